Background: an optimization exercise with open tools, aiming at small area. Do not read the settings as production practice.
At most, simulation tests tie the RTL to the original design; equivalence was not proved.
Runs are listed by start time; runs that overlapped did not see each other's results, and the first one shown may already differ from the original design.
The series may have gaps, and a smaller design here may also do less where the tests do not look.
Only the layout flow was run in run 1; the RTL was not checked for function there.
Power figures rest on the tool's default switching activity, not on a simulated workload.

--- config.mk ---
export PLATFORM = sky130hd
export DESIGN_NAME = instruction_memory
export DESIGN_NICKNAME = instruction_memory
export VERILOG_FILES = /design/flow/design.v
export SDC_FILE = /design/flow/constraint.sdc
export NUM_CORES = 4
export LEC_CHECK = 0
export CAP_MARGIN = 20
export CORE_MARGIN = 2
export CORE_UTILIZATION = 40
export SLEW_MARGIN = 20
export SYNTH_HIERARCHICAL = 1
export SYNTH_MINIMUM_KEEP_SIZE = 0
--- constraint.sdc ---
create_clock -name core_clock -period 10.0 [get_ports {clk}]
set_input_delay 2.0000 -clock core_clock [delete_from_list [all_inputs] [get_ports {clk}]]
set_output_delay 2.0000 -clock core_clock [all_outputs]
set_load 0.01 [all_outputs]
--- design.v ---
module instruction_memory #(
  parameter int          DEPTH    = 64,
  parameter int          ADDR_W   = 32,
  parameter logic [31:0] NOP_WORD = 32'h00000013
) (
  input  logic              clk,
  input  logic              rst,
  input  logic [ADDR_W-1:0] addr,
  output logic [31:0]       instruction,
  output logic              misaligned,
  output logic              out_of_range,
  input  logic              we,
  input  logic [ADDR_W-1:0] waddr,
  input  logic [31:0]       wdata,
  input  logic [3:0]        wstrb
);
  localparam int IDX_W = $clog2(DEPTH);
  function automatic logic boot_bit(input int idx, input int k);
    logic [31:0] w;
    case (idx)
      0:       w = 32'h00500093;
      1:       w = 32'h00300113;
      2:       w = 32'h002081B3;
      default: w = NOP_WORD;
    endcase
    boot_bit = w[k];
  endfunction
  logic [DEPTH*32-1:0] r_mem;
  logic             w_rd_in_range;
  logic             w_wr_in_range;
  logic [3:0]       w_lane;
  logic [DEPTH-1:0] w_word;
  logic [DEPTH-1:0] w_rsel;
  logic [31:0]      w_d0;
  logic [31:0]      w_d1;
  logic [31:0]      w_rd;
  logic             w_unused;
  assign w_rd_in_range = ~|addr[ADDR_W-1:IDX_W+2];
  assign w_wr_in_range = ~|waddr[ADDR_W-1:IDX_W+2];
  assign w_unused      = &{1'b0, waddr[1:0]};
  assign misaligned   = |addr[1:0];
  assign out_of_range = ~w_rd_in_range;
  assign w_lane = ({4{we & w_wr_in_range}} & wstrb) | {4{rst}};
  assign w_d0   = wdata & {32{~rst}};
  assign w_d1   = wdata | {32{rst}};
  for (genvar i = 0; i < DEPTH; i++) begin : g_dec
    assign w_word[i] = (waddr[IDX_W+1:2] == IDX_W'(i)) | rst;
    assign w_rsel[i] = (addr[IDX_W+1:2] == IDX_W'(i)) & w_rd_in_range;
  end
  for (genvar i = 0; i < DEPTH; i++) begin : g_word
    for (genvar b = 0; b < 4; b++) begin : g_lane
      logic w_s;
      logic w_ns;
      im_lane u_lane (.w(w_word[i]), .l(w_lane[b]), .s(w_s), .ns(w_ns));
      for (genvar k = 8*b; k < 8*b+8; k++) begin : g_bit
        localparam logic BOOT = boot_bit(i, k);
        logic w_next;
        im_cell u_cell (
          .q(r_mem[32*i+k]), .s(w_s), .ns(w_ns),
          .wd(BOOT ? w_d1[k] : w_d0[k]), .d(w_next)
        );
        always_ff @(posedge clk) r_mem[32*i+k] <= w_next;
      end
    end
  end
  for (genvar k = 0; k < 32; k++) begin : g_rd
    logic [DEPTH-1:0] w_col;
    for (genvar i = 0; i < DEPTH; i++) begin : g_c
      assign w_col[i] = r_mem[32*i+k];
    end
    im_rdbit u_rd (.d(w_col), .s(w_rsel), .y(w_rd[k]));
  end
  assign instruction = w_rd | (NOP_WORD & {32{~w_rd_in_range}});
endmodule
module im_lane (
  input  logic w,
  input  logic l,
  output logic s,
  output logic ns
);
  logic w_ns;
  im_nand2 u_nand (.a(w), .b(l), .y(w_ns));
  im_inv   u_inv  (.a(w_ns), .y(s));
  assign ns = w_ns;
endmodule
module im_inv (
  input  logic a,
  output logic y
);
  assign y = ~a;
endmodule
module im_nand2 (
  input  logic a,
  input  logic b,
  output logic y
);
  assign y = ~(a & b);
endmodule
module im_nand3 (
  input  logic a,
  input  logic b,
  input  logic c,
  output logic y
);
  assign y = ~(a & b & c);
endmodule
module im_nand4 (
  input  logic a,
  input  logic b,
  input  logic c,
  input  logic d,
  output logic y
);
  assign y = ~(a & b & c & d);
endmodule
module im_nor2 (
  input  logic a,
  input  logic b,
  output logic y
);
  assign y = ~(a | b);
endmodule
module im_nor3 (
  input  logic a,
  input  logic b,
  input  logic c,
  output logic y
);
  assign y = ~(a | b | c);
endmodule
module im_aoi22 (
  input  logic [1:0] d,
  input  logic [1:0] s,
  output logic       y
);
  assign y = ~|(d & s);
endmodule
module im_aoi222 (
  input  logic [2:0] d,
  input  logic [2:0] s,
  output logic       y
);
  assign y = ~|(d & s);
endmodule
module im_cell (
  input  logic q,
  input  logic s,
  input  logic ns,
  input  logic wd,
  output logic d
);
  assign d = (q & ns) | (wd & s);
endmodule
module im_rdbit (
  input  logic [63:0] d,
  input  logic [63:0] s,
  output logic        y
);
  logic [21:0] w_l1;
  logic [5:0]  w_l2;
  logic [2:0]  w_l3;
  for (genvar g = 0; g < 21; g++) begin : g_a3
    im_aoi222 u_a (.d(d[3*g +: 3]), .s(s[3*g +: 3]), .y(w_l1[g]));
  end
  im_nand2 u_a21 (.a(d[63]), .b(s[63]), .y(w_l1[21]));
  im_nand4 u_n0 (.a(w_l1[0]),  .b(w_l1[1]),  .c(w_l1[2]),  .d(w_l1[3]),  .y(w_l2[0]));
  im_nand4 u_n1 (.a(w_l1[4]),  .b(w_l1[5]),  .c(w_l1[6]),  .d(w_l1[7]),  .y(w_l2[1]));
  im_nand4 u_n2 (.a(w_l1[8]),  .b(w_l1[9]),  .c(w_l1[10]), .d(w_l1[11]), .y(w_l2[2]));
  im_nand4 u_n3 (.a(w_l1[12]), .b(w_l1[13]), .c(w_l1[14]), .d(w_l1[15]), .y(w_l2[3]));
  im_nand3 u_n4 (.a(w_l1[16]), .b(w_l1[17]), .c(w_l1[18]), .y(w_l2[4]));
  im_nand3 u_n5 (.a(w_l1[19]), .b(w_l1[20]), .c(w_l1[21]), .y(w_l2[5]));
  im_nor2 u_o0 (.a(w_l2[0]), .b(w_l2[1]), .y(w_l3[0]));
  im_nor2 u_o1 (.a(w_l2[2]), .b(w_l2[3]), .y(w_l3[1]));
  im_nor2 u_o2 (.a(w_l2[4]), .b(w_l2[5]), .y(w_l3[2]));
  im_nand3 u_f (.a(w_l3[0]), .b(w_l3[1]), .c(w_l3[2]), .y(y));
endmodule
--- run.sh ---
#!/bin/bash
# synth_recipe.tcl (not shown) runs the flow's synth.tcl, then flattens the netlist and writes it again
# the make line also repeats each setting of config.mk as NAME=value (left out here)
make -C /OpenROAD-flow-scripts/flow DESIGN_CONFIG=/design/flow/config.mk WORK_HOME=/design/flow/orfs CLKGATE_MAP_FILE= SYNTH_SCRIPT=/design/flow/synth_recipe.tcl finish
==> results of run 1 <==
[kinds of logic (layout without fill, tap and decap cells)]
group / count (synthesis) / in the layout / share of synthesized area, %
AO/OA/AOI/OAI: 2788 / 2788 / 35.2
flip-flops: 2048 / 2048 / 57.4
AND/OR/NAND/NOR: 808 / 808 / 5.49
buffers and inverters: 326 / 874 / 1.88
other: 0 / 9 / 0
[how the worst max path moves through the flow]
stage / end / slack, ns / cells past startpoint / from
global route: instruction[15] / 1.30 / 11 / addr[12]
global placement: instruction[15] / 1.55 / 11 / addr[12]
detailed placement: instruction[1] / 1.55 / 11 / addr[7]
finish: instruction[1] / 1.32 / 11 / addr[7]
floorplan: instruction[0] / 2.18 / 9 / addr[20]
CTS: instruction[1] / 1.55 / 11 / addr[7]
[per-layer routing]
| metal | vias to the layer above | GRT usage, % |
|---|---|---|
| li1 | 26106 | - |
| met1 | 29637 | 35.7 |
| met2 | 2971 | 41.2 |
| met3 | 537 | 5.04 |
| met4 | 4 | 14.2 |
| met5 | - | 0.582 |
[cells in the final DEF (no fill, tap or decap), drive strengths merged]
cell and n:
or4 2, dfxtp 2048, and2 2, inv 263, buf 112, clkinvlp 5
bufinv 17, o21bai 20, a21o 44, clkinv 43, nand4 130, a22o 2048
nor4 59, or3 3, and4 1, clkdlybuf4s50 133, nor2 106, nor2b 35
diode 9, nand2 316, a41o 4, nor4b 5, clkbuf 301, nand2b 8
or2 17, nor3 20, a222oi 672, nand3 104
[Yosys stat by module (local to each module, per instance), a selection]
module,area (µm²),flip-flops and latches
im_nand2,3.75,0
im_nand3,5.00,0
im_nand4,6.26,0
im_nor2,3.75,0
im_inv,3.75,0
im_aoi222,10.0,0
im_cell,8.76,0
instruction_memory,43100,2048
[layout make-up]
type | instances | area [µm²]
sequential | 2048 | 41000
antenna | 9 | 22.5
timing repair buffer | 245 | 2200
tap | 2355 | 2950
clock inverter | 72 | 931
fill | 16120 | 94200
inverter | 256 | 961
multi-input combinational | 3596 | 29800
clock buffer | 301 | 6020
[per-stage QoR]
stage / util [%] / hold WS, ns
2_1_floorplan: - / 0.455
3_3_place_gp: 43.2 / 0.465
3_5_place_dp: 43.2 / 0.470
4_1_cts: 47.1 / 0.487
5_1_grt: 47.1 / 0.490
6_report: 47.1 / 0.485
[power by group]
part           switching [mW]  internal (mW)  total, mW
registers               0.532           9.12       9.65
clock network            3.32           4.61       7.93
logic                   0.820          0.804       1.62
total                    4.68           14.5       19.2
==> metrics.csv, run 1 <==
metric,value,unit
Critical Path RT,8.00,ns
largest net degree at the start of global routing,73,
clk buf depth,3,
Clock Sinks,2048,
share of flip-flops with an asynchronous set or reset,0,%
std cell rows,155,
clock latency (worst-skew pair),0.86,ns
CP Launch Type,input pin,
CTS tree,done,
Synth Instances,5970,
Final Setup Violations,0,
Final Critical Period,8.68,ns
DR pass1 iterations,13,
Final Max Tran Viols,0,
CP bufs+invs,4,
R2R Path End,r_mem[1929]$_DFF_P_,
sequential area share after synthesis,57.4,%
"Top FF cell, synth",dfxtp_1,
Die Y,427,µm
Yosys top cell area share,57.4,%
final estimated routing congestion in global placement,0.891,
Tightest Hold Check Type,flip-flop to flip-flop,
met3 wire length,20900,µm
Place WS,1.55,ns
via count,59255,
Worst IR Drop VDD,190,µV
Fin. Hold Viols,0,
Netlist Area Pre-Place,71400,µm²
nets@finish,6453,
Synth Register Bits,2048,
vias in the first global route,56511,
synth cell count leaders,"2,048 x a22o_1, 2,048 x dfxtp_1, 672 x a222oi_1",
post-placement cell count,8500,
Slew @ Worst Pin,1.23,ns
worst setup margin,1.32,ns
hold endpoint,r_mem[231]$_DFF_P_,
max_cap viols,0,
met1 WL,107000,µm
library cells used by synthesis,27,
initial antenna violation count,15,
Die Wd,427,µm
synthesized area per cell,12.0,µm²
# IOs,137,
Placed Area,76900,µm²
Clock Tree Root,clkbuf_16,
Vias/cell,6.67,
Setup Buffers After CTS,0,
drt total wl,256000,µm
Post-synth EDFFs,0,
GRT Util Overall,26.8,%
Initial Util,40.1,%
status,no timing/DRC/antenna violations,
reg2reg setup slack,9.31,ns
CP peak stage delay,0.74,ns
DRT iter0 DRCs,8919,
H-tree levels,4,
final instance area,83900,µm²
final clock skew,0,ns
worst r2r path cells,1,
worst rel slew slack,18.1,%
I/O Buffers,134,
Syn. warnings,7,
Final period util,86.8,%
CTS Hold Bufs,0,
Cell Pwr Density,229,nW/µm²
syn nets,6073,
Core Area,178000,µm²
WP data arrival,6.68,ns
fmax,115,MHz
uppermost routed layer,met5,
Die ar.,182000,µm²
Non-Filler Instances,8882,
Min-Delay Path Depth,1,
number of nets with antenna violations after routing,0,
max reg flops,2048,
total power,19.2,mW
RSZ-0062 raised after global routing,no,
Leakage Power,34.3,nW
CP max FO,32,
Biggest register,r_mem,
share of cells above drive strength 1,8.61,%
worst r2r src,r_mem[1929]$_DFF_P_,
clock slew at reported path FFs,0.06,ns
DRC viols,0,
setup TNS,0,ns
CTS resizes,0,
met2 wire len,114000,µm
Largest regs,r_mem: 2048 flops,
Area contributors post-synth,"dfxtp_1 57%, a22o_1 25%, a222oi_1 9.4%",
gr ovfl total,0,
hpwl dp,168000,µm
Synth area leader,dfxtp_1,
synthesis-to-finish area growth,17.4,%
critical path class,input pin to output port,
TritonCTS buffer count,203,
Hold Path Origin,r_mem[231]$_DFF_P_,
drt wl/cell,28.8,µm
Worst Setup End Kind,output port,
Top delay family on crit path,simple AND/OR/NAND/NOR gates,
Crit-path slowest cell,clkdlybuf4s50_1,
first-pass GRT wire length,373000,µm
"critical path, cell by cell",clkdlybuf4s50_1 > nand2b_1 > buf_4 > nor4_4 > buf_4 > a222oi_1 > nand4_1 > nor2_1 > nand3_1 > or3_1 > clkdlybuf4s50_1,
==> run 2: changes to the inputs <==
--- a/design.v
+++ b/design.v
@@ -26,6 +26,7 @@
     boot_bit = w[k];
   endfunction
   logic [DEPTH*32-1:0] r_mem;
+  logic                r_phase;
   logic             w_rd_in_range;
   logic             w_wr_in_range;
   logic [3:0]       w_lane;
@@ -33,16 +34,22 @@
   logic [DEPTH-1:0] w_rsel;
   logic [31:0]      w_d0;
   logic [31:0]      w_d1;
+  logic [31:0]      w_c0n;
+  logic [31:0]      w_c1n;
   logic [31:0]      w_rd;
+  logic             w_rd_phase;
   logic             w_unused;
   assign w_rd_in_range = ~|addr[ADDR_W-1:IDX_W+2];
   assign w_wr_in_range = ~|waddr[ADDR_W-1:IDX_W+2];
   assign w_unused      = &{1'b0, waddr[1:0]};
   assign misaligned   = |addr[1:0];
   assign out_of_range = ~w_rd_in_range;
+  always_ff @(posedge clk) r_phase <= ~r_phase & ~rst;
   assign w_lane = ({4{we & w_wr_in_range}} & wstrb) | {4{rst}};
   assign w_d0   = wdata & {32{~rst}};
   assign w_d1   = wdata | {32{rst}};
+  assign w_c0n  = ~(w_d0 ^ {32{~r_phase & ~rst}});
+  assign w_c1n  = ~(w_d1 ^ {32{~r_phase & ~rst}});
   for (genvar i = 0; i < DEPTH; i++) begin : g_dec
     assign w_word[i] = (waddr[IDX_W+1:2] == IDX_W'(i)) | rst;
     assign w_rsel[i] = (addr[IDX_W+1:2] == IDX_W'(i)) & w_rd_in_range;
@@ -57,7 +64,7 @@
         logic w_next;
         im_cell u_cell (
           .q(r_mem[32*i+k]), .s(w_s), .ns(w_ns),
-          .wd(BOOT ? w_d1[k] : w_d0[k]), .d(w_next)
+          .cn(BOOT ? w_c1n[k] : w_c0n[k]), .d(w_next)
         );
         always_ff @(posedge clk) r_mem[32*i+k] <= w_next;
       end
@@ -70,7 +77,8 @@
     end
     im_rdbit u_rd (.d(w_col), .s(w_rsel), .y(w_rd[k]));
   end
-  assign instruction = w_rd | (NOP_WORD & {32{~w_rd_in_range}});
+  assign w_rd_phase  = r_phase & w_rd_in_range;
+  assign instruction = (w_rd ^ {32{w_rd_phase}}) | (NOP_WORD & {32{~w_rd_in_range}});
 endmodule
 module im_lane (
   input  logic w,
@@ -146,10 +154,10 @@
   input  logic q,
   input  logic s,
   input  logic ns,
-  input  logic wd,
+  input  logic cn,
   output logic d
 );
-  assign d = (q & ns) | (wd & s);
+  assign d = ~((q | s) & (cn | ns));
 endmodule
 module im_rdbit (
   input  logic [63:0] d,
==> run 2 against run 1 <==
Count of clock-buffer cells in the layout fell by 4. Die area fell by 6.7%. Synthesized cell count rose by 0.28%. Sequential power rose by 7%. First-iteration DRC count fell by 0.94%. Clock skew rose by 0.032 ns. Critical path depth rose by 1. Via count rose by 1.3%. Final cell count fell by 1.5%. Fmax fell by 2.7%. Sequential cell count rose by 1. Highest routed layer unchanged.
==> metrics.csv, run 2 <==
metric,value,unit
Area contributors post-synth,"dfxtp_1 62%, o22ai_1 19%, a222oi_1 10%",
Non-Filler Instances,8751,
reg2reg setup slack,7.37,ns
Die Y,412,µm
"critical path, cell by cell",clkdlybuf4s50_1 > nor4_1 > and4_1 > nand2_4 > nor3_2 > buf_4 > a222oi_1 > nand4_1 > nor2_1 > nand3_1 > xnor2_1 > clkdlybuf4s50_1,
total power,19.9,mW
worst r2r path cells,4,
CTS resizes,0,
hold endpoint,r_mem[1039]$_DFF_P_,
CP peak stage delay,0.68,ns
share of cells above drive strength 1,8.36,%
hpwl dp,162000,µm
clock latency (worst-skew pair),0.83,ns
R2R Path End,r_mem[911]$_DFF_P_,
Worst IR Drop VDD,176,µV
Hold Path Origin,r_mem[1039]$_DFF_P_,
Die Wd,412,µm
Vias/cell,6.86,
critical path class,input pin to output port,
Leakage Power,30.2,nW
TritonCTS buffer count,200,
final estimated routing congestion in global placement,0.940,
GRT Util Overall,28.7,%
hold_ws,0.443,ns
std cell rows,149,
largest net degree at the start of global routing,90,
Tightest Hold Check Type,flip-flop to flip-flop,
WP data arrival,6.92,ns
CP max FO,54,
DRT iter0 DRCs,8835,
Synth Instances,5987,
syn nets,6090,
CP Launch Type,input pin,
via count,60031,
Final period util,89.2,%
vias in the first global route,57133,
final clock skew,0.0321,ns
initial antenna violation count,11,
"commonest non-fill, non-tap cells in the layout","2,048 x o22ai_1, 2,048 x dfxtp_1, 672 x a222oi_1, 300 x nand2_1, 256 x inv_1",
DRC viols,0,
"count leader, synth",dfxtp_1,
clk buf depth,3,
Initial Util,40.3,%
CTS tree,done,
Synth Register Bits,2049,
Util after Layout,47.7,%
Core Area,165000,µm²
nets@finish,6490,
drt wl/cell,29.1,µm
Setup Buffers After CTS,0,
Placed Area,71900,µm²
Crit-path slowest cell,nand2_4,
final instance area,78800,µm²
post-placement cell count,8374,
clock slew at reported path FFs,0.06,ns
Place WS,1.15,ns
CP dominant cell by count,clkdlybuf4s50_1,
share of flip-flops with an asynchronous set or reset,0,%
Clock Sinks,2049,
Slew @ Worst Pin,1.24,ns
Worst Setup End Kind,output port,
max_cap viols,0,
CP bufs+invs,3,
drt total wl,255000,µm
Fin. Hold Viols,0,
status,no timing/DRC/antenna violations,
# IOs,137,
Netlist Area Pre-Place,66600,µm²
Biggest register,r_mem,
Critical Path RT,8.00,ns
"Top FF cell, synth",dfxtp_1,
Die ar.,170000,µm²
CTS Hold Bufs,0,
sequential area share after synthesis,61.6,%
Syn. warnings,7,
Largest regs,"r_mem: 2048 flops, r_phase: 1 flops",
setup TNS,0,ns
RSZ-0062 raised after global routing,no,
Top delay family on crit path,simple AND/OR/NAND/NOR gates,
Yosys top cell area share,61.6,%
Final Critical Period,8.92,ns
I/O Buffers,134,
synthesis-to-finish area growth,18.2,%
worst setup margin,1.08,ns
Final Max Tran Viols,0,
synth cell count leaders,"2,049 x dfxtp_1, 2,048 x o22ai_1, 672 x a222oi_1",
first-pass GRT wire length,370000,µm
Synth area leader,dfxtp_1,
synthesized area per cell,11.1,µm²
gr ovfl total,0,
H-tree levels,4,
Post-synth EDFFs,0,
DR pass1 iterations,13,
Cell Pwr Density,253,nW/µm²
fmax,112,MHz
number of nets with antenna violations after routing,0,
worst r2r src,r_phase$_DFF_P_,
max reg flops,2048,
library cells used by synthesis,30,
Final Setup Violations,0,
Clock Tree Root,clkbuf_16,
Min-Delay Path Depth,1,
worst rel slew slack,16.8,%
-- run 2: logic make-up after synthesis --
logic type,Yosys count,share of synthesized area [%]
compound gates,2788,30.1
xor+xnor,64,0.954
buf+inv,294,1.76
flops,2049,61.6
simple gates,792,5.64
-- run 2: worst register-to-register path: cells and delay by family (launching register included) --
| kind | cells | cell delay (ns) |
|---|---|---|
| buf+inv | 1 | 0.29 |
| simple gates | 1 | 0.70 |
| xor+xnor | 1 | 0.80 |
| compound gates | 1 | 0.40 |
| flops | 1 | 0.32 |
-- run 2: worst max-delay path by stage --
stage | from | to | slack, ns | depth (start not counted)
3_5_place_dp | addr[17] | instruction[31] | 1.15 | 13
5_1_grt | addr[17] | instruction[31] | 1.03 | 13
3_3_place_gp | addr[17] | instruction[31] | 1.19 | 13
4_1_cts | addr[17] | instruction[31] | 1.15 | 13
2_1_floorplan | addr[17] | instruction[0] | 2.50 | 12
6_report | addr[10] | instruction[31] | 1.08 | 12
-- run 2: metal layers --
metal,part of all wire [%],track usage (%)
met1,39,37.7
met2,43,43.1
met3,11,6.89
met4,6.1,16.5
met5,0.021,0
-- run 2: area by class of cell --
cell class	instances	area, µm²
Sequential cell	2049	41000
Clock buffer	297	5910
Clock inverter	70	992
Inverter	256	961
Tap cell	2189	2740
Fill cell	15285	86400
Timing Repair Buffer	236	2100
Multi-Input combinational cell	3644	25000
Antenna cell	10	25.0
-- run 2: where the power goes --
group	total, mW	switching, mW	internal, mW
sequential	10.3	0.731	9.56
clock	7.86	3.22	4.63
combinational	1.79	1.08	0.709
total	19.9	5.03	14.9
-- run 2: per-module statistics from Yosys, one instance, submodules excluded, a selection --
module              flops+latches  copies in the design
im_nor2                         0                    96
im_inv                          0                   256
im_nand4                        0                   128
im_aoi222                       0                   672
im_cell                         0                  2048
im_nand2                        0                   288
instruction_memory           2049                     1
im_nand3                        0                    96
==> run 3: changes to the inputs <==
--- a/config.mk
+++ b/config.mk
@@ -7,7 +7,9 @@
 export LEC_CHECK = 0
 export CAP_MARGIN = 20
 export CORE_MARGIN = 2
-export CORE_UTILIZATION = 40
+export CORE_UTILIZATION = 60
+export CTS_CLUSTER_DIAMETER = 100
+export CTS_CLUSTER_SIZE = 25
 export SLEW_MARGIN = 20
 export SYNTH_HIERARCHICAL = 1
 export SYNTH_MINIMUM_KEEP_SIZE = 0
==> run 3 against run 2 <==
Still clean. Count of clock-buffer cells in the layout decreased by 201. Via count increased by 0.13%. Non-clock buffer count increased by 7. Total power decreased by 18%. Clock power decreased by 47%. Global-route usage increased by 13 points. First-iteration DRC count increased by 18%. Sequential cell count unchanged. Sequential power about the same. Clock skew decreased by 0.012 ns. Critical path type unchanged. Largest cell class unchanged. Largest power group unchanged. Highest routed layer unchanged.
==> metrics.csv, run 3 <==
metric,value,unit
Final period util,90.6,%
H-tree levels,3,
fmax,110,MHz
CP max FO,51,
critical path class,input pin to output port,
GRT Util Overall,41.4,%
number of nets with antenna violations after routing,0,
drt total wl,244000,µm
Setup Buffers After CTS,0,
Die Y,337,µm
clock latency (worst-skew pair),0.74,ns
via count,60112,
final estimated routing congestion in global placement,0.954,
drt wl/cell,31.4,µm
clk buf depth,3,
"Top FF cell, synth",dfxtp_1,
final instance area,73500,µm²
DR pass1 iterations,14,
"commonest non-fill, non-tap cells in the layout","2,048 x o22ai_1, 2,048 x dfxtp_1, 672 x a222oi_1, 300 x nand2_1, 256 x inv_1",
worst rel slew slack,13.4,%
Syn. warnings,7,
worst r2r path cells,4,
I/O Buffers,134,
library cells used by synthesis,30,
syn nets,6090,
DRT iter0 DRCs,10429,
Placed Area,71000,µm²
Synth Register Bits,2049,
synthesis-to-finish area growth,10.3,%
CTS tree,done,
nets@finish,6388,
Slew @ Worst Pin,1.30,ns
max reg flops,2048,
Worst Setup End Kind,output port,
first-pass GRT wire length,355000,µm
Clock Tree Root,clkbuf_16,
share of cells above drive strength 1,5.31,%
clock slew at reported path FFs,0.09,ns
reg2reg setup slack,7.26,ns
hold endpoint,r_mem[49]$_DFF_P_,
CP Launch Type,input pin,
Area contributors post-synth,"dfxtp_1 62%, o22ai_1 19%, a222oi_1 10%",
Min-Delay Path Depth,1,
CTS resizes,0,
vias in the first global route,55493,
Fin. Hold Viols,0,
Die Wd,337,µm
R2R Path End,r_mem[1719]$_DFF_P_,
Vias/cell,7.72,
setup TNS,0,ns
Clock Sinks,2049,
Netlist Area Pre-Place,66600,µm²
final clock skew,0.0202,ns
Initial Util,60.4,%
RSZ-0062 raised after global routing,no,
Hold Path Origin,r_mem[49]$_DFF_P_,
gr ovfl total,0,
std cell rows,122,
TritonCTS buffer count,91,
share of flip-flops with an asynchronous set or reset,0,%
Critical Path RT,8.00,ns
Leakage Power,28.1,nW
Synth area leader,dfxtp_1,
sequential area share after synthesis,61.6,%
Synth Instances,5987,
Cell Pwr Density,221,nW/µm²
"count leader, synth",dfxtp_1,
DRC viols,0,
Die ar.,114000,µm²
Core Area,110000,µm²
Post-synth EDFFs,0,
Final Critical Period,9.06,ns
synthesized area per cell,11.1,µm²
Worst IR Drop VDD,172,µV
largest net degree at the start of global routing,65,
worst r2r src,r_phase$_DFF_P_,
Yosys top cell area share,61.6,%
hpwl dp,155000,µm
synth cell count leaders,"2,049 x dfxtp_1, 2,048 x o22ai_1, 672 x a222oi_1",
WP data arrival,7.06,ns
status,no timing/DRC/antenna violations,
Largest regs,"r_mem: 2048 flops, r_phase: 1 flops",
CTS Hold Bufs,0,
worst setup path startpoint,addr[10],
Final Max Tran Viols,0,
Biggest register,r_mem,
# IOs,137,
Tightest Hold Check Type,flip-flop to flip-flop,
initial antenna violation count,24,
Final Setup Violations,0,
max_cap viols,0,
==> run 3: changes by cell type in the layout (fill, tap and decap cells not counted), sizes merged, moves of 7 or more <==
cell and delta:
bufinv -21, clkinv -32, clkinvlp -9, inv -7, clkbuf -201, buf +7
==> run 3: kinds of logic (layout without fill, tap and decap cells) <==
family                    after synthesis  in the layout  synth area share (%)
buffers and inverters                 294            596                  1.76
AOI/OAI and AO/OA                    2788           2788                  30.1
other                                   0             12                     0
DFF                                  2049           2049                  61.6
and+or+nand+nor                       792            792                  5.64
xor gates and xnor gates               64             64                 0.954
==> run 3: per-module statistics from Yosys, one instance, submodules excluded, a selection <==
module / copies in the design / cells inside / cell area, µm²
im_nand2: 288 / 1 / 3.75
im_nand3: 96 / 1 / 5.00
im_nor2: 96 / 1 / 3.75
im_aoi222: 672 / 1 / 10.0
im_cell: 2048 / 1 / 6.26
instruction_memory: 1 / 2403 / 43400
im_inv: 256 / 1 / 3.75
im_nand4: 128 / 1 / 6.26
==> run 3: final cells by class <==
class	count	area [µm²]
Clock inverter	1	8.76
Tap cell	1488	1860
Fill cell	8822	36900
Timing Repair Buffer	243	2160
Sequential cell	2049	41000
Antenna cell	12	30.0
Inverter	256	961
Multi-Input combinational cell	3644	25100
Clock buffer	96	2380
==> run 3: power by group <==
| group | total, mW | internal, mW | switching (mW) |
|---|---|---|---|
| sequential | 10.3 | 9.55 | 0.735 |
| clock | 4.20 | 1.70 | 2.50 |
| combinational | 1.78 | 0.711 | 1.07 |
| total | 16.3 | 12.0 | 4.30 |
==> run 3: layer usage <==
| metal | track usage [%] | wire, µm |
|---|---|---|
| met1 | 56.5 | 94700 |
| met2 | 58.5 | 101000 |
| met3 | 12.7 | 33200 |
| met4 | 22.5 | 15000 |
| met5 | 0 | 129 |
==> run 3: critical path, stage by stage <==
cell,delay (ns)
clkdlybuf4s50_1,0.49
nor4_1,0.05
and4_1,0.29
nand2_4,0.62
buf_4,0.39
nor3_2,0.12
buf_4,0.26
a222oi_1,0.59
nand3_1,0.13
nor2_1,0.46
nand3_1,0.17
xnor2_1,0.68
clkdlybuf4s50_1,0.68
==> run 3: stage by stage <==
step                      setup slack (ns)  hold WS [ns]  utilization [%]  power, mW  std cells
after detailed placement              1.21         0.436             64.4       12.2       7680
after global placement                1.26         0.429             64.4       12.0       7680
after CTS                             1.19         0.450             66.5       16.2       7777
after global routing                 0.971         0.457             66.5       16.8       7777
after floorplan                       2.50         0.421                -       11.4       5987
final                                0.938         0.447             66.6       16.3       7789
==> run 3: how the worst max path moves through the flow <==
stage	to	cells past startpoint
6_report	instruction[10]	13
5_1_grt	instruction[10]	13
4_1_cts	instruction[10]	13
3_5_place_dp	instruction[10]	13
3_3_place_gp	instruction[10]	13
2_1_floorplan	instruction[0]	12
==> run 4: changes to the inputs <==
--- a/config.mk
+++ b/config.mk
@@ -9,7 +9,7 @@
 export CORE_MARGIN = 2
 export CORE_UTILIZATION = 60
 export CTS_CLUSTER_DIAMETER = 100
-export CTS_CLUSTER_SIZE = 25
+export CTS_CLUSTER_SIZE = 30
 export SLEW_MARGIN = 20
 export SYNTH_HIERARCHICAL = 1
 export SYNTH_MINIMUM_KEEP_SIZE = 0
==> run 4 against run 3 <==
Largest cell class unchanged. Combinational power about the same. Count of clock-buffer cells in the layout down 15. Still clean. Non-clock buffer count unchanged.
==> metrics.csv, run 4 <==
metric,value,unit
critical path class,input pin to output port,
GRT Util Overall,41.3,%
Initial Util,60.4,%
Final Setup Violations,0,
Clock Sinks,2049,
Netlist Area Pre-Place,66600,µm²
Biggest register,r_mem,
synthesized area per cell,11.1,µm²
H-tree levels,3,
post-placement cell count,7680,
initial antenna violation count,22,
Synth area leader,dfxtp_1,
Final Critical Period,9.03,ns
CTS resizes,0,
CP max FO,51,
DR pass1 iterations,14,
Tightest Hold Check Type,flip-flop to flip-flop,
Post-synth EDFFs,0,
drt total wl,244000,µm
std cell rows,122,
"commonest non-fill, non-tap cells in the layout","2,048 x o22ai_1, 2,048 x dfxtp_1, 672 x a222oi_1, 300 x nand2_1, 256 x inv_1",
DRT iter0 DRCs,10633,
final estimated routing congestion in global placement,0.954,
sequential area share after synthesis,61.6,%
synthesis-to-finish area growth,9.84,%
largest net degree at the start of global routing,65,
CP Launch Type,input pin,
# IOs,137,
status,no timing/DRC/antenna violations,
clock latency (worst-skew pair),0.72,ns
max_cap viols,0,
CTS tree,done,
max reg flops,2048,
drt wl/cell,31.3,µm
Die Y,337,µm
hpwl dp,155000,µm
share of cells above drive strength 1,5.18,%
via count,59898,
TritonCTS buffer count,78,
Worst IR Drop VDD,165,µV
I/O Buffers,134,
share of flip-flops with an asynchronous set or reset,0,%
Syn. warnings,7,
RSZ-0062 raised after global routing,no,
fmax,111,MHz
Non-Filler Instances,7784,
WP data arrival,7.03,ns
CTS Hold Bufs,0,
Largest regs,"r_mem: 2048 flops, r_phase: 1 flops",
Core Area,110000,µm²
DRC viols,0,
clk buf depth,3,
Area contributors post-synth,"dfxtp_1 62%, o22ai_1 19%, a222oi_1 10%",
"count leader, synth",dfxtp_1,
worst rel slew slack,15.4,%
Synth Register Bits,2049,
Fin. Hold Viols,0,
nets@finish,6375,
Final period util,90.3,%
final clock skew,0.0209,ns
Setup Buffers After CTS,0,
Final Max Tran Viols,0,
vias in the first global route,55282,
Slew @ Worst Pin,1.27,ns
FILL cells,8831,
synth cell count leaders,"2,049 x dfxtp_1, 2,048 x o22ai_1, 672 x a222oi_1",
Yosys top cell area share,61.6,%
reg2reg setup slack,7.26,ns
Cell Pwr Density,218,nW/µm²
gr ovfl total,0,
Worst Setup End Kind,output port,
"Top FF cell, synth",dfxtp_1,
setup TNS,0,ns
Die Wd,337,µm
Die ar.,114000,µm²
Synth Instances,5987,
number of nets with antenna violations after routing,0,
Critical Path RT,8.00,ns
first-pass GRT wire length,354000,µm
syn nets,6090,
Vias/cell,7.70,
Leakage Power,27.9,nW
library cells used by synthesis,30,
Clock Tree Root,clkbuf_16,
clock slew at reported path FFs,0.11,ns
==> run 4: cell counts after synthesis <==
Identical to the previous run, type by type.
==> run 4: logic make-up after synthesis <==
group | synth area share (%)
simple gates | 5.64
xor+xnor | 0.954
flops | 61.6
buf+inv | 1.76
compound gates | 30.1
==> run 4: worst max-delay path, stage by stage <==
cell	delay [ns]
clkdlybuf4s50_1	0.49
nor4_1	0.05
and4_1	0.29
nand2_4	0.64
buf_4	0.39
nor3_2	0.12
buf_4	0.26
a222oi_1	0.56
nand3_1	0.13
nor2_1	0.47
nand3_1	0.17
xnor2_1	0.67
clkdlybuf4s50_1	0.68
==> run 4: final timing paths <==
path,startpoint,endpoint,depth (start not counted)
max,addr[10],instruction[10],13
min reg2reg,r_mem[1647]$_DFF_P_,r_mem[1647]$_DFF_P_,1
max reg2reg,r_phase$_DFF_P_,r_mem[857]$_DFF_P_,4
min,r_mem[1647]$_DFF_P_,r_mem[1647]$_DFF_P_,1
==> run 4: per-layer routing <==
layer | routed length, µm | vias up | GRT usage [%]
li1 | - | 25926 | -
met1 | 94700 | 29332 | 56.9
met2 | 102000 | 3993 | 58.4
met3 | 33300 | 631 | 12.0
met4 | 14000 | 16 | 22.0
met5 | 91 | - | 0
==> run 4: through the flow <==
stage                     util, %  instance area [µm²]  setup WS (ns)  hold slack [ns]  total power [mW]
after detailed placement     64.4                71000           1.21            0.436              12.2
after global placement       64.4                71000           1.26            0.429              12.0
after CTS                    66.3                73100           1.20            0.451              15.9
after floorplan                 -                66600           2.50            0.421              11.4
after global routing         66.3                73100          0.925            0.459              16.6
final                        66.3                73200          0.973            0.450              16.0
==> run 4: cell type report <==
| class | instances | area [µm²] | area share [%] |
|---|---|---|---|
| diodes | 17 | 42.5 | 0.0581 |
| clock buffers | 81 | 2030 | 2.77 |
| flip-flops and latches | 2049 | 41000 | 56.0 |
| well taps | 1488 | 1860 | 2.54 |
| multi-input cells | 3644 | 25100 | 34.2 |
| repair buffers | 243 | 2160 | 2.95 |
| inverters | 256 | 961 | 1.31 |
| clock inverters | 6 | 62.6 | 0.0855 |
==> run 4: report_power, final <==
part           internal [mW]  leakage, nW  switching, mW  total (mW)
sequential              9.55         17.3          0.737        10.3
clock                   1.48         1.03           2.45        3.93
combinational          0.711         9.61           1.07        1.78
total                   11.7         27.9           4.25        16.0
==> run 4: per-module statistics from Yosys, one instance, submodules excluded, excerpt <==
module / cells inside / copies in the design / area, µm²
im_aoi222: 1 / 672 / 10.0
im_cell: 1 / 2048 / 6.26
im_nand2: 1 / 288 / 3.75
im_nand3: 1 / 96 / 5.00
im_nand4: 1 / 128 / 6.26
im_nor2: 1 / 96 / 3.75
instruction_memory: 2403 / 1 / 43400
==> run 5: changes to the inputs <==
==> flow/run.sh (new file) <==
#!/bin/bash
# The standard layout (standard.sh, all stages), except that the port
# buffers that global placement puts on every input and output are the
# smallest buffer cell rather than the one buffer_ports picks by default.
set -euo pipefail
export BUFFER_PORTS_ARGS="-buffer_cell sky130_fd_sc_hd__buf_1"
bash standard.sh > standard.log 2>&1
==> standard.sh (new file) <==
#!/bin/bash
# synth_recipe.tcl (not shown) runs the flow's synth.tcl, then flattens the netlist and writes it again
# the make line also repeats each setting of config.mk as NAME=value (left out here)
make -C /OpenROAD-flow-scripts/flow DESIGN_CONFIG=/design/flow/config.mk WORK_HOME=/design/flow/orfs CLKGATE_MAP_FILE= SYNTH_SCRIPT=/design/flow/synth_recipe.tcl "${@:-finish}"
--- a/config.mk
+++ b/config.mk
@@ -9,7 +9,7 @@
 export CORE_MARGIN = 2
 export CORE_UTILIZATION = 60
 export CTS_CLUSTER_DIAMETER = 100
-export CTS_CLUSTER_SIZE = 30
+export CTS_CLUSTER_SIZE = 25
 export SLEW_MARGIN = 20
 export SYNTH_HIERARCHICAL = 1
 export SYNTH_MINIMUM_KEEP_SIZE = 0
removed: run.sh
==> run 5 against run 4 <==
Register-to-register slack worse by 0.06 ns. Clock power up 7.4%. Critical endpoint unchanged. First-iteration DRC count up 2.6%. Total power up 1.6%. Synthesized cell count unchanged. Sequential share of layout area up 0.48 points. Critical path depth unchanged. Combinational power about the same. Non-clock buffer count down 19. Critical path type unchanged. Highest routed layer unchanged.
==> metrics.csv, run 5 <==
metric,value,unit
status,no timing/DRC/antenna violations,
vias in the first global route,54786,
worst setup margin,1.60,ns
sequential area share after synthesis,61.6,%
Hold Path Origin,r_mem[363]$_DFF_P_,
nets@finish,6370,
worst rel slew slack,16.9,%
library cells used by synthesis,30,
Leakage Power,27.6,nW
Synth area leader,dfxtp_1,
synthesized area per cell,11.1,µm²
"critical path, cell by cell",buf_1 > nor4_1 > and4_1 > nand2_4 > buf_4 > nor3_2 > buf_4 > a222oi_1 > nand4_1 > nor2_1 > nand3_1 > xnor2_1 > buf_1,
CP bufs+invs,4,
DRT iter0 DRCs,10912,
H-tree levels,3,
WP data arrival,6.40,ns
Area contributors post-synth,"dfxtp_1 62%, o22ai_1 19%, a222oi_1 10%",
Final Critical Period,8.40,ns
gr ovfl total,0,
Setup Buffers After CTS,0,
Die Y,337,µm
max_cap viols,0,
I/O Buffers,134,
Placed Area,70100,µm²
Critical Path RT,8.00,ns
via count,59695,
Tightest Hold Check Type,flip-flop to flip-flop,
syn nets,6090,
post-placement cell count,7660,
CTS Hold Bufs,0,
Place WS,1.81,ns
Final Max Tran Viols,0,
TritonCTS buffer count,92,
Die Wd,337,µm
Final Setup Violations,0,
CP peak stage delay,0.70,ns
clock slew at reported path FFs,0.09,ns
Core Area,110000,µm²
RSZ-0062 raised after global routing,no,
Synth Instances,5987,
# IOs,137,
Worst IR Drop VDD,182,µV
Syn. warnings,7,
first-pass GRT wire length,351000,µm
FILL cells,8968,
Non-Filler Instances,7770,
synth cell count leaders,"2,049 x dfxtp_1, 2,048 x o22ai_1, 672 x a222oi_1",
Clock Tree Root,clkbuf_16,
Yosys top cell area share,61.6,%
drt total wl,242000,µm
setup TNS,0,ns
CTS resizes,0,
DRC viols,0,
"commonest non-fill, non-tap cells in the layout","2,048 x o22ai_1, 2,048 x dfxtp_1, 672 x a222oi_1, 301 x nand2_1, 256 x inv_1",
clk buf depth,3,
synthesis-to-finish area growth,8.91,%
number of nets with antenna violations after routing,0,
DR pass1 iterations,14,
final estimated routing congestion in global placement,0.935,
Top delay family on crit path,simple AND/OR/NAND/NOR gates,
Worst Setup End Kind,output port,
"count leader, synth",dfxtp_1,
Post-synth EDFFs,0,
Die ar.,114000,µm²
drt wl/cell,31.2,µm
clock latency (worst-skew pair),0.72,ns
CTS tree,done,
Synth Register Bits,2049,
Clock Sinks,2049,
final instance area,72600,µm²
Cell Pwr Density,224,nW/µm²
Initial Util,60.4,%
Vias/cell,7.68,
largest net degree at the start of global routing,66,
initial antenna violation count,20,
Slew @ Worst Pin,1.24,ns
Final period util,84.0,%
fmax,119,MHz
final clock skew,0.0218,ns
critical path class,input pin to output port,
area of the multi-input gates,25100,µm²
worst r2r src,r_phase$_DFF_P_,
CP Launch Type,input pin,
Biggest register,r_mem,
hpwl dp,152000,µm
Fin. Hold Viols,0,
CP max FO,52,
GRT Util Overall,40.8,%
"Top FF cell, synth",dfxtp_1,
worst setup path startpoint,addr[14],
std cell rows,122,
max reg flops,2048,
Crit-path slowest cell,nand2_4,
Largest regs,"r_mem: 2048 flops, r_phase: 1 flops",
Reg area,41000,µm²
Netlist Area Pre-Place,66600,µm²
share of flip-flops with an asynchronous set or reset,0,%
share of cells above drive strength 1,5.01,%
-- run 5: cell types whose count changed in the layout (fill, tap and decap cells not counted), moves of 2 or more --
cell             before  now
buf_12                0    2
buf_1                 0  133
buf_4               110   87
inv_6                 4    1
clkdlybuf4s50_1     133    0
diode_2              17   11
clkbuf_16            81   95
-- run 5: path summary, 6_finish.rpt --
kind,cells after the start,to,slack (ns)
max,13,instruction[10],1.60
min,1,r_mem[363]$_DFF_P_,0.45
max reg2reg,4,r_mem[1142]$_DFF_P_,7.20
min reg2reg,1,r_mem[363]$_DFF_P_,0.45
-- run 5: Yosys stat by module (local to each module, per instance), a selection --
module,cells,times used,flip-flops and latches,cell area [µm²]
im_inv,1,256,0,3.75
im_nand4,1,128,0,6.26
im_nor2,1,96,0,3.75
im_nand2,1,288,0,3.75
im_cell,1,2048,0,6.26
im_aoi222,1,672,0,10.0
im_nand3,1,96,0,5.00
instruction_memory,2403,1,2049,43400
-- run 5: cell families after synthesis --
family                    after synthesis  synth area share (%)
AOI/OAI and AO/OA                    2788                  30.1
xor gates and xnor gates               64                 0.954
buffers and inverters                 294                  1.76
DFF                                  2049                  61.6
and+or+nand+nor                       792                  5.64
-- run 5: power breakdown --
part	switching, mW	internal, mW	total, mW
Clock	2.51	1.71	4.22
Sequential	0.730	9.55	10.3
Combinational	1.06	0.684	1.75
-- run 5: final cells by class --
type,count,area share (%)
repair buffers,224,1.67
inverters,256,1.32
clock buffers,95,3.28
well taps,1488,2.57
flip-flops and latches,2049,56.5
diodes,11,0.0379
clock inverters,3,0.0603
multi-input cells,3644,34.5
-- run 5: per-layer routing --
metal	track usage [%]	up-vias	wire, µm
li1	-	25928	-
met1	56.7	29238	95400
met2	57.7	3889	101000
met3	11.0	628	31600
met4	22.4	12	14500
met5	0	-	82
-- run 5: through the flow --
stage | utilization [%] | hold slack [ns] | total power [mW]
floorplan | - | 0.421 | 11.4
global placement | 63.5 | 0.429 | 12.0
detailed placement | 63.5 | 0.436 | 12.1
CTS | 65.7 | 0.448 | 16.2
global route | 65.7 | 0.457 | 16.8
finish | 65.8 | 0.448 | 16.2
==> run 6: changes to the inputs <==
--- a/design.v
+++ b/design.v
@@ -50,9 +50,33 @@
   assign w_d1   = wdata | {32{rst}};
   assign w_c0n  = ~(w_d0 ^ {32{~r_phase & ~rst}});
   assign w_c1n  = ~(w_d1 ^ {32{~r_phase & ~rst}});
+  logic [7:0] w_rhi_n;
+  logic [7:0] w_rlo_n;
+  logic [7:0] w_whi_n;
+  logic [7:0] w_wlo_n;
+  logic [5:0] w_ra_n;
+  assign w_ra_n = ~addr[7:2];
+  for (genvar j = 0; j < 8; j++) begin : g_pre
+    localparam logic [2:0] J = 3'(j);
+    im_nand4 u_rhi (
+      .a(w_rd_in_range),
+      .b(J[2] ? addr[7] : w_ra_n[5]),
+      .c(J[1] ? addr[6] : w_ra_n[4]),
+      .d(J[0] ? addr[5] : w_ra_n[3]),
+      .y(w_rhi_n[j])
+    );
+    im_nand3 u_rlo (
+      .a(J[2] ? addr[4] : w_ra_n[2]),
+      .b(J[1] ? addr[3] : w_ra_n[1]),
+      .c(J[0] ? addr[2] : w_ra_n[0]),
+      .y(w_rlo_n[j])
+    );
+    assign w_whi_n[j] = ~((waddr[7:5] == J) | rst);
+    assign w_wlo_n[j] = ~((waddr[4:2] == J) | rst);
+  end
   for (genvar i = 0; i < DEPTH; i++) begin : g_dec
-    assign w_word[i] = (waddr[IDX_W+1:2] == IDX_W'(i)) | rst;
-    assign w_rsel[i] = (addr[IDX_W+1:2] == IDX_W'(i)) & w_rd_in_range;
+    im_nor2 u_rsel (.a(w_rhi_n[i/8]), .b(w_rlo_n[i%8]), .y(w_rsel[i]));
+    im_nor2 u_word (.a(w_whi_n[i/8]), .b(w_wlo_n[i%8]), .y(w_word[i]));
   end
   for (genvar i = 0; i < DEPTH; i++) begin : g_word
     for (genvar b = 0; b < 4; b++) begin : g_lane
==> run 6 against run 5 <==
Non-clock buffer count is 7 lower. First-iteration DRC count is 7.0% lower. Sequential power is 7% higher. Fmax increased by 4.5%. Largest cell class unchanged. Critical path type unchanged. Final cell count shrank 1.3%. Sequential cell count is the same. Utilization rose by 0.061 points. Register-to-register slack gained 0.20 ns. Count of clock-buffer cells in the layout grew 1. Setup slack improved by 0.36 ns. Area after synthesis down 0.85%.
==> metrics.csv, run 6 <==
metric,value,unit
H-tree levels,3,
Clock Tree Root,clkbuf_16,
largest net degree at the start of global routing,65,
CTS resizes,0,
setup TNS,0,ns
Synth Register Bits,2049,
Yosys top cell area share,62.1,%
drt wl/cell,29.8,µm
XOR/XNOR share of the synthesized area,0.962,%
Die Wd,336,µm
clock latency (worst-skew pair),0.71,ns
clock slew at reported path FFs,0.09,ns
syn nets,6057,
DRT iter0 DRCs,10145,
Worst Setup End Kind,output port,
vias in the first global route,53736,
initial antenna violation count,6,
FILL cells,8769,
first-pass GRT wire length,336000,µm
Netlist Area Pre-Place,66100,µm²
final estimated routing congestion in global placement,0.905,
synthesized area per cell,11.1,µm²
CP Launch Type,input pin,
Post-synth EDFFs,0,
Initial Util,60.6,%
worst rel slew slack,18.3,%
CTS tree,done,
combinational family with the most area after synthesis,compound AO/OA/AOI/OAI gates,
Cell Pwr Density,240,nW/µm²
simple-gate portion of the synthesized area,5.52,%
CP bufs+invs,3,
synth cell count leaders,"2,049 x dfxtp_1, 2,048 x o22ai_1, 672 x a222oi_1",
Biggest register,r_mem,
CP max FO,17,
"critical path, cell by cell",buf_1 > inv_1 > nand3_1 > nor2_2 > a222oi_1 > nand4_1 > nor2_1 > nand3_1 > xnor2_2 > buf_1,
DRC viols,0,
Synth area leader,dfxtp_1,
hold_ws,0.448,ns
worst setup margin,1.96,ns
number of nets with antenna violations after routing,0,
max reg flops,2048,
Adder-Cell Fraction of Synth Area,0,%
Syn. warnings,7,
Core Area,109000,µm²
Placed Area,69300,µm²
clk buf depth,3,
WP data arrival,6.04,ns
TritonCTS buffer count,91,
Slew @ Worst Pin,1.22,ns
CTS Hold Bufs,0,
RSZ-0062 raised after global routing,no,
share of flip-flops with an asynchronous set or reset,0,%
std cell rows,121,
Tightest Hold Check Type,flip-flop to flip-flop,
Largest regs,"r_mem: 2048 flops, r_phase: 1 flops",
max_cap viols,0,
I/O Buffers,134,
Die Y,336,µm
"Top FF cell, synth",dfxtp_1,
Fin. Hold Viols,0,
Critical Path RT,8.00,ns
Setup Buffers After CTS,0,
area of the multi-input gates,24400,µm²
GRT Util Overall,38.8,%
Place WS,2.22,ns
Final period util,80.4,%
Vias/cell,7.62,
fmax,124,MHz
post-synthesis mux area share,0,%
final clock skew,0.0179,ns
Reg area,41000,µm²
Final Setup Violations,0,
Top delay family on crit path,simple AND/OR/NAND/NOR gates,
CP peak stage delay,0.84,ns
DR pass1 iterations,14,
hpwl dp,150000,µm
Area contributors post-synth,"dfxtp_1 62%, o22ai_1 19%, a222oi_1 10%",
gr ovfl total,0,
Die ar.,113000,µm²
Leakage Power,27.3,nW
status,no timing/DRC/antenna violations,
final instance area,71700,µm²
Final Max Tran Viols,0,
sequential area share after synthesis,62.1,%
library cells used by synthesis,23,
Final Critical Period,8.04,ns
total power,17.2,mW
nets@finish,6352,
via count,58476,
# IOs,137,
"commonest non-fill, non-tap cells in the layout","2,048 x o22ai_1, 2,048 x dfxtp_1, 672 x a222oi_1, 292 x nand2_1, 269 x inv_1",
Compound-Gate Fraction of Synth Area,29.8,%
Worst IR Drop VDD,183,µV
synthesis-to-finish area growth,8.59,%
Crit-path slowest cell,nor2_1,
share of cells above drive strength 1,4.81,%
critical path class,input pin to output port,
drt total wl,229000,µm
"count leader, synth",dfxtp_1,
Synth Instances,5954,
Clock Sinks,2049,
-- run 6: cell types whose count changed after synthesis, sizes merged, moves of 16 or more --
cell	before	now
nor2	117	238
nor3	71	1
a21o	48	4
o21bai	20	0
a31oi	0	16
-- run 6: area by class of cell --
class / instances / area share (%)
well taps: 1414 / 2.47
clock buffers: 96 / 3.32
repair buffers: 217 / 1.57
clock inverters: 1 / 0.0122
flip-flops and latches: 2049 / 57.2
diodes: 4 / 0.0140
inverters: 270 / 1.41
multi-input cells: 3620 / 34.0
-- run 6: stage by stage --
step	utilization (%)	std cells
after floorplan	-	5954
after global placement	63.6	7570
after detailed placement	63.6	7570
after CTS	65.8	7667
after global routing	65.8	7669
final	65.8	7671
-- run 6: where the power goes --
part | internal (mW) | switching (mW) | leakage, nW
clock | 1.70 | 2.48 | 1.18
combinational | 0.867 | 1.15 | 8.84
sequential | 10.0 | 0.989 | 17.3
-- run 6: kinds of logic after synthesis --
| kind of cell | Yosys count |
|---|---|
| and+or+nand+nor | 816 |
| AOI/OAI and AO/OA | 2740 |
| xor gates and xnor gates | 64 |
| buffers and inverters | 285 |
| DFF | 2049 |
-- run 6: per-module statistics from Yosys, one instance, submodules excluded, a selection --
| module | flip-flops and latches | cells inside | area, µm² |
|---|---|---|---|
| instruction_memory | 2049 | 2226 | 42300 |
| im_aoi222 | 0 | 1 | 10.0 |
| im_cell | 0 | 1 | 6.26 |
| im_nand4 | 0 | 1 | 6.26 |
| im_nand3 | 0 | 1 | 5.00 |
| im_inv | 0 | 1 | 3.75 |
| im_nand2 | 0 | 1 | 3.75 |
| im_nor2 | 0 | 1 | 3.75 |
-- run 6: final timing paths --
kind                                           from                  end  slack (ns)  depth (start not counted)
worst min register to register  r_mem[2044]$_DFF_P_  r_mem[2044]$_DFF_P_        0.45                          1
worst min-delay path            r_mem[2044]$_DFF_P_  r_mem[2044]$_DFF_P_        0.45                          1
worst max register to register      r_phase$_DFF_P_  r_mem[1016]$_DFF_P_        7.40                          5
worst max-delay path                        addr[2]      instruction[11]        1.96                         10
-- run 6: metal layers --
layer / GRT usage, % / wire length, µm / vias to the layer above
li1: - / - / 25799
met1: 54.7 / 93400 / 28674
met2: 56.3 / 96300 / 3519
met3: 10.4 / 28300 / 478
met4: 16.2 / 10700 / 6
met5: 0 / 35 / -
-- run 6: worst register-to-register path, delay by kind of cell (launching register included) --
kind                   cells  cell delay [ns]
flip-flops                 1             0.40
AND/OR/NAND/NOR            1             0.20
AO/OA/AOI/OAI              1             0.33
buffers and inverters      2             1.23
XOR/XNOR                   1             0.29
==> run 7: changes to the inputs <==
--- a/design.v
+++ b/design.v
@@ -32,6 +32,7 @@
   logic [3:0]       w_lane;
   logic [DEPTH-1:0] w_word;
   logic [DEPTH-1:0] w_rsel;
+  logic [DEPTH-1:0] w_rsel_hi;
   logic [31:0]      w_d0;
   logic [31:0]      w_d1;
   logic [31:0]      w_c0n;
@@ -76,6 +77,7 @@
   end
   for (genvar i = 0; i < DEPTH; i++) begin : g_dec
     im_nor2 u_rsel (.a(w_rhi_n[i/8]), .b(w_rlo_n[i%8]), .y(w_rsel[i]));
+    im_nor2 u_rsel_hi (.a(w_rhi_n[i/8]), .b(w_rlo_n[i%8]), .y(w_rsel_hi[i]));
     im_nor2 u_word (.a(w_whi_n[i/8]), .b(w_wlo_n[i%8]), .y(w_word[i]));
   end
   for (genvar i = 0; i < DEPTH; i++) begin : g_word
@@ -99,7 +101,11 @@
     for (genvar i = 0; i < DEPTH; i++) begin : g_c
       assign w_col[i] = r_mem[32*i+k];
     end
-    im_rdbit u_rd (.d(w_col), .s(w_rsel), .y(w_rd[k]));
+    if (k < 16) begin : g_lo
+      im_rdbit u_rd (.d(w_col), .s(w_rsel), .y(w_rd[k]));
+    end else begin : g_hi
+      im_rdbit u_rd (.d(w_col), .s(w_rsel_hi), .y(w_rd[k]));
+    end
   end
   assign w_rd_phase  = r_phase & w_rd_in_range;
   assign instruction = (w_rd ^ {32{w_rd_phase}}) | (NOP_WORD & {32{~w_rd_in_range}});
--- a/config.mk
+++ b/config.mk
@@ -9,7 +9,7 @@
 export CORE_MARGIN = 2
 export CORE_UTILIZATION = 60
 export CTS_CLUSTER_DIAMETER = 100
-export CTS_CLUSTER_SIZE = 25
+export CTS_CLUSTER_SIZE = 28
 export SLEW_MARGIN = 20
 export SYNTH_HIERARCHICAL = 1
 export SYNTH_MINIMUM_KEEP_SIZE = 0
==> run 7 against run 6 <==
Still clean. Register-to-register slack worse by 0.15 ns. Utilization hardly changed. Non-clock buffer count is 9 higher. Fmax is 9.5% lower. Clock power is 3% lower. Critical path type unchanged.
==> metrics.csv, run 7 <==
metric,value,unit
Final Critical Period,8.89,ns
library cells used by synthesis,23,
Core Area,109000,µm²
worst setup margin,1.11,ns
share of cells above drive strength 1,4.68,%
first-pass GRT wire length,328000,µm
total power,17.1,mW
CP max FO,16,
Largest regs,"r_mem: 2048 flops, r_phase: 1 flops",
Place WS,0.794,ns
"count leader, synth",dfxtp_1,
Fin. Hold Viols,0,
I/O Buffers,134,
DRT iter0 DRCs,10250,
Post-synth EDFFs,0,
Synth Instances,6018,
DR pass1 iterations,14,
Synth area leader,dfxtp_1,
Util after Layout,65.8,%
hold_ws,0.449,ns
WP data arrival,6.89,ns
"commonest non-fill, non-tap cells in the layout","2,048 x o22ai_1, 2,048 x dfxtp_1, 672 x a222oi_1, 292 x nand2_1, 269 x inv_1",
std cell rows,121,
hpwl dp,146000,µm
final clock skew,0.0260,ns
post-placement cell count,7701,
Synth Register Bits,2049,
Clock Sinks,2049,
fmax,112,MHz
Tightest Hold Check Type,flip-flop to flip-flop,
TritonCTS buffer count,83,
synth cell count leaders,"2,049 x dfxtp_1, 2,048 x o22ai_1, 672 x a222oi_1",
setup TNS,0,ns
largest net degree at the start of global routing,65,
Cell Pwr Density,238,nW/µm²
Crit-path slowest cell,nor2_1,
clk buf depth,3,
initial antenna violation count,4,
GRT Util Overall,37.3,%
Placed Area,69500,µm²
met1 WL,90900,µm
Leakage Power,27.3,nW
Netlist Area Pre-Place,66300,µm²
Yosys top cell area share,61.9,%
share of flip-flops with an asynchronous set or reset,0,%
Biggest register,r_mem,
gr ovfl total,0,
met2 wire len,95700,µm
Syn. warnings,7,
synthesis-to-finish area growth,8.49,%
Clock Tree Root,clkbuf_16,
Non-Filler Instances,7799,
Initial Util,60.7,%
number of nets with antenna violations after routing,0,
syn nets,6121,
CTS resizes,0,
worst rel slew slack,12.2,%
final estimated routing congestion in global placement,0.897,
Die Y,336,µm
nets@finish,6417,
"critical path, cell by cell",buf_1 > nor4_1 > nand4_1 > nor2_1 > nand4_1 > nor2_1 > a222oi_1 > nand4_1 > nor2_1 > nand3_1 > xnor2_1 > nand2_1 > buf_1,
met3 wire length,23400,µm
# IOs,137,
Die Wd,336,µm
vias in the first global route,52527,
via count,58171,
critical path class,input pin to output port,
CTS tree,done,
max reg flops,2048,
Die ar.,113000,µm²
CP peak stage delay,1.20,ns
"Top FF cell, synth",dfxtp_1,
max_cap viols,0,
Slew @ Worst Pin,1.31,ns
Final Max Tran Viols,0,
clock latency (worst-skew pair),0.71,ns
Worst Setup End Kind,output port,
Final Setup Violations,0,
Worst IR Drop VDD,179,µV
drt wl/cell,28.3,µm
DRC viols,0,
synthesized area per cell,11.0,µm²
sequential area share after synthesis,61.9,%
Vias/cell,7.46,
Area contributors post-synth,"dfxtp_1 62%, o22ai_1 19%, a222oi_1 10%",
Critical Path RT,8.00,ns
H-tree levels,3,
final instance area,71900,µm²
uppermost routed layer,met5,
drt total wl,221000,µm
Final period util,88.9,%
status,no timing/DRC/antenna violations,
Setup Buffers After CTS,0,
CTS Hold Bufs,0,
RSZ-0062 raised after global routing,no,
clock slew at reported path FFs,0.10,ns
FILL cells,8888,
CP Launch Type,input pin,
## run 7: routing by layer
metal	GRT usage, %	up-vias
met5	0	-
met1	53.1	28364
met2	56.0	3330
met4	15.8	6
li1	-	25988
met3	6.49	483
## run 7: per-module statistics from Yosys (local to each module, per instance), excerpt
module	times used	area, µm²
instruction_memory	1	42300
im_aoi222	672	10.0
im_cell	2048	6.26
im_nand4	136	6.26
im_nand3	104	5.00
im_inv	256	3.75
im_nand2	288	3.75
im_nor2	288	3.75
## run 7: cell type report
class / count / area [µm²] / area share [%]
diodes: 4 / 10.0 / 0.0139
clock buffers: 89 / 2230 / 3.10
clock inverters: 1 / 30.0 / 0.0417
inverters: 270 / 1010 / 1.41
multi-input cells: 3684 / 24600 / 34.2
flip-flops and latches: 2049 / 41000 / 57.0
well taps: 1476 / 1850 / 2.57
repair buffers: 226 / 1220 / 1.69
## run 7: path summary, 6_finish.rpt
kind	startpoint	end	slack, ns	cells after the start
hold / removal	r_mem[1731]$_DFF_P_	r_mem[1731]$_DFF_P_	0.45	1
setup reg to reg	r_phase$_DFF_P_	r_mem[1485]$_DFF_P_	7.25	4
setup / recovery	addr[25]	instruction[0]	1.11	13
hold reg to reg	r_mem[1731]$_DFF_P_	r_mem[1731]$_DFF_P_	0.45	1
## run 7: logic make-up after synthesis
group	Yosys count	share of synthesized area, %
compound gates	2740	29.7
flops	2049	61.9
simple gates	880	5.86
buf+inv	285	1.65
xor+xnor	64	0.959
## run 7: worst max-delay path: cells and delay by family
kind	cells	cell delay (ns)
AOI/OAI and AO/OA	1	0.36
xor gates and xnor gates	1	0.17
buffers and inverters	2	0.24
and+or+nand+nor	9	4.12
## run 7: report_power, final
group          internal (mW)  total (mW)  switching, mW
clock network           1.60        4.06           2.46
registers               10.0        11.1           1.03
logic                  0.871        2.00           1.13
total                   12.5        17.1           4.62
==> run 8: changes to the inputs <==
--- a/design.v
+++ b/design.v
@@ -26,31 +26,23 @@
     boot_bit = w[k];
   endfunction
   logic [DEPTH*32-1:0] r_mem;
-  logic                r_phase;
   logic             w_rd_in_range;
   logic             w_wr_in_range;
   logic [3:0]       w_lane;
   logic [DEPTH-1:0] w_word;
   logic [DEPTH-1:0] w_rsel;
-  logic [DEPTH-1:0] w_rsel_hi;
   logic [31:0]      w_d0;
   logic [31:0]      w_d1;
-  logic [31:0]      w_c0n;
-  logic [31:0]      w_c1n;
   logic [31:0]      w_rd;
-  logic             w_rd_phase;
   logic             w_unused;
   assign w_rd_in_range = ~|addr[ADDR_W-1:IDX_W+2];
   assign w_wr_in_range = ~|waddr[ADDR_W-1:IDX_W+2];
   assign w_unused      = &{1'b0, waddr[1:0]};
   assign misaligned   = |addr[1:0];
   assign out_of_range = ~w_rd_in_range;
-  always_ff @(posedge clk) r_phase <= ~r_phase & ~rst;
   assign w_lane = ({4{we & w_wr_in_range}} & wstrb) | {4{rst}};
   assign w_d0   = wdata & {32{~rst}};
   assign w_d1   = wdata | {32{rst}};
-  assign w_c0n  = ~(w_d0 ^ {32{~r_phase & ~rst}});
-  assign w_c1n  = ~(w_d1 ^ {32{~r_phase & ~rst}});
   logic [7:0] w_rhi_n;
   logic [7:0] w_rlo_n;
   logic [7:0] w_whi_n;
@@ -77,7 +69,6 @@
   end
   for (genvar i = 0; i < DEPTH; i++) begin : g_dec
     im_nor2 u_rsel (.a(w_rhi_n[i/8]), .b(w_rlo_n[i%8]), .y(w_rsel[i]));
-    im_nor2 u_rsel_hi (.a(w_rhi_n[i/8]), .b(w_rlo_n[i%8]), .y(w_rsel_hi[i]));
     im_nor2 u_word (.a(w_whi_n[i/8]), .b(w_wlo_n[i%8]), .y(w_word[i]));
   end
   for (genvar i = 0; i < DEPTH; i++) begin : g_word
@@ -90,7 +81,7 @@
         logic w_next;
         im_cell u_cell (
           .q(r_mem[32*i+k]), .s(w_s), .ns(w_ns),
-          .cn(BOOT ? w_c1n[k] : w_c0n[k]), .d(w_next)
+          .wd(BOOT ? w_d1[k] : w_d0[k]), .d(w_next)
         );
         always_ff @(posedge clk) r_mem[32*i+k] <= w_next;
       end
@@ -101,14 +92,9 @@
     for (genvar i = 0; i < DEPTH; i++) begin : g_c
       assign w_col[i] = r_mem[32*i+k];
     end
-    if (k < 16) begin : g_lo
-      im_rdbit u_rd (.d(w_col), .s(w_rsel), .y(w_rd[k]));
-    end else begin : g_hi
-      im_rdbit u_rd (.d(w_col), .s(w_rsel_hi), .y(w_rd[k]));
-    end
-  end
-  assign w_rd_phase  = r_phase & w_rd_in_range;
-  assign instruction = (w_rd ^ {32{w_rd_phase}}) | (NOP_WORD & {32{~w_rd_in_range}});
+    im_rdbit u_rd (.d(w_col), .s(w_rsel), .y(w_rd[k]));
+  end
+  assign instruction = w_rd | (NOP_WORD & {32{~w_rd_in_range}});
 endmodule
 module im_lane (
   input  logic w,
@@ -184,10 +170,10 @@
   input  logic q,
   input  logic s,
   input  logic ns,
-  input  logic cn,
+  input  logic wd,
   output logic d
 );
-  assign d = ~((q | s) & (cn | ns));
+  assign d = (q & ns) | (wd & s);
 endmodule
 module im_rdbit (
   input  logic [63:0] d,
--- a/config.mk
+++ b/config.mk
@@ -9,7 +9,7 @@
 export CORE_MARGIN = 2
 export CORE_UTILIZATION = 60
 export CTS_CLUSTER_DIAMETER = 100
-export CTS_CLUSTER_SIZE = 28
+export CTS_CLUSTER_SIZE = 25
 export SLEW_MARGIN = 20
 export SYNTH_HIERARCHICAL = 1
 export SYNTH_MINIMUM_KEEP_SIZE = 0
==> run 8 against run 7 <==
Combinational power decreased by 6%. Area after synthesis up 6.7%. Largest power group unchanged. Final cell count shrank 0.74%. Highest routed layer unchanged.
==> metrics.csv, run 8 <==
metric,value,unit
status,no timing/DRC/antenna violations,
Largest regs,r_mem: 2048 flops,
Hold Path Origin,r_mem[1112]$_DFF_P_,
Synth Register Bits,2048,
first-pass GRT wire length,345000,µm
Setup Buffers After CTS,0,
final clock skew,0,ns
worst rel slew slack,12.6,%
Die Y,347,µm
Final Critical Period,8.22,ns
Critical Path RT,8.00,ns
Final period util,82.2,%
Core Area,117000,µm²
Crit-path slowest cell,nor2_2,
via count,57934,
Syn. warnings,7,
clock slew at reported path FFs,0.09,ns
library cells used by synthesis,24,
Non-Filler Instances,7741,
sequential area share after synthesis,57.9,%
Tightest Hold Check Type,flip-flop to flip-flop,
CTS tree,done,
I/O Buffers,134,
std cell rows,125,
reg2reg setup slack,9.31,ns
DRC viols,0,
fmax,122,MHz
RSZ-0062 raised after global routing,no,
worst setup path startpoint,addr[12],
Final Setup Violations,0,
DRT iter0 DRCs,10015,
share of cells above drive strength 1,5.23,%
max reg flops,2048,
CTS Hold Bufs,0,
CTS resizes,0,
Netlist Area Pre-Place,70800,µm²
CP Launch Type,input pin,
Yosys top cell area share,57.9,%
DR pass1 iterations,14,
H-tree levels,3,
nets@finish,6311,
drt wl/cell,30.3,µm
CP peak stage delay,0.96,ns
synthesis-to-finish area growth,8.19,%
Synth area leader,dfxtp_1,
WP data arrival,6.22,ns
syn nets,6008,
Biggest register,r_mem,
largest net degree at the start of global routing,65,
post-placement cell count,7638,
share of flip-flops with an asynchronous set or reset,0,%
drt total wl,234000,µm
setup TNS,0,ns
Worst Setup End Kind,output port,
Die ar.,121000,µm²
CP max FO,17,
Worst IR Drop VDD,147,µV
clk buf depth,3,
TritonCTS buffer count,91,
synthesized area per cell,12.0,µm²
"critical path, cell by cell",buf_1 > or4_4 > nor2_4 > and2_1 > nand4_1 > nor2_2 > buf_4 > a222oi_1 > nand3_1 > nor2_1 > nand3_1 > buf_1,
max_cap viols,0,
Area contributors post-synth,"dfxtp_1 58%, a22o_1 25%, a222oi_1 9.5%",
Die Wd,347,µm
Post-synth EDFFs,0,
Vias/cell,7.48,
number of nets with antenna violations after routing,0,
worst r2r src,r_mem[873]$_DFF_P_,
clock latency (worst-skew pair),0.70,ns
synth cell count leaders,"2,048 x a22o_1, 2,048 x dfxtp_1, 672 x a222oi_1",
hpwl dp,156000,µm
Cell Pwr Density,211,nW/µm²
Clock Sinks,2048,
Placed Area,74100,µm²
GRT Util Overall,37.0,%
Initial Util,60.7,%
critical path class,input pin to output port,
final estimated routing congestion in global placement,0.945,
"commonest non-fill, non-tap cells in the layout","2,048 x a22o_1, 2,048 x dfxtp_1, 672 x a222oi_1, 289 x nand2_1, 268 x inv_1",
Synth Instances,5905,
CP bufs+invs,3,
Top delay family on crit path,simple AND/OR/NAND/NOR gates,
Clock Tree Root,clkbuf_16,
Leakage Power,31.2,nW
# IOs,137,
"Top FF cell, synth",dfxtp_1,
vias in the first global route,53559,
gr ovfl total,0,
initial antenna violation count,13,
Final Max Tran Viols,0,
Slew @ Worst Pin,1.31,ns
Fin. Hold Viols,0,
final instance area,76600,µm²
==> run 8: layer usage <==
metal  global-route usage, %  vias up  part of all wire, %
met3                    9.14      416                   12
li1                        -    25475                    -
met5                       0        -                0.037
met2                    51.1     3442                   40
met1                    54.5    28585                   42
met4                    16.1       16                  4.8
==> run 8: area by class of cell <==
class | count | area (µm²)
Sequential cell | 2048 | 41000
Fill cell | 9172 | 40000
Multi-Input combinational cell | 3554 | 28900
Clock buffer | 94 | 2340
Tap cell | 1524 | 1910
Timing Repair Buffer | 245 | 1340
Inverter | 268 | 1010
Clock inverter | 2 | 17.5
Antenna cell | 6 | 15.0
==> run 8: worst paths after layout <==
| path | endpoint | depth (start not counted) |
|---|---|---|
| setup / recovery | instruction[7] | 12 |
| hold / removal | r_mem[1112]$_DFF_P_ | 1 |
| setup reg to reg | r_mem[873]$_DFF_P_ | 1 |
| hold reg to reg | r_mem[1112]$_DFF_P_ | 1 |
==> run 8: power by group <==
part	leakage, nW	internal [mW]	switching (mW)
Combinational	13.0	1.01	0.875
Clock	1.16	1.68	2.49
Sequential	17.0	9.40	0.710
==> run 8: per-module statistics from Yosys, one instance, submodules excluded, a selection <==
module | cell area, µm² | flip-flops and latches
im_aoi222 | 10.0 | 0
im_cell | 8.76 | 0
im_inv | 3.75 | 0
im_nand2 | 3.75 | 0
im_nand3 | 5.00 | 0
im_nand4 | 6.26 | 0
im_nor2 | 3.75 | 0
instruction_memory | 41800 | 2048
==> run 8: cells by family after synthesis <==
kind of cell    count (synthesis)  synth area share, %
compound gates               2740                 35.1
buf+inv                       303                 1.76
flops                        2048                 57.9
simple gates                  814                 5.25
==> run 8: metrics by stage <==
stage	setup WS [ns]	hold slack [ns]	util, %	power, mW
2_1_floorplan	3.12	0.455	-	11.5
3_3_place_gp	1.92	0.465	63.6	12.0
3_5_place_dp	1.89	0.470	63.6	12.1
4_1_cts	1.89	0.495	65.7	16.1
5_1_grt	1.65	0.502	65.7	16.7
6_report	1.78	0.494	65.7	16.2

-- static timing again, ports no longer ideal --
No port has a modelled driver above. Below, the same layouts with a new extraction and two added sets of constraints. Step 1 (the two cells are an assumption about what drives the block):
set clk [get_ports {clk}]
set_driving_cell -lib_cell sky130_fd_sc_hd__clkbuf_16 $clk
set_driving_cell -lib_cell sky130_fd_sc_hd__buf_2 [delete_from_list [all_inputs] $clk]
Step 2 moves the port delays by t, midway between the first and last clock arrival at a register: inputs arrive t later, outputs are due t later. That takes back most of the time a late clock gives input paths. Slacks: ideal / step 1 / step 2; pairs: ideal / step 1.
| run | shift t [ns] | setup slack, ns | clock arrival spread, ns | worst register clock-pin slew, ns | worst data-port slew with drivers (ns) |
|---|---|---|---|---|---|
| run 1 | 0.939 | 1.319 / 1.282 / 1.282 | 0.035 / 0.035 | 0.07 / 0.07 | 0.14 |
| run 2 | 0.915 | 1.082 / 1.059 / 1.059 | 0.045 / 0.045 | 0.07 / 0.07 | 0.24 |
| run 3 | 0.802 | 0.938 / 0.902 / 0.902 | 0.030 / 0.030 | 0.10 / 0.10 | 0.19 |
| run 4 | 0.782 | 0.973 / 0.934 / 0.934 | 0.026 / 0.027 | 0.12 / 0.12 | 0.20 |
| run 5 | 0.792 | 1.596 / 1.569 / 1.569 | 0.035 / 0.035 | 0.10 / 0.10 | 0.19 |
| run 6 | 0.788 | 1.956 / 1.830 / 1.830 | 0.027 / 0.027 | 0.10 / 0.10 | 0.16 |
| run 7 | 0.778 | 1.110 / 1.087 / 1.087 | 0.028 / 0.028 | 0.11 / 0.11 | 0.11 |
| run 8 | 0.782 | 1.776 / 1.753 / 1.753 | 0.027 / 0.027 | 0.10 / 0.10 | 0.18 |
After both steps setup and hold are still met in every run listed. The setup slack of run 6, which loses most, moves by -0.126 ns with the drivers and by -0.126 ns with both steps.
